What follows belongs to an exercise in optimizing a design on an open flow for small area and a short achievable clock period; a production flow would make more cautious choices.
Function was checked by simulation only, so behaviour that the tests miss may differ from the original.
The runs stand in the order in which they began. Some may have run side by side, so a run need not build on the results above it, and the first need not be the original design.
The series may have gaps, and a smaller design here may also do less where the tests do not look.
Power and IR drop assume default switching activity.

<file path="design/flow/design.v">
package ecg_pkg;
	localparam int ECG_WIDTH         = 50;	 
	localparam int SIZE_WIDTH        = 6;	 
	localparam int SAMPLES_PER_GROUP = 4;	 
	localparam int MAX_STUFFING      = 17;	 
	localparam int MAX_SIGN_BITS     = 12;	 
	typedef logic [3:0] bits_req_t;
	typedef logic [1:0] ecg_idx_t;
	localparam bits_req_t CPEC_MIN_BITS = 4'd3;	 
	localparam bits_req_t MAX_BITS_REQ  = 4'd9;	 
	localparam ecg_idx_t  LAST_ECG_IDX  = 2'd3;	 
	typedef logic [ECG_WIDTH-1:0] ecg_word_t;
	typedef logic [SIZE_WIDTH-1:0] ecg_size_t;
	typedef logic [SAMPLES_PER_GROUP*MAX_BITS_REQ-1:0] cpec_code_t;
	typedef logic [$clog2(SAMPLES_PER_GROUP*MAX_BITS_REQ+1)-1:0] cpec_size_t;
	typedef logic [6:0] vec_prefix_t;
	typedef logic [4:0] vec_suffix_t;
	typedef logic [2:0] vec_len_t;	 
	typedef logic [MAX_SIGN_BITS-1:0] sign_bits_t;
	typedef logic [$clog2(MAX_SIGN_BITS+1)-1:0] sign_size_t;
	typedef logic [$clog2(MAX_STUFFING+1)-1:0] stuffing_size_t;
	function automatic ecg_word_t place_field(input ecg_word_t value, input ecg_size_t len,
		input ecg_size_t offset);
		ecg_word_t keep;
		ecg_word_t placed;
		keep = ~({ECG_WIDTH{1'b1}} << len);	 
		placed = (value & keep) << (ECG_WIDTH - len);
		placed = placed >> offset;
		place_field = placed;
	endfunction
endpackage
`timescale 1ns/10ps
module ecg_data_packer
(
	input  logic                   data_active,		 
	input  logic                   group_skip,		 
	input  ecg_pkg::bits_req_t     bits_req,
	input  ecg_pkg::cpec_code_t    cpec_code,
	input  ecg_pkg::cpec_size_t    cpec_size,
	input  ecg_pkg::vec_prefix_t   vec_prefix,
	input  ecg_pkg::vec_len_t      vec_prefix_size,
	input  ecg_pkg::vec_suffix_t   vec_suffix,
	input  ecg_pkg::vec_len_t      vec_suffix_size,
	output ecg_pkg::ecg_word_t     data_part,
	output ecg_pkg::ecg_size_t     data_size
);
	logic      is_cpec;		 
	logic      is_vec;		 
	ecg_pkg::ecg_size_t head_len;		 
	ecg_pkg::ecg_size_t suffix_offset;	 
	ecg_pkg::ecg_word_t unary_code;		 
	ecg_pkg::ecg_word_t unary_field;
	ecg_pkg::ecg_word_t cpec_field;
	ecg_pkg::ecg_word_t prefix_field;
	ecg_pkg::ecg_word_t suffix_field;
	assign is_cpec = (bits_req >= ecg_pkg::CPEC_MIN_BITS) && (bits_req <= ecg_pkg::MAX_BITS_REQ);
	assign is_vec  = (bits_req != '0) && (bits_req < ecg_pkg::CPEC_MIN_BITS);
	assign head_len      = ecg_pkg::ecg_size_t'(bits_req) + ecg_pkg::ecg_size_t'(1);
	assign suffix_offset = head_len + ecg_pkg::ecg_size_t'(vec_prefix_size);
	assign unary_code = (ecg_pkg::ecg_word_t'(1) << bits_req) - ecg_pkg::ecg_word_t'(2);
	assign unary_field = ecg_pkg::place_field(unary_code, ecg_pkg::ecg_size_t'(bits_req), ecg_pkg::ecg_size_t'(1));
	assign cpec_field   = ecg_pkg::place_field(ecg_pkg::ecg_word_t'(cpec_code), ecg_pkg::ecg_size_t'(cpec_size), head_len);
	assign prefix_field = ecg_pkg::place_field(ecg_pkg::ecg_word_t'(vec_prefix), ecg_pkg::ecg_size_t'(vec_prefix_size),
		head_len);
	assign suffix_field = ecg_pkg::place_field(ecg_pkg::ecg_word_t'(vec_suffix), ecg_pkg::ecg_size_t'(vec_suffix_size),
		suffix_offset);	 
	always_comb
	begin
		data_part = '0;	 
		data_size = '0;
		if (data_active)
		begin
			if (group_skip)
			begin
				data_part[ecg_pkg::ECG_WIDTH-1] = 1'b1;
				data_size = ecg_pkg::ecg_size_t'(1);
			end
			else if (is_cpec)
			begin
				data_part = unary_field | cpec_field;	 
				data_size = head_len + ecg_pkg::ecg_size_t'(cpec_size);
			end
			else if (is_vec)
			begin
				data_part = unary_field | prefix_field | suffix_field;
				data_size = suffix_offset + ecg_pkg::ecg_size_t'(vec_suffix_size);
			end
		end
	end
endmodule
`timescale 1ns/10ps
module ecg_tail_packer
(
	input  ecg_pkg::ecg_idx_t        ecg_idx,		 
	input  logic                     component_skip,
	input  logic                     underflow_prevention,
	input  ecg_pkg::stuffing_size_t  stuffing_size,
	input  ecg_pkg::sign_bits_t      sign_bits,
	input  ecg_pkg::sign_size_t      sign_bits_size,
	input  ecg_pkg::ecg_size_t       data_size,		 
	output ecg_pkg::ecg_word_t       stuffing_part,
	output ecg_pkg::ecg_size_t       stuffing_len,
	output ecg_pkg::ecg_word_t       sign_part,
	output ecg_pkg::ecg_size_t       sign_len
);
	logic      stuffing_on;
	logic      sign_on;
	ecg_pkg::ecg_size_t sign_offset;
	assign stuffing_on = (ecg_idx != '0) && underflow_prevention;
	assign sign_on = (ecg_idx == ecg_pkg::LAST_ECG_IDX) && !component_skip;
	assign stuffing_len = stuffing_on ? ecg_pkg::ecg_size_t'(stuffing_size) : '0;
	assign sign_len     = sign_on ? ecg_pkg::ecg_size_t'(sign_bits_size) : '0;
	assign stuffing_part = ecg_pkg::place_field({ecg_pkg::ECG_WIDTH{1'b1}}, stuffing_len, data_size);
	assign sign_offset = data_size + stuffing_len;	 
	assign sign_part = ecg_pkg::place_field(ecg_pkg::ecg_word_t'(sign_bits), sign_len, sign_offset);
endmodule
`timescale 1ns/10ps
module ecg_output_stage
(
	input  logic                clk,
	input  logic                rst_n,
	input  logic                in_valid,		 
	input  ecg_pkg::ecg_word_t  data_part,
	input  ecg_pkg::ecg_word_t  stuffing_part,
	input  ecg_pkg::ecg_word_t  sign_part,
	input  ecg_pkg::ecg_size_t  data_size,
	input  ecg_pkg::ecg_size_t  stuffing_len,
	input  ecg_pkg::ecg_size_t  sign_len,
	output ecg_pkg::ecg_word_t  encoded_ecg,
	output ecg_pkg::ecg_size_t  ecg_size,
	output logic                ecg_valid
);
	ecg_pkg::ecg_word_t merged_word;
	ecg_pkg::ecg_size_t total_size;
	assign merged_word = data_part | stuffing_part | sign_part;
	assign total_size  = data_size + stuffing_len + sign_len;
	always_ff @(posedge clk or negedge rst_n)
	begin
		if (!rst_n)
		begin
			encoded_ecg <= '0;
			ecg_size    <= '0;
			ecg_valid   <= 1'b0;
		end
		else
		begin
			ecg_valid <= in_valid;	 
			if (in_valid)
			begin
				encoded_ecg <= merged_word;
				ecg_size    <= total_size;
			end
		end
	end
endmodule
`timescale 1ns/10ps
module ecg_encoder_top
(
	input  logic                     clk,
	input  logic                     rst_n,
	input  logic                     in_valid,		 
	input  logic                     data_active,
	input  logic                     group_skip,
	input  ecg_pkg::bits_req_t       bits_req,
	input  ecg_pkg::cpec_code_t      cpec_code,
	input  ecg_pkg::cpec_size_t      cpec_size,
	input  ecg_pkg::vec_prefix_t     vec_prefix,
	input  ecg_pkg::vec_len_t        vec_prefix_size,
	input  ecg_pkg::vec_suffix_t     vec_suffix,
	input  ecg_pkg::vec_len_t        vec_suffix_size,
	input  ecg_pkg::ecg_idx_t        ecg_idx,
	input  logic                     component_skip,
	input  logic                     underflow_prevention,
	input  ecg_pkg::stuffing_size_t  stuffing_size,
	input  ecg_pkg::sign_bits_t      sign_bits,
	input  ecg_pkg::sign_size_t      sign_bits_size,
	output ecg_pkg::ecg_word_t       encoded_ecg,
	output ecg_pkg::ecg_size_t       ecg_size,
	output logic                     ecg_valid
);
	ecg_pkg::ecg_word_t data_part;
	ecg_pkg::ecg_size_t data_size;		 
	ecg_pkg::ecg_word_t stuffing_part;
	ecg_pkg::ecg_size_t stuffing_len;
	ecg_pkg::ecg_word_t sign_part;
	ecg_pkg::ecg_size_t sign_len;
	ecg_data_packer u_data_packer
	(
		.data_active     (data_active),
		.group_skip      (group_skip),
		.bits_req        (bits_req),
		.cpec_code       (cpec_code),
		.cpec_size       (cpec_size),
		.vec_prefix      (vec_prefix),
		.vec_prefix_size (vec_prefix_size),
		.vec_suffix      (vec_suffix),
		.vec_suffix_size (vec_suffix_size),
		.data_part       (data_part),
		.data_size       (data_size)
	);
	ecg_tail_packer u_tail_packer
	(
		.ecg_idx              (ecg_idx),
		.component_skip       (component_skip),
		.underflow_prevention (underflow_prevention),
		.stuffing_size        (stuffing_size),
		.sign_bits            (sign_bits),
		.sign_bits_size       (sign_bits_size),
		.data_size            (data_size),
		.stuffing_part        (stuffing_part),
		.stuffing_len         (stuffing_len),
		.sign_part            (sign_part),
		.sign_len             (sign_len)
	);
	ecg_output_stage u_output_stage
	(
		.clk           (clk),
		.rst_n         (rst_n),
		.in_valid      (in_valid),
		.data_part     (data_part),
		.stuffing_part (stuffing_part),
		.sign_part     (sign_part),
		.data_size     (data_size),
		.stuffing_len  (stuffing_len),
		.sign_len      (sign_len),
		.encoded_ecg   (encoded_ecg),
		.ecg_size      (ecg_size),
		.ecg_valid     (ecg_valid)
	);
endmodule
</file>
<file path="design/flow/run.sh">
#!/bin/bash
# synth_recipe.tcl (not shown) runs the flow's synth.tcl, then flattens the netlist and writes it again
# the make line also repeats each setting of config.mk as NAME=value (left out here)
make -C /OpenROAD-flow-scripts/flow DESIGN_CONFIG=/design/flow/config.mk WORK_HOME=/design/flow/orfs CLKGATE_MAP_FILE= SYNTH_SCRIPT=/design/flow/synth_recipe.tcl finish
</file>
<file path="design/flow/config.mk">
export PLATFORM = sky130hd
export DESIGN_NAME = ecg_encoder_top
export DESIGN_NICKNAME = ecg_encoder_top
export VERILOG_FILES = /design/flow/design.v
export SDC_FILE = /design/flow/constraint.sdc
export NUM_CORES = 4
export LEC_CHECK = 0
export CAP_MARGIN = 20
export CORE_MARGIN = 2
export CORE_UTILIZATION = 40
export SLEW_MARGIN = 20
</file>
<file path="design/flow/constraint.sdc">
create_clock -name core_clock -period 6.5 [get_ports {clk}]
set_input_delay 1.3000 -clock core_clock [delete_from_list [all_inputs] [get_ports {clk}]]
set_output_delay 1.3000 -clock core_clock [all_outputs]
set_load 0.01 [all_outputs]
</file>
==> reports/results.ini, run 1 <==
[worst_setup_path]
crit-reg2reg-launch = u_output_stage.encoded_ecg[26]
cp-start-kind = primary input
r2r_slack_ns = 4.54
crit_path_start = bits_req[1]
crit_required_ns = 6.73
arrival_ns = 6.58
cp-end-kind = flop
reg2regPathDepth = 6
crit_path_max_fanout = 5
critPathKind = in2reg
r2r-end = u_output_stage.encoded_ecg[26]

[floorplan]
initial_core_util = 0.403
die_w_um = 247
io_pins = 151
die_h_um = 247
die_area_mm2 = 0.0612
fp.coreArea_mm2 = 0.0588
std_cell_rows = 89

[synthesis]
synth_top_area_frac = 0.0602
netlist_area_mm2 = 0.0237
synth_nets = 3754
synth_top_cell_by_area = dfrtp_1
seq_area_frac_synth = 0.0602
yosysWarnings = 3
postSynthCellCount = 3605
synth_ff_type = dfrtp_1
ys_async_sr_fraction = 1.00
synth_enable_flop_cells = 0
synth_top_cells_by_area = dfrtp_1 6.0%, nand2_1 6.0%, nor2_1 5.9%
syn_area_per_cell_um2 = 6.57
yosysUniqueCellTypes = 127
synth_seq_cells = 57

[sta]
period_minus_slack_ns = 6.35
worstMarginPinSlew_ns = 1.17
fmax_mhz = 158
setup_viol = 0
worst_clock_skew_ns = 0
rsz0062_at_grt = false
slew_headroom = 0.218
hold_viol = 0
fin_crit_sh = 0.977
finalMaxSlewViolations = 0
fin_setup_tns_ns = 0

[min_path]
holdPathEnd = u_output_stage.ecg_size[0]
min-delay-path-class = reg2reg
hold_start = u_output_stage.ecg_size[0]
hold_path_depth = 1

[drt]
route.detailed.drc = 0
drtIter0Drc = 6091
routed_via_density = 7.47
num_vias = 33980
routedWlPerCell_um = 30.6
first_pass_iters = 10
routed_wl_mm = 139
ant_nets = 0

[clock_tree]
postCtsSetupBuffers = 0
clkTransAtPathRegs_ns = 0.07
clk_path_buf_depth = 2
cts_inserted_buffers = 9
hold_buffers = 0
cts_sinks = 57
h-tree-depth = 3
cts_resized = 0
cts_root_buf = clkbuf_16
cts_tree = done
insertion_delay_ns = 0.34

[grt]
grt_max_degree = 64
grt_pass1_wl_mm = 204
grt.total_usage = 0.435
gr-total-overflow = 0
grt_pass1_vias = 30298
antenna_found_initial = 7

[pwr]
power_density_mw_per_mm2 = 159
vdd_drop_max_mv = 0.132
p_leak_uw = 0.00996

[finish]
final_core_util = 0.471
mostFrequentLayoutCells = 375 x nand2_1, 373 x nor2_1, 312 x buf_4
final_common_cell = nand2_1
drive_above_1_share = 0.150
fin_nets = 3914
area_growth_pct = 16.9

[job]
drv_cap = 0

[place]
dp_hpwl_mm = 109
gp_congestion = 1.12
port-buffer-count = 150

[status]
outcome = complete, no violations

## area by class of cell
| cell class | count | area [µm²] |
|---|---|---|
| inverter | 84 | 339 |
| timing repair buffer | 467 | 3910 |
| sequential | 57 | 1430 |
| fill | 6196 | 31100 |
| antenna | 4 | 10.0 |
| clock buffer | 9 | 225 |
| tap | 773 | 967 |
| multi-input combinational | 3146 | 20700 |
| clock inverter | 7 | 103 |
## report_power, final
part / switching (µW) / total [µW] / internal [µW]
logic: 2180 / 3340 / 1150
registers: 100 / 524 / 424
clock network: 215 / 554 / 339
## synthesized netlist by cell type, types with 57 or more instances
cell      instances
nor3_1          143
nand3_1         138
buf_2            68
nand2_1         376
dfrtp_1          57
mux2i_1          80
nor2_1          374
a21oi_1         259
o211ai_1         74
o22ai_1          76
inv_1            62
clkbuf_1        183
a31oi_1          80
a211oi_1         85
o21ai_0         230
o221ai_1         59
## cell families (layout without fill, tap and decap cells)
group,Yosys count,after routing,share of synthesized area
mux,131,131,0.0618
xor+xnor,28,28,0.0110
other cells,0,4,0
fa+ha+maj,55,55,0.0306
buf+inv,402,567,0.0762
simple gates,1379,1379,0.281
flops,57,57,0.0602
compound gates,1553,1553,0.479
## critical path: stages
cell and delay, ns:
buf_2 0.15, ha_1 0.18, inv_1 0.07, ha_1 0.43, ha_1 0.29, nor2b_1 0.14, or2_2 0.30, a32o_1 0.25
a221oi_1 0.31, buf_4 0.19, o21a_1 0.34, clkinv_1 0.17, ha_2 0.38, nand2_1 0.09, o21ai_4 0.24, xnor2_2 0.17
nor2_2 0.10, nand3_1 0.22, o221ai_1 0.18, a2111oi_0 0.71, and3_1 0.27, a31oi_1 0.09
## how the worst max path moves through the flow
stage / end
floorplan: u_output_stage.ecg_size[4]
global placement: u_output_stage.encoded_ecg[1]
detailed placement: u_output_stage.encoded_ecg[1]
CTS: u_output_stage.encoded_ecg[1]
global route: u_output_stage.encoded_ecg[1]
finish: u_output_stage.encoded_ecg[1]
## stage by stage
stage	setup slack [ns]	hold WS [ns]	area, µm²	total power [µW]	cells
after global placement	0.0606	0.502	27400	3730	4527
after global routing	0.00318	0.527	27700	4560	4544
final	0.153	0.509	27700	4410	4547
after floorplan	0.00390	0.516	24100	2370	3605
after detailed placement	0.0131	0.495	27400	3680	4527
after CTS	0.339	0.511	27700	4250	4543
## sequential cells by signal, indices dropped and copies added, names as in the netlist
signal / count
u_output_stage.ecg_valid: 1
u_output_stage.encoded_ecg: 50
u_output_stage.ecg_size: 6
## metal layers
| metal | vias up | part of all wire | wire, µm | global-route usage |
|---|---|---|---|---|
| li1 | 14556 | - | - | - |
| met1 | 15973 | 0.40 | 55500 | 0.600 |
| met2 | 2925 | 0.41 | 57600 | 0.646 |
| met3 | 520 | 0.13 | 18600 | 0.104 |
| met4 | 6 | 0.054 | 7580 | 0.174 |
| met5 | - | 0.00026 | 36 | 0 |
==> inputs of run 2 (changes only) <==
==> design/flow/design.v (replaced) <==
package ecg_pkg;
	localparam int ECG_WIDTH         = 50;	 
	localparam int SIZE_WIDTH        = 6;	 
	localparam int SAMPLES_PER_GROUP = 4;	 
	localparam int MAX_STUFFING      = 17;	 
	localparam int MAX_SIGN_BITS     = 12;	 
	typedef logic [3:0] bits_req_t;
	typedef logic [1:0] ecg_idx_t;
	localparam bits_req_t CPEC_MIN_BITS = 4'd3;	 
	localparam bits_req_t MAX_BITS_REQ  = 4'd9;	 
	localparam ecg_idx_t  LAST_ECG_IDX  = 2'd3;	 
	typedef logic [ECG_WIDTH-1:0] ecg_word_t;
	typedef logic [SIZE_WIDTH-1:0] ecg_size_t;
	typedef logic [SAMPLES_PER_GROUP*MAX_BITS_REQ-1:0] cpec_code_t;
	typedef logic [$clog2(SAMPLES_PER_GROUP*MAX_BITS_REQ+1)-1:0] cpec_size_t;
	typedef logic [6:0] vec_prefix_t;
	typedef logic [4:0] vec_suffix_t;
	typedef logic [2:0] vec_len_t;	 
	typedef logic [MAX_SIGN_BITS-1:0] sign_bits_t;
	typedef logic [$clog2(MAX_SIGN_BITS+1)-1:0] sign_size_t;
	typedef logic [$clog2(MAX_STUFFING+1)-1:0] stuffing_size_t;
	function automatic ecg_word_t place_field(input ecg_word_t value, input ecg_size_t len,
		input ecg_size_t offset);
		ecg_word_t keep;
		ecg_word_t placed;
		keep = ~({ECG_WIDTH{1'b1}} << len);	 
		placed = (value & keep) << (ECG_WIDTH - len);
		placed = placed >> offset;
		place_field = placed;
	endfunction
endpackage
`timescale 1ns/10ps
module ecg_encoder_top
(
	input  logic                     clk,
	input  logic                     rst_n,
	input  logic                     in_valid,		 
	input  logic                     data_active,
	input  logic                     group_skip,
	input  ecg_pkg::bits_req_t       bits_req,
	input  ecg_pkg::cpec_code_t      cpec_code,
	input  ecg_pkg::cpec_size_t      cpec_size,
	input  ecg_pkg::vec_prefix_t     vec_prefix,
	input  ecg_pkg::vec_len_t        vec_prefix_size,
	input  ecg_pkg::vec_suffix_t     vec_suffix,
	input  ecg_pkg::vec_len_t        vec_suffix_size,
	input  ecg_pkg::ecg_idx_t        ecg_idx,
	input  logic                     component_skip,
	input  logic                     underflow_prevention,
	input  ecg_pkg::stuffing_size_t  stuffing_size,
	input  ecg_pkg::sign_bits_t      sign_bits,
	input  ecg_pkg::sign_size_t      sign_bits_size,
	output ecg_pkg::ecg_word_t       encoded_ecg,
	output ecg_pkg::ecg_size_t       ecg_size,
	output logic                     ecg_valid
);
	localparam int W = ecg_pkg::ECG_WIDTH;
	logic       gsf;		 
	logic       coded;		 
	logic       is_vec;		 
	logic [5:0] code_len;		 
	logic [5:0] data_size;
	logic [5:0] stuff_len;
	logic [5:0] sign_len;
	logic [5:0] tail_start;		 
	logic [5:0] total;
	assign is_vec = (bits_req == 4'd1) || (bits_req == 4'd2);
	assign gsf    = data_active && group_skip;
	assign coded  = data_active && !group_skip && (bits_req != 4'd0) && (bits_req <= 4'd9);
	assign code_len  = is_vec ? 6'(vec_prefix_size) + 6'(vec_suffix_size) : cpec_size;
	assign data_size = coded ? 6'(bits_req) + 6'd1 + code_len : 6'(gsf);
	assign stuff_len = ((ecg_idx != 2'd0) && underflow_prevention) ? 6'(stuffing_size) : 6'd0;
	assign sign_len  = ((ecg_idx == 2'd3) && !component_skip) ? 6'(sign_bits_size) : 6'd0;
	assign tail_start = data_size + stuff_len;
	assign total      = tail_start + sign_len;
	logic [4:0]  suffix_keep;
	logic [13:0] vec_code;
	logic [35:0] code;
	assign suffix_keep = ~(5'h1f << vec_suffix_size);
	assign vec_code = (14'(vec_prefix) << vec_suffix_size) | 14'(vec_suffix & suffix_keep);
	assign code     = is_vec ? 36'(vec_code) : cpec_code;
	logic [W+35:0] main_src;
	logic [W-1:0]  main_word;
	logic [W+11:0] sign_src;
	logic [W-1:0]  sign_word;
	logic [W-1:0]  tail_mask;	 
	logic [W-1:0]  head_mask;	 
	logic [W-1:0]  head_word;
	logic [W-1:0]  word;
	assign main_src  = {code, {W{1'b1}}};
	assign main_word = W'(main_src >> data_size);
	assign sign_src  = {sign_bits, {W{1'b0}}};
	assign sign_word = W'(sign_src >> total);
	always_comb
	begin
		for (int p = 0; p < W; p++)
		begin
			tail_mask[W-1-p] = (6'(p) < tail_start);
			head_mask[W-1-p] = (p == 0) ? (gsf || coded) : (coded && (4'(p) <= bits_req) && (p < 10));
			head_word[W-1-p] = (p == 0) ? gsf : (coded && (4'(p) < bits_req) && (p < 10));
		end
	end
	assign word = head_mask & head_word | ~head_mask & (tail_mask & main_word | ~tail_mask & sign_word);
	always_ff @(posedge clk or negedge rst_n)
	begin
		if (!rst_n)
			ecg_valid <= 1'b0;
		else
			ecg_valid <= in_valid;
	end
	always_ff @(posedge clk)
	begin
		encoded_ecg <= word;
		ecg_size    <= total;
	end
endmodule
==> reports/results.ini, run 2 <==
[finish]
area_growth_pct = 34.1
largest_reg_flops = 50
seqCellArea_mm2 = 0.00115
drive_above_1_share = 0.178
reg_top3 = encoded_ecg (50), ecg_size (6), ecg_valid (1)
multi_input_area_mm2 = 0.00655
final_common_cell = clkdlybuf4s50_1
final_core_util = 0.550
num_antenna_cells = 0
largest_register = encoded_ecg
fin_nets = 1391
mostFrequentLayoutCells = 150 x clkdlybuf4s50_1, 106 x nand2_1, 106 x nor2_1
fill_cells = 1900

[worst_setup_path]
crit_path_top_delay_cell = fa_1
path_depth = 21
max_stage_delay_ns = 0.57
cp-end-kind = flop
crit_family = adder cells
cp-start-kind = primary input
critPathKind = in2reg
crit_required_ns = 6.71
path_cells = clkdlybuf4s50_1, xor2_2, nand2_1, mux2i_1, ha_2, or3b_1, o31a_2, inv_4, ha_1, inv_1, fa_2, fa_1, buf_12, mux2_2, o21ai_0, nor2_1, a21oi_1, nor2_1, mux2_2, a211oi_2, nor3_1
crit_path_max_fanout = 17
arrival_ns = 6.52
crit_buf_inv = 4

[drt]
routedWlPerCell_um = 22.2
ant_nets = 0
first_pass_iters = 6
route.detailed.drc = 0
highest_layer = met5
routed-wl-met3_mm = 2.82
routed_wl_mm = 34.4
wl_met2_mm = 15.6
num_vias = 9596
drt-met1-wl_mm = 14.5
drtIter0Drc = 965
routed_via_density = 6.20

[clock_tree]
cts_sinks = 57
h-tree-depth = 3
clk_path_buf_depth = 2
cts_inserted_buffers = 9
hold_buffers = 0
cts_root_buf = clkbuf_16
cts_tree = done
clkTransAtPathRegs_ns = 0.06

[pwr]
p_leak_uw = 0.00422
power_density_mw_per_mm2 = 211
vdd_drop_max_mv = 0.145

[synthesis]
synth_ff_type = dfxtp_1
netlist_area_mm2 = 0.00804
ys_async_sr_fraction = 0.0175
synth_top_cell_by_area = dfxtp_1
postSynthCellCount = 1097
yosysWarnings = 1
seq_area_frac_synth = 0.143
synth_top_cells_by_area = dfxtp_1 14%, mux2i_1 9.7%, a21oi_1 5.4%
synth.top_cells.by_count = 108 x nor2_1, 106 x nand2_1, 86 x a21oi_1, 78 x mux2i_1, 70 x o21ai_0
synth_nets = 1210
yosysMostFrequentCell = nor2_1
yosysUniqueCellTypes = 95
synth_seq_cells = 57
syn_area_per_cell_um2 = 7.32
synth_top_area_frac = 0.140
synth_enable_flop_cells = 0

[floorplan]
io_pins = 151
die_area_mm2 = 0.0212
initial_core_util = 0.410
fp.coreArea_mm2 = 0.0196
die_h_um = 146
std_cell_rows = 51
die_w_um = 146

[sta]
layout_setup_ws_ns = 0.187
finalMaxSlewViolations = 0
slew_headroom = 0.443
setup_viol = 0
period_minus_slack_ns = 6.31
hold_viol = 0
worstMarginPinSlew_ns = 0.829
fin_crit_sh = 0.971
fmax_mhz = 158

[status]
outcome = complete, no violations

[min_path]
min-delay-path-class = in2async

[place]
port-buffer-count = 150
gp_congestion = 0.992
dp_hpwl_mm = 27.5
place_ws_ns = -0.239

[grt]
gr-total-overflow = 0
grt.total_usage = 0.315
antenna_found_initial = 1
grt_pass1_wl_mm = 52.9
grt_pass1_vias = 9067
grt_max_degree = 48

[job]
drv_cap = 0

-- run 2: cell type report --
cell class,instances,area share
clock buffer,10,0.0222
sequential,57,0.106
timing repair buffer,257,0.218
tap,265,0.0308
clock inverter,6,0.00406
inverter,29,0.0110
multi-input combinational,924,0.607
-- run 2: metal layers --
metal / vias up / GRT usage
met1: 4445 / 0.426
met4: 2 / 0.134
met3: 79 / 0.0461
li1: 4545 / -
met5: - / 0
met2: 525 / 0.500
-- run 2: timing repair --
item | CTS | global route
hold endpoints to repair | 0 | 0
setup buffers | 0 | 1
resized for setup | 0 | 17
setup endpoints to repair | 0 | 27
-- run 2: stage by stage --
stage | power (µW) | hold slack (ns) | instances | TNS [ns] | area [µm²]
after CTS | 2240 | 1.10 | 1547 | 0 | 10700
final | 2280 | 1.11 | 1548 | 0 | 10800
after detailed placement | 1790 | 1.45 | 1531 | -2.69 | 10400
after floorplan | 1210 | 1.00 | 1097 | -12.98 | 8240
after global placement | 1790 | 1.45 | 1531 | -0.469 | 10400
after global routing | 2390 | 1.11 | 1548 | -0.00141 | 10800
-- run 2: logic make-up (layout without fill, tap and decap cells) --
kind of cell / count (synthesis) / in the layout / synth area share
simple gates: 388 / 388 / 0.233
compound gates: 384 / 384 / 0.328
mux: 116 / 116 / 0.169
buf+inv: 116 / 302 / 0.0679
flops: 57 / 57 / 0.143
fa+ha+maj: 20 / 20 / 0.0350
xor+xnor: 16 / 16 / 0.0244
-- run 2: power breakdown --
part           total, µW  internal (µW)  switching [µW]  leakage, µW
clock                444            268             176     0.000138
combinational       1390            612             776      0.00360
sequential           446            425            22.0     0.000475
-- run 2: worst paths after layout --
check | from | end | slack, ns
setup / recovery | bits_req[1] | encoded_ecg[42] | 0.19
hold / removal | rst_n | ecg_valid | 1.11
max in group asynchronous | rst_n | ecg_valid | 5.30
min in group core_clock | in_valid | ecg_valid | 1.41
==> inputs of run 3 (changes only) <==
--- a/design/flow/design.v
+++ b/design/flow/design.v
@@ -62,7 +62,6 @@
 	logic [5:0] data_size;
 	logic [5:0] stuff_len;
 	logic [5:0] sign_len;
-	logic [5:0] tail_start;		 
 	logic [5:0] total;
 	assign is_vec = (bits_req == 4'd1) || (bits_req == 4'd2);
 	assign gsf    = data_active && group_skip;
@@ -71,8 +70,7 @@
 	assign data_size = coded ? 6'(bits_req) + 6'd1 + code_len : 6'(gsf);
 	assign stuff_len = ((ecg_idx != 2'd0) && underflow_prevention) ? 6'(stuffing_size) : 6'd0;
 	assign sign_len  = ((ecg_idx == 2'd3) && !component_skip) ? 6'(sign_bits_size) : 6'd0;
-	assign tail_start = data_size + stuff_len;
-	assign total      = tail_start + sign_len;
+	assign total     = data_size + stuff_len + sign_len;
 	logic [4:0]  suffix_keep;
 	logic [13:0] vec_code;
 	logic [35:0] code;
@@ -81,26 +79,27 @@
 	assign code     = is_vec ? 36'(vec_code) : cpec_code;
 	logic [W+35:0] main_src;
 	logic [W-1:0]  main_word;
-	logic [W+11:0] sign_src;
-	logic [W-1:0]  sign_word;
-	logic [W-1:0]  tail_mask;	 
 	logic [W-1:0]  head_mask;	 
 	logic [W-1:0]  head_word;
-	logic [W-1:0]  word;
+	logic [W-1:0]  lead_word;	 
 	assign main_src  = {code, {W{1'b1}}};
 	assign main_word = W'(main_src >> data_size);
-	assign sign_src  = {sign_bits, {W{1'b0}}};
-	assign sign_word = W'(sign_src >> total);
 	always_comb
 	begin
 		for (int p = 0; p < W; p++)
 		begin
-			tail_mask[W-1-p] = (6'(p) < tail_start);
 			head_mask[W-1-p] = (p == 0) ? (gsf || coded) : (coded && (4'(p) <= bits_req) && (p < 10));
 			head_word[W-1-p] = (p == 0) ? gsf : (coded && (4'(p) < bits_req) && (p < 10));
 		end
 	end
-	assign word = head_mask & head_word | ~head_mask & (tail_mask & main_word | ~tail_mask & sign_word);
+	logic [14:0]   sign_field;
+	always_comb
+		for (int j = 0; j < 15; j++)
+			sign_field[j] = (4'(j) < sign_len[3:0]) ? ((j < 12) ? sign_bits[j] : 1'b0) : 1'b1;
+	assign lead_word = head_mask & head_word | ~head_mask & main_word;
+	logic [W-1:0] lead_q;
+	logic [5:0]   total_q;
+	logic [14:0]  sign_q;
 	always_ff @(posedge clk or negedge rst_n)
 	begin
 		if (!rst_n)
@@ -110,7 +109,14 @@
 	end
 	always_ff @(posedge clk)
 	begin
-		encoded_ecg <= word;
-		ecg_size    <= total;
+		lead_q  <= lead_word;
+		total_q <= total;
+		sign_q  <= sign_field;
 	end
+	logic [2*W+14:0] tail_src;
+	logic [W-1:0]    tail_word;
+	assign tail_src  = {{W{1'b1}}, sign_q, {W{1'b0}}};
+	assign tail_word = W'(tail_src >> total_q);
+	assign encoded_ecg = lead_q & tail_word;
+	assign ecg_size    = total_q;
 endmodule
==> design/flow/flow/run.sh (new file) <==
#!/bin/bash
set -euo pipefail
bash standard.sh "ADDER_MAP_FILE=" "BUFFER_PORTS_ARGS=-buffer_cell sky130_fd_sc_hd__buf_1" finish > make_finish.log 2>&1
==> design/flow/standard.sh (new file) <==
#!/bin/bash
# synth_recipe.tcl (not shown) runs the flow's synth.tcl, then flattens the netlist and writes it again
# the make line also repeats each setting of config.mk as NAME=value (left out here)
make -C /OpenROAD-flow-scripts/flow DESIGN_CONFIG=/design/flow/config.mk WORK_HOME=/design/flow/orfs CLKGATE_MAP_FILE= SYNTH_SCRIPT=/design/flow/synth_recipe.tcl "${@:-finish}"
--- a/design/flow/config.mk
+++ b/design/flow/config.mk
@@ -8,4 +8,6 @@
 export CAP_MARGIN = 20
 export CORE_MARGIN = 2
 export CORE_UTILIZATION = 40
+export GPL_TIMING_DRIVEN = 0
+export SETUP_SLACK_MARGIN = 1.8
 export SLEW_MARGIN = 20
removed: design/flow/run.sh
==> reports/results.ini, run 3 <==
[synthesis]
synth_compound_area_frac = 0.291
synth_nets = 1105
synthAdderAreaFrac = 0.00307
synth_top_cells_by_area = dfxtp_1 19%, mux2i_1 11%, o21ai_0 5.4%
synth_ff_type = dfxtp_1
postSynthCellCount = 1011
synth_comb_area_leader = compound AO/OA/AOI/OAI gates
synth_top_cell_by_area = dfxtp_1
yosysWarnings = 1
synth_top_area_frac = 0.194
synth_seq_cells = 72
synth.top_cells.by_count = 101 x nand2_1, 93 x nor2_1, 84 x mux2i_1, 79 x o21ai_0, 72 x a21oi_1
yosysUniqueCellTypes = 76
synth_xor_area_frac = 0.0348
seq_area_frac_synth = 0.197
netlist_area_mm2 = 0.00734
synth_enable_flop_cells = 0
yosysMostFrequentCell = nand2_1
synthSimpleGateAreaFrac = 0.234
syn_area_per_cell_um2 = 7.26
ys_async_sr_fraction = 0.0139
synthMuxAreaShare = 0.180

[grt]
grt_pass1_wl_mm = 43.9
grt.total_usage = 0.280
grt_pass1_vias = 8017
gr-total-overflow = 0
antenna_found_initial = 0
grt_max_degree = 14

[worst_setup_path]
arrival_ns = 4.92
crit_path_top_delay_cell = a32oi_2
cp-end-kind = flop
cp-start-kind = primary input
crit_path_max_fanout = 10
max_stage_delay_ns = 0.63
crit_required_ns = 6.72
critPathKind = in2reg
path_cells = buf_1, buf_6, or4_1, and3_4, buf_6, a32oi_2, a21oi_1, mux2_2, mux2_4, a222oi_1, a22o_1, o22ai_1, o21a_1
cp_common_cell = buf_6

[finish]
final_common_cell = buf_1
fill_cells = 1913
num_antenna_cells = 0
mostFrequentLayoutCells = 153 x buf_1, 101 x nand2_1, 92 x nor2_1
fin_nets = 1266
final_area_mm2 = 0.00853
reg_top3 = lead_q (50), sign_q (15), total_q (6)
area_growth_pct = 16.3
largest_register = lead_q
drive_above_1_share = 0.103
largest_reg_flops = 50

[floorplan]
io_pins = 151
die_area_mm2 = 0.0194
fp.coreArea_mm2 = 0.0180
die_h_um = 139
std_cell_rows = 49
initial_core_util = 0.408
die_w_um = 139

[sta]
hold_viol = 0
fmax_mhz = 213
period_minus_slack_ns = 4.70
fin_setup_tns_ns = 0
worst_hold_slack_ns = 0.717
finalMaxSlewViolations = 0
setup_viol = 0
slew_headroom = 0.480
worstMarginPinSlew_ns = 0.780
rsz0062_at_grt = true
fin_crit_sh = 0.723

[place]
gp_congestion = 1.01
place_area_mm2 = 0.00817
dp_hpwl_mm = 22.9
port-buffer-count = 146

[drt]
routedWlPerCell_um = 20.1
ant_nets = 0
route.detailed.drc = 0
routed_wl_mm = 28.2
drtIter0Drc = 830
num_vias = 8533
first_pass_iters = 5
routed_via_density = 6.07

[pwr]
power_density_mw_per_mm2 = 198
p_leak_uw = 0.00318
vdd_drop_max_mv = 0.153

[status]
outcome = complete, no violations

[clock_tree]
cts_inserted_buffers = 9
h-tree-depth = 3
cts_sinks = 72
cts_tree = done
clk_path_buf_depth = 2
cts_root_buf = clkbuf_16
clkTransAtPathRegs_ns = 0.06

[min_path]
min-delay-path-class = in2async

[job]
drv_cap = 0

run 3: cell count changes after synthesis, moves of 11 or more:
cell      previous run  this run
o21a_1               9        20
a21oi_1             86        72
a21boi_0             4        16
dfxtp_1             56        71
ha_1                15         0
nor2_1             108        93
xnor2_1              6        20
inv_1               23        10
nand3_1             43        25
and3_1              10        26
run 3: area by class of cell:
class	count	area, µm²	share of cell area
tap	229	287	0.0336
buffer	90	419	0.0491
inverter	11	41.3	0.00484
clock buffer	10	229	0.0268
timing repair buffer	150	578	0.0677
sequential	72	1450	0.170
multi-input combinational	838	5490	0.643
clock inverter	6	45.0	0.00528
run 3: what timing repair did:
action / 4_1_cts / 5_1_grt
gates cloned: 0 / 0
hold buffers: 0 / 0
pin swaps: 0 / 2
setup endpoints to repair: 18 / 54
gates resized for setup: 3 / 27
setup buffers: 0 / 4
run 3: metrics by stage:
step                utilization  cells  total power (µW)  worst slack (ns)
finish                    0.475   1406              1690              1.80
global route              0.475   1406              1780              1.72
CTS                       0.471   1402              1670              1.77
detailed placement        0.455   1386              1220              1.31
global placement          0.455   1386              1230              1.27
floorplan                     -   1011               983              2.31
run 3: critical path: cells and delay by family:
kind | cells | cell delay, ns
multiplexers | 2 | 0.64
AO/OA/AOI/OAI | 6 | 1.88
buffers and inverters | 3 | 0.37
AND/OR/NAND/NOR | 2 | 0.71
run 3: how the worst max path moves through the flow:
stage | startpoint | to | slack, ns | cells after the start
floorplan | bits_req[1] | lead_q[41] | 2.31 | 12
global placement | bits_req[2] | lead_q[21] | 1.27 | 14
detailed placement | bits_req[2] | lead_q[19] | 1.31 | 13
CTS | bits_req[2] | lead_q[21] | 1.77 | 14
global route | bits_req[2] | lead_q[38] | 1.72 | 14
finish | bits_req[3] | lead_q[40] | 1.80 | 13
run 3: per-layer routing:
metal | part of all wire | vias to the layer above | GRT usage
met1 | 0.44 | 3978 | 0.371
met4 | 0.029 | 0 | 0.0941
met2 | 0.46 | 445 | 0.470
li1 | - | 4047 | -
met3 | 0.078 | 63 | 0.0368
met5 | 0 | - | 0
run 3: cells by family after synthesis:
| family | count (synthesis) |
|---|---|
| adders and majority gates | 2 |
| and+or+nand+nor | 360 |
| AOI/OAI and AO/OA | 329 |
| buffers and inverters | 101 |
| xor gates and xnor gates | 27 |
| muxes | 120 |
| DFF | 72 |
run 3: power by group:
part | internal (µW) | switching (µW)
combinational | 270 | 501
sequential | 463 | 12.3
clock | 259 | 186
==> inputs of run 4 (changes only) <==
==> design/flow/run.sh (new file) <==
#!/bin/bash
# synth_recipe.tcl (not shown) runs the flow's synth.tcl, then flattens the netlist and writes it again
# the make line also repeats each setting of config.mk as NAME=value (left out here)
make -C /OpenROAD-flow-scripts/flow DESIGN_CONFIG=/design/flow/config.mk WORK_HOME=/design/flow/orfs CLKGATE_MAP_FILE= SYNTH_SCRIPT=/design/flow/synth_recipe.tcl finish
removed: design/flow/flow/run.sh
removed: design/flow/standard.sh
==> reports/results.ini, run 4 <==
[pwr]
switching_share = 0.395
p_leak_uw = 0.00401
internal_power_uw = 1260
vdd_drop_max_mv = 0.105
power_density_mw_per_mm2 = 195
seq_power_share = 0.230
power.net_switching_uw = 822
combPwrFrac = 0.515
totalPowerFinal_uw = 2080
clock_power_share = 0.255

[drt]
route.detailed.drc = 0
first_pass_iters = 5
ant_nets = 0
num_vias = 9719
routedWlPerCell_um = 25.4
routed_via_density = 6.57
routed_wl_mm = 37.6
drtIter0Drc = 904

[synthesis]
synth_ff_type = dfxtp_1
syn_area_per_cell_um2 = 7.26
yosysWarnings = 1
ys_async_sr_fraction = 0.0139
postSynthCellCount = 1041
synth_seq_cells = 72
synth.top_cells.by_count = 97 x o21ai_0, 84 x nand2_1, 77 x nor2_1, 71 x a21oi_1, 71 x dfxtp_1
synth_top_cells_by_area = dfxtp_1 19%, mux2i_1 6.5%, o21ai_0 6.4%
netlist_area_mm2 = 0.00756
synth_top_area_frac = 0.188
yosysMostFrequentCell = o21ai_0
synth_enable_flop_cells = 0
synth_nets = 1154
yosysUniqueCellTypes = 82
seq_area_frac_synth = 0.191
synth_top_cell_by_area = dfxtp_1

[worst_setup_path]
cp-start-kind = primary input
crit_path_max_fanout = 5
cp-end-kind = flop
arrival_ns = 5.41
crit_required_ns = 6.76
critPathKind = in2reg

[clock_tree]
clk_path_buf_depth = 2
cts_sinks = 72
cts_inserted_buffers = 9
h-tree-depth = 3
cts_tree = done
clkTransAtPathRegs_ns = 0.06
cts_root_buf = clkbuf_16

[sta]
slew_headroom = 0.337
worstMarginPinSlew_ns = 0.969
setup_viol = 0
fmax_mhz = 194
hold_viol = 0
period_minus_slack_ns = 5.15
finalMaxSlewViolations = 0
rsz0062_at_grt = true
fin_crit_sh = 0.792
worst_hold_slack_ns = 1.11

[finish]
final_cells = 1480
fin_nets = 1354
largest_reg_flops = 50
num_antenna_cells = 0
final_common_cell = clkdlybuf4s50_1
fill_cells = 1785
reg_top3 = lead_q (50), sign_q (15), total_q (6)
final_area_mm2 = 0.0107
mostFrequentLayoutCells = 142 x clkdlybuf4s50_1, 89 x o21ai_0, 80 x nand2_1
area_growth_pct = 41.2
largest_register = lead_q
drive_above_1_share = 0.198

[grt]
grt.total_usage = 0.366
antenna_found_initial = 1
gr-total-overflow = 0
grt_pass1_wl_mm = 56.2
grt_max_degree = 14
grt_pass1_vias = 9426

[job]
drv_cap = 0

[floorplan]
die_w_um = 141
initial_core_util = 0.405
fp.coreArea_mm2 = 0.0186
std_cell_rows = 50
die_area_mm2 = 0.0200
io_pins = 151
die_h_um = 141

[status]
outcome = complete, no violations

[place]
dp.cells = 1424
gp_congestion = 1.03
port-buffer-count = 149
dp_hpwl_mm = 30.0
place_area_mm2 = 0.00949

[min_path]
min-delay-path-class = in2async

[run 4: cell types whose count changed after synthesis, sizes merged, moves of 14 or more]
cell	before	now
a211oi	19	35
nand3	25	62
nand2	102	86
xnor2	20	6
o211ai	14	29
nor2	94	77
mux2i	86	50
o21ai	81	100
[run 4: final timing paths]
| check | start | to | slack, ns | cells past startpoint |
|---|---|---|---|---|
| max | bits_req[1] | total_q[5] | 1.35 | 22 |
| min in group core_clock | bits_req[0] | lead_q[41] | 1.29 | 3 |
| min | rst_n | ecg_valid | 1.11 | 1 |
| max in group asynchronous | rst_n | ecg_valid | 5.30 | 1 |
[run 4: logic make-up after synthesis]
logic type / count (synthesis) / synth area share
mux: 76 / 0.113
xor+xnor: 8 / 0.00927
buf+inv: 116 / 0.0669
fa+ha+maj: 19 / 0.0384
compound gates: 402 / 0.358
flops: 72 / 0.191
simple gates: 348 / 0.223
[run 4: final cells by class]
cell class,instances,area (µm²),share of cell area
flip-flops and latches,72,1450,0.136
clock inverters,6,91.3,0.00856
repair buffers,189,1790,0.168
plain buffers,96,651,0.0610
multi-input cells,853,6080,0.570
well taps,234,293,0.0274
inverters,20,82.6,0.00774
clock buffers,10,239,0.0224
[run 4: metrics by stage]
step	TNS [ns]	utilization	worst slack, ns
2_1_floorplan	0	-	1.23
3_3_place_gp	-0.0628	0.509	-0.0628
3_5_place_dp	0	0.509	0.0203
4_1_cts	0	0.558	1.35
5_1_grt	0	0.572	1.24
6_report	0	0.572	1.35
[run 4: worst max-delay path, cell delays in order]
cell	delay, ns
buf_8	0.10
buf_6	0.12
xor2_4	0.19
nand2_4	0.09
clkbuf_16	0.15
clkbuf_16	0.14
mux2i_2	0.16
ha_2	0.22
fa_2	0.49
nor3b_4	0.26
and3_4	0.25
inv_6	0.05
buf_8	0.11
buf_8	0.11
fa_1	0.49
inv_2	0.05
ha_4	0.15
fa_2	0.34
a21o_1	0.18
a21oi_2	0.14
xnor2_1	0.16
xnor2_1	0.14
[run 4: repair_timing]
action	in CTS	in global routing
pin swaps	34	20
hold buffers	0	0
setup buffers	33	7
endpoints found under the hold margin	0	0
endpoints found under the setup margin	99	78
gates resized for setup	114	64
[run 4: per-layer routing]
layer / share of wire / vias to the layer above / global-route usage
li1: - / 4358 / -
met1: 0.38 / 4480 / 0.438
met2: 0.46 / 689 / 0.615
met3: 0.087 / 190 / 0.0537
met4: 0.078 / 2 / 0.238
met5: 0.00035 / - / 0
[run 4: power by group through the flow]
stage | clock [µW] | sequential, µW | combinational [µW]
detailed placement | 0 | 488 | 939
finish | 530 | 478 | 1070
floorplan | 0 | 485 | 540
global placement | 0 | 487 | 945
CTS | 541 | 478 | 1010
global route | 559 | 480 | 1130
==> inputs of run 5 (changes only) <==
==> design/flow/flow/run.sh (new file) <==
#!/bin/bash
set -euo pipefail
bash standard.sh "ADDER_MAP_FILE=" "BUFFER_PORTS_ARGS=-buffer_cell sky130_fd_sc_hd__buf_1" finish > make_finish.log 2>&1
==> design/flow/standard.sh (new file) <==
#!/bin/bash
# synth_recipe.tcl (not shown) runs the flow's synth.tcl, then flattens the netlist and writes it again
# the make line also repeats each setting of config.mk as NAME=value (left out here)
make -C /OpenROAD-flow-scripts/flow DESIGN_CONFIG=/design/flow/config.mk WORK_HOME=/design/flow/orfs CLKGATE_MAP_FILE= SYNTH_SCRIPT=/design/flow/synth_recipe.tcl "${@:-finish}"
--- a/design/flow/config.mk
+++ b/design/flow/config.mk
@@ -5,9 +5,10 @@
 export SDC_FILE = /design/flow/constraint.sdc
 export NUM_CORES = 4
 export LEC_CHECK = 0
+export ABC_AREA = 1
 export CAP_MARGIN = 20
 export CORE_MARGIN = 2
 export CORE_UTILIZATION = 40
 export GPL_TIMING_DRIVEN = 0
-export SETUP_SLACK_MARGIN = 1.8
+export SETUP_SLACK_MARGIN = 3.0
 export SLEW_MARGIN = 20
removed: design/flow/run.sh
==> reports/results.ini, run 5 <==
[finish]
final_common_cell = nand2_1
drive_above_1_share = 0.229
num_antenna_cells = 0
final_area_mm2 = 0.00960
mostFrequentLayoutCells = 457 x nand2_1, 131 x buf_1, 97 x inv_1
fin_nets = 1584
reg_top3 = lead_q (50), sign_q (15), total_q (6)
seqCellArea_mm2 = 0.00146
multi_input_area_mm2 = 0.00564
largest_reg_flops = 50
final_cells = 1720
largest_register = lead_q
fill_cells = 1850
area_growth_pct = 35.3

[sta]
rsz0062_at_grt = true
period_minus_slack_ns = 3.44
slew_headroom = 0.636
fin_crit_sh = 0.529
fmax_mhz = 291
finalMaxSlewViolations = 0
worstMarginPinSlew_ns = 0.547
setup_viol = 0
hold_viol = 0
fin_setup_tns_ns = 0

[drt]
drtIter0Drc = 779
routed_wl_mm = 28.8
routedWlPerCell_um = 16.8
num_vias = 9278
ant_nets = 0
routed_via_density = 5.39
route.detailed.drc = 0
first_pass_iters = 5

[clock_tree]
hold_buffers = 0
cts_tree = done
clk_path_buf_depth = 2
cts_root_buf = clkbuf_16
h-tree-depth = 3
clkTransAtPathRegs_ns = 0.06
cts_sinks = 72
cts_inserted_buffers = 9

[synthesis]
synth_top_area_frac = 0.258
synth_compound_area_frac = 0.230
synth_nets = 1402
synth_seq_cells = 72
synth_top_cell_by_area = nand2_1
synthMuxAreaShare = 0.0113
synth_comb_area_leader = simple AND/OR/NAND/NOR gates
yosysMostFrequentCell = nand2_1
synth_top_cells_by_area = nand2_1 26%, dfxtp_1 20%, o21ai_0 10%
synthAdderAreaFrac = 0
yosysUniqueCellTypes = 47
yosysWarnings = 1
synth.top_cells.by_count = 487 x nand2_1, 147 x o21ai_0, 116 x nand3_1, 104 x inv_1, 71 x dfxtp_1
synthSimpleGateAreaFrac = 0.430
postSynthCellCount = 1308
synth_xor_area_frac = 0.00864
ys_async_sr_fraction = 0.0139
synth_enable_flop_cells = 0
syn_area_per_cell_um2 = 5.42
synth_ff_type = dfxtp_1
netlist_area_mm2 = 0.00709
seq_area_frac_synth = 0.204

[grt]
gr-total-overflow = 0
grt_pass1_vias = 8154
grt.total_usage = 0.296
antenna_found_initial = 0
grt_max_degree = 13
grt_pass1_wl_mm = 43.4

[min_path]
min-delay-path-class = in2async

[floorplan]
std_cell_rows = 48
initial_core_util = 0.410
die_area_mm2 = 0.0188
die_w_um = 137
io_pins = 151
fp.coreArea_mm2 = 0.0173
die_h_um = 137

[worst_setup_path]
cp-start-kind = primary input
crit_required_ns = 6.73
cp-end-kind = flop
crit_path_max_fanout = 10
critPathKind = in2reg
arrival_ns = 3.67

[place]
port-buffer-count = 149
dp_hpwl_mm = 22.9
gp_congestion = 1.03
dp.cells = 1682
place_area_mm2 = 0.00794

[job]
drv_cap = 0

[pwr]
vdd_drop_max_mv = 0.131
p_leak_uw = 0.00456
totalPowerFinal_uw = 1920
power_density_mw_per_mm2 = 200

[status]
outcome = complete, no violations

run 5: cell count changes after synthesis, sizes merged, moves of 15 or more:
cell / delta
nand2: +405
o21ai: +113
inv: +93
nand3: +61
mux2i: -42
a21oi: -34
a211oi: -33
nor3: -29
clkbuf: -25
mux2: -21
o211ai: -19
o21a: -17
nor2b: -15
run 5: what timing repair did:
item | in CTS | in global routing
hold endpoints to repair | 0 | 0
pin swaps | 10 | 51
setup buffers | 5 | 14
resized for setup | 122 | 355
endpoints found under the setup margin | 100 | 96
cloned | 0 | 3
run 5: final timing paths:
kind	slack (ns)	depth (start not counted)	to	from
worst min-delay path	0.72	1	ecg_valid	rst_n
worst max-delay path	3.06	17	lead_q[23]	bits_req[3]
max in group asynchronous	5.68	1	ecg_valid	rst_n
min in group core_clock	1.07	1	ecg_valid	in_valid
run 5: worst max-delay path: stages:
cell and delay [ns]:
buf_12 0.11, nor2_4 0.19, nand2_2 0.11, nor2_4 0.19, nand3_2 0.14, nand2_2 0.09
nand2_1 0.09, nand2_1 0.10, inv_1 0.07, nand2_2 0.11, nand3_2 0.11, nand3_4 0.14
buf_6 0.17, buf_6 0.18, mux2i_2 0.31, nand3_1 0.12, o211ai_1 0.14
run 5: logic make-up after synthesis:
logic type / Yosys count
AND/OR/NAND/NOR: 724
AO/OA/AOI/OAI: 300
buffers and inverters: 197
flip-flops: 72
multiplexers: 8
XOR/XNOR: 7
run 5: final cells by class:
| type | instances | area share |
|---|---|---|
| buffer | 80 | 0.0681 |
| clock buffer | 12 | 0.0246 |
| clock inverter | 4 | 0.00730 |
| inverter | 117 | 0.0489 |
| multi-input combinational | 1040 | 0.587 |
| sequential | 72 | 0.152 |
| tap | 225 | 0.0293 |
| timing repair buffer | 170 | 0.0828 |
run 5: through the flow:
stage                     setup WS, ns  hold WS [ns]  utilization
final                             3.06         0.721        0.555
after global routing              2.92         0.711        0.555
after CTS                         2.92         0.717        0.492
after detailed placement          2.22          1.07        0.459
after global placement            2.22          1.06        0.459
after floorplan                   3.26          1.00            -
run 5: power breakdown:
| part | internal (µW) | total, µW | switching, µW |
|---|---|---|---|
| clock network | 335 | 505 | 170 |
| registers | 467 | 485 | 18.4 |
| logic | 320 | 933 | 613 |
run 5: routing by layer:
layer	wire [µm]	GRT usage	vias up
met4	964	0.107	0
met5	0	0	-
li1	-	-	4660
met3	1870	0.0350	71
met1	12500	0.397	4144
met2	13500	0.490	403
==> inputs of run 6 (changes only) <==
--- a/design/flow/design.v
+++ b/design/flow/design.v
@@ -54,52 +54,61 @@
 	output ecg_pkg::ecg_size_t       ecg_size,
 	output logic                     ecg_valid
 );
-	localparam int W = ecg_pkg::ECG_WIDTH;
+	localparam int W  = ecg_pkg::ECG_WIDTH;
+	localparam int S  = 3;			 
+	localparam int T  = 3;			 
+	localparam int CW = 36 + (1 << S) - 1;	 
+	localparam int TW = 15 + (1 << T) - 1;	 
 	logic       gsf;		 
 	logic       coded;		 
 	logic       is_vec;		 
+	logic       stuff_on;
+	logic       sign_on;
 	logic [5:0] code_len;		 
-	logic [5:0] data_size;
-	logic [5:0] stuff_len;
-	logic [5:0] sign_len;
+	logic [5:0] code_end;		 
 	logic [5:0] total;
-	assign is_vec = (bits_req == 4'd1) || (bits_req == 4'd2);
-	assign gsf    = data_active && group_skip;
-	assign coded  = data_active && !group_skip && (bits_req != 4'd0) && (bits_req <= 4'd9);
+	assign is_vec   = (bits_req == 4'd1) || (bits_req == 4'd2);
+	assign gsf      = data_active && group_skip;
+	assign coded    = data_active && !group_skip && (bits_req != 4'd0) && (bits_req <= 4'd9);
+	assign stuff_on = (ecg_idx != 2'd0) && underflow_prevention;
+	assign sign_on  = (ecg_idx == 2'd3) && !component_skip;
 	assign code_len  = is_vec ? 6'(vec_prefix_size) + 6'(vec_suffix_size) : cpec_size;
-	assign data_size = coded ? 6'(bits_req) + 6'd1 + code_len : 6'(gsf);
-	assign stuff_len = ((ecg_idx != 2'd0) && underflow_prevention) ? 6'(stuffing_size) : 6'd0;
-	assign sign_len  = ((ecg_idx == 2'd3) && !component_skip) ? 6'(sign_bits_size) : 6'd0;
-	assign total     = data_size + stuff_len + sign_len;
+	assign code_end  = coded ? 6'(bits_req) + code_len : 6'd0;
+	assign total     = code_end + 6'(coded || gsf) + (stuff_on ? 6'(stuffing_size) : 6'd0)
+		+ (sign_on ? 6'(sign_bits_size) : 6'd0);
 	logic [4:0]  suffix_keep;
 	logic [13:0] vec_code;
 	logic [35:0] code;
 	assign suffix_keep = ~(5'h1f << vec_suffix_size);
 	assign vec_code = (14'(vec_prefix) << vec_suffix_size) | 14'(vec_suffix & suffix_keep);
 	assign code     = is_vec ? 36'(vec_code) : cpec_code;
-	logic [W+35:0] main_src;
-	logic [W-1:0]  main_word;
-	logic [W-1:0]  head_mask;	 
-	logic [W-1:0]  head_word;
-	logic [W-1:0]  lead_word;	 
-	assign main_src  = {code, {W{1'b1}}};
-	assign main_word = W'(main_src >> data_size);
+	logic [14:0] sign_field;
+	always_comb
+		for (int j = 0; j < 15; j++)
+			sign_field[j] = (sign_on && (4'(j) < sign_bits_size)) ? ((j < 12) ? sign_bits[j] : 1'b0) : 1'b1;
+	logic [CW-1:0] code_win;
+	logic [TW-1:0] tail_win;
 	always_comb
 	begin
-		for (int p = 0; p < W; p++)
-		begin
-			head_mask[W-1-p] = (p == 0) ? (gsf || coded) : (coded && (4'(p) <= bits_req) && (p < 10));
-			head_word[W-1-p] = (p == 0) ? gsf : (coded && (4'(p) < bits_req) && (p < 10));
-		end
+		logic [CW-1:0] c;
+		logic [TW-1:0] t;
+		c = {code, {((1 << S) - 1){1'b1}}};
+		for (int b = 0; b < S; b++)
+			if (code_end[b])
+				c = c >> (1 << b);
+		code_win = c;
+		t = {sign_field, {((1 << T) - 1){1'b0}}};
+		for (int b = 0; b < T; b++)
+			if (total[b])
+				t = ~(~t >> (1 << b));
+		tail_win = t;
 	end
-	logic [14:0]   sign_field;
-	always_comb
-		for (int j = 0; j < 15; j++)
-			sign_field[j] = (4'(j) < sign_len[3:0]) ? ((j < 12) ? sign_bits[j] : 1'b0) : 1'b1;
-	assign lead_word = head_mask & head_word | ~head_mask & main_word;
-	logic [W-1:0] lead_q;
-	logic [5:0]   total_q;
-	logic [14:0]  sign_q;
+	logic [CW-1:0] code_q;
+	logic [5-S:0]  code_end_q;	 
+	logic          coded_q;
+	logic [3:0]    bits_req_q;
+	logic [TW-1:0] tail_q;
+	logic [5:0]    total_q;
 	always_ff @(posedge clk or negedge rst_n)
 	begin
 		if (!rst_n)
@@ -109,14 +118,34 @@
 	end
 	always_ff @(posedge clk)
 	begin
-		lead_q  <= lead_word;
-		total_q <= total;
-		sign_q  <= sign_field;
+		code_q     <= code_win;
+		code_end_q <= code_end[5:S];
+		coded_q    <= coded;
+		bits_req_q <= bits_req;
+		tail_q     <= tail_win;
+		total_q    <= total;
 	end
-	logic [2*W+14:0] tail_src;
-	logic [W-1:0]    tail_word;
-	assign tail_src  = {{W{1'b1}}, sign_q, {W{1'b0}}};
-	assign tail_word = W'(tail_src >> total_q);
-	assign encoded_ecg = lead_q & tail_word;
+	logic [W-1:0] lead_word;	 
+	logic [W-1:0] tail_word;	 
+	always_comb
+	begin
+		logic [CW+W-(1<<S):0] c;
+		logic [W+TW+W-(1<<T):0] t;
+		c = {code_q, {(W-(1 << S)){1'b1}}};
+		for (int b = S; b < 6; b++)
+			if (code_end_q[b-S])
+				c = c >> (1 << b);
+		lead_word = c[W-1:0];
+		lead_word[W-1] = !coded_q;	 
+		for (int p = 1; p < 10; p++)
+			if (coded_q && (4'(p) <= bits_req_q))
+				lead_word[W-1-p] = (4'(p) < bits_req_q);
+		t = {{W{1'b1}}, tail_q, {(W-(1 << T)+1){1'b0}}};
+		for (int b = T; b < 6; b++)
+			if (total_q[b])
+				t = ~(~t >> (1 << b));
+		tail_word = t[W-1:0];
+	end
+	assign encoded_ecg = lead_word & tail_word;
 	assign ecg_size    = total_q;
 endmodule
--- a/design/flow/config.mk
+++ b/design/flow/config.mk
@@ -8,7 +8,8 @@
 export ABC_AREA = 1
 export CAP_MARGIN = 20
 export CORE_MARGIN = 2
-export CORE_UTILIZATION = 40
+export CORE_UTILIZATION = 45
+export CTS_BUF_LIST = sky130_fd_sc_hd__clkbuf_8
 export GPL_TIMING_DRIVEN = 0
 export SETUP_SLACK_MARGIN = 3.0
 export SLEW_MARGIN = 20
==> reports/results.ini, run 6 <==
[status]
outcome = complete, no violations

[worst_setup_path]
critPathKind = reg2out
crit_required_ns = 5.20
cp_common_cell = inv_1
crit_path_top_delay_cell = dfxtp_1
crit_path_max_fanout = 10
crit_path_start = code_end_q[2]
cp-start-kind = flop
path_cells = buf_6, inv_1, nor2_4, inv_2, buf_4, o211ai_1, o21ai_0, inv_1, buf_1
cp-end-kind = primary output
max_stage_delay_ns = 0.33
arrival_ns = 2.12

[synthesis]
synth_top_cell_by_area = nand2_1
synth_seq_cells = 80
seq_area_frac_synth = 0.225
synth_xor_area_frac = 0.00369
synth_top_area_frac = 0.243
synth_enable_flop_cells = 0
yosysMostFrequentCell = nand2_1
ys_async_sr_fraction = 0.0125
synth_compound_area_frac = 0.235
synthAdderAreaFrac = 0
synth_nets = 1360
yosysUniqueCellTypes = 46
synth_comb_area_leader = simple AND/OR/NAND/NOR gates
synth_ff_type = dfxtp_1
syn_area_per_cell_um2 = 5.63
synthMuxAreaShare = 0.0435
postSynthCellCount = 1266
synth.top_cells.by_count = 462 x nand2_1, 163 x o21ai_0, 114 x inv_1, 103 x nor2_1, 79 x dfxtp_1
netlist_area_mm2 = 0.00713
yosysWarnings = 1
synthSimpleGateAreaFrac = 0.385
synth_top_cells_by_area = nand2_1 24%, dfxtp_1 22%, o21ai_0 11%

[sta]
slew_headroom = 0.547
fmax_mhz = 293
worst_hold_slack_ns = 0.688
worstMarginPinSlew_ns = 0.680
finalMaxSlewViolations = 0
setup_viol = 0
hold_viol = 0
rsz0062_at_grt = true
fin_setup_tns_ns = 0
period_minus_slack_ns = 3.42
fin_crit_sh = 0.526

[place]
dp.cells = 1631
dp_hpwl_mm = 21.8
gp_congestion = 0.988
port-buffer-count = 149

[finish]
fill_cells = 1730
drive_above_1_share = 0.0967
num_antenna_cells = 0
final_cells = 1653
reg_top3 = code_q (43), tail_q (22), total_q (6)
mostFrequentLayoutCells = 458 x nand2_1, 145 x buf_1, 143 x o21ai_0
final_common_cell = nand2_1
largest_reg_flops = 43
largest_register = code_q
fin_nets = 1526
final_core_util = 0.543
area_growth_pct = 19.3

[pwr]
totalPowerFinal_uw = 1760
power_density_mw_per_mm2 = 207
p_leak_uw = 0.00408
vdd_drop_max_mv = 0.0942

[floorplan]
initial_core_util = 0.455
io_pins = 151
std_cell_rows = 46
die_h_um = 130
die_w_um = 130
fp.coreArea_mm2 = 0.0157
die_area_mm2 = 0.0169

[clock_tree]
clkTransAtPathRegs_ns = 0.08
cts_root_buf = clkbuf_8
h-tree-depth = 3
hold_buffers = 0
cts_sinks = 80
cts_inserted_buffers = 9
clk_path_buf_depth = 2
cts_tree = done

[drt]
ant_nets = 0
route.detailed.drc = 0
routed_wl_mm = 26.2
num_vias = 8877
drtIter0Drc = 825
routedWlPerCell_um = 15.9
routed_via_density = 5.37
first_pass_iters = 8

[grt]
grt.total_usage = 0.311
grt_max_degree = 14
antenna_found_initial = 0
grt_pass1_wl_mm = 41.0
grt_pass1_vias = 7917
gr-total-overflow = 0

[job]
drv_cap = 0

[min_path]
min-delay-path-class = in2async

-- run 6: report_power, final --
group,internal (µW),leakage [µW],switching [µW]
registers,565,0.000673,45.9
logic,246,0.00329,501
clock network,234,0.000122,167
-- run 6: kinds of logic after synthesis --
logic type                count (synthesis)
muxes                                    31
AOI/OAI and AO/OA                       293
xor gates and xnor gates                  3
and+or+nand+nor                         664
DFF                                      80
buffers and inverters                   195
-- run 6: metal layers --
metal | global-route usage | vias up | wire length [µm]
met1 | 0.446 | 3941 | 12200
li1 | - | 4481 | -
met4 | 0.123 | 0 | 916
met5 | 0 | - | 0
met3 | 0.0344 | 61 | 2000
met2 | 0.477 | 394 | 11100
-- run 6: area by class of cell --
class / instances / area, µm² / share of cell area
Buffer: 73 / 397 / 0.0466
Clock buffer: 11 / 151 / 0.0178
Clock inverter: 5 / 72.6 / 0.00853
Inverter: 122 / 460 / 0.0541
Multi-Input combinational cell: 991 / 4930 / 0.580
Sequential cell: 80 / 1610 / 0.189
Tap cell: 216 / 270 / 0.0318
Timing Repair Buffer: 155 / 614 / 0.0722
-- run 6: repair_timing --
item	CTS	global route
endpoints found under the setup margin	54	92
cloned	0	0
endpoints found under the hold margin	0	0
pin swaps	4	11
gates resized for setup	39	98
setup buffers	3	3
-- run 6: path summary, 6_finish.rpt --
path,to,depth (start not counted)
worst max-delay path,encoded_ecg[22],9
worst min-delay path,ecg_valid,1
max in group asynchronous,ecg_valid,1
min in group core_clock,ecg_valid,1
-- run 6: through the flow --
stage / area, µm² / setup WS, ns
6_report: 8500 / 3.08
5_1_grt: 8500 / 2.95
4_1_cts: 8280 / 3.01
3_5_place_dp: 7960 / 2.53
3_3_place_gp: 7960 / 2.53
2_1_floorplan: 7130 / 3.30
-- run 6: worst max-delay path, delay by kind of cell (launching register included) --
kind / cells / cell delay (ns)
AOI/OAI and AO/OA: 2 / 0.51
buffers and inverters: 6 / 0.80
DFF: 1 / 0.33
and+or+nand+nor: 1 / 0.13
==> inputs of run 7 (changes only) <==
--- a/design/flow/design.v
+++ b/design/flow/design.v
@@ -81,7 +81,7 @@
 	logic [35:0] code;
 	assign suffix_keep = ~(5'h1f << vec_suffix_size);
 	assign vec_code = (14'(vec_prefix) << vec_suffix_size) | 14'(vec_suffix & suffix_keep);
-	assign code     = is_vec ? 36'(vec_code) : cpec_code;
+	assign code     = {cpec_code[35:14], is_vec ? vec_code : cpec_code[13:0]};
 	logic [14:0] sign_field;
 	always_comb
 		for (int j = 0; j < 15; j++)
==> reports/results.ini, run 7 <==
[drt]
drtIter0Drc = 883
num_vias = 8793
first_pass_iters = 5
route.detailed.drc = 0
routed_wl_mm = 26.1
ant_nets = 0
routedWlPerCell_um = 16.0
routed_via_density = 5.39

[sta]
finalMaxSlewViolations = 0
fmax_mhz = 291
rsz0062_at_grt = true
hold_viol = 0
setup_viol = 0
fin_crit_sh = 0.529
fin_setup_tns_ns = 0
period_minus_slack_ns = 3.44
worstMarginPinSlew_ns = 0.738
slew_headroom = 0.508

[synthesis]
yosysUniqueCellTypes = 45
postSynthCellCount = 1249
synthAdderAreaFrac = 0
netlist_area_mm2 = 0.00704
synthMuxAreaShare = 0.0427
syn_area_per_cell_um2 = 5.64
synth_top_cell_by_area = nand2_1
synthSimpleGateAreaFrac = 0.378
synth_ff_type = dfxtp_1
seq_area_frac_synth = 0.228
synth.top_cells.by_count = 467 x nand2_1, 149 x o21ai_0, 112 x nor2_1, 109 x inv_1, 79 x dfxtp_1
synth_enable_flop_cells = 0
synth_xor_area_frac = 0.00373
synth_top_cells_by_area = nand2_1 25%, dfxtp_1 22%, o21ai_0 11%
ys_async_sr_fraction = 0.0125
synth_compound_area_frac = 0.239
synth_nets = 1343
yosysWarnings = 1
synth_top_area_frac = 0.249
yosysMostFrequentCell = nand2_1
synth_seq_cells = 80
synth_comb_area_leader = simple AND/OR/NAND/NOR gates

[worst_setup_path]
max_stage_delay_ns = 0.37
cp_common_cell = inv_1
path_cells = clkbuf_4, inv_1, nor2_4, inv_2, buf_4, o211ai_1, o21ai_0, inv_1, buf_1
crit_path_top_delay_cell = o211ai_1
cp-end-kind = primary output
arrival_ns = 2.14
crit_path_max_fanout = 10
crit_required_ns = 5.20
crit_family = buffers and inverters
crit_buf_inv = 6
critPathKind = reg2out
cp-start-kind = flop

[place]
dp_hpwl_mm = 21.5
gp_congestion = 0.968
place_area_mm2 = 0.00786
port-buffer-count = 148

[floorplan]
die_h_um = 129
die_area_mm2 = 0.0167
fp.coreArea_mm2 = 0.0153
io_pins = 151
die_w_um = 129
initial_core_util = 0.461
std_cell_rows = 45

[pwr]
power_density_mw_per_mm2 = 207
vdd_drop_max_mv = 0.0916
p_leak_uw = 0.00406

[grt]
grt_pass1_vias = 7629
grt_max_degree = 13
grt_pass1_wl_mm = 40.0
antenna_found_initial = 0
grt.total_usage = 0.307
gr-total-overflow = 0

[finish]
num_antenna_cells = 0
mostFrequentLayoutCells = 466 x nand2_1, 138 x buf_1, 126 x o21ai_0
largest_reg_flops = 43
drive_above_1_share = 0.100
fin_nets = 1509
largest_register = code_q
reg_top3 = code_q (43), tail_q (22), total_q (6)
final_common_cell = nand2_1
final_area_mm2 = 0.00840
area_growth_pct = 19.3

[clock_tree]
cts_tree = done
clkTransAtPathRegs_ns = 0.08
clk_path_buf_depth = 2
h-tree-depth = 3
cts_sinks = 80
cts_inserted_buffers = 9
hold_buffers = 0
cts_root_buf = clkbuf_8

[min_path]
min-delay-path-class = in2async

[status]
outcome = complete, no violations

[job]
drv_cap = 0

run 7: changes by cell type after synthesis, moves of 4 or more:
cell	previous run	this run
a221oi_1	5	9
a31oi_1	39	45
buf_1	8	3
inv_1	114	109
nand2_1	462	467
nand2_2	7	3
nand3_1	50	35
nor2_1	103	112
o21ai_0	163	149
o221ai_1	4	0
or2_2	12	5
run 7: cells by family (layout without fill, tap and decap cells):
group,after synthesis,in the layout
buffers and inverters,191,362
AND/OR/NAND/NOR,654,654
XOR/XNOR,3,3
multiplexers,30,30
AO/OA/AOI/OAI,291,291
flip-flops,80,80
run 7: through the flow:
stage	hold WS [ns]	instances	setup slack, ns	utilization	power [µW]
after floorplan	1.00	1249	3.32	-	1060
after global routing	0.685	1631	2.98	0.550	1850
after CTS	0.683	1626	3.00	0.536	1690
final	0.708	1631	3.06	0.550	1740
after global placement	1.06	1608	2.53	0.515	1300
after detailed placement	1.07	1608	2.49	0.515	1300
run 7: metal layers:
| layer | global-route usage | routed length [µm] | share of wire |
|---|---|---|---|
| met3 | 0.0400 | 1900 | 0.073 |
| met1 | 0.449 | 12600 | 0.48 |
| met2 | 0.455 | 10900 | 0.42 |
| met4 | 0.124 | 797 | 0.031 |
| met5 | 0 | 0 | 0 |
run 7: power breakdown:
group | switching (µW) | internal [µW] | total (µW)
logic | 495 | 245 | 740
clock network | 163 | 222 | 385
registers | 47.2 | 564 | 611
run 7: area by class of cell:
type                            count  area, µm²
Buffer                             71        410
Sequential cell                    80       1610
Tap cell                          211        264
Clock buffer                       10        138
Inverter                          120        455
Timing Repair Buffer              155        647
Clock inverter                      6       76.3
Fill cell                        1668       6860
Multi-Input combinational cell    978       4800
run 7: how the worst max path moves through the flow:
stage,slack (ns),to,startpoint,depth (start not counted)
floorplan,3.32,encoded_ecg[5],total_q[3],5
global placement,2.53,encoded_ecg[19],code_end_q[2],9
detailed placement,2.49,code_q[26],bits_req[1],13
CTS,3.00,encoded_ecg[28],total_q[4],7
global route,2.98,encoded_ecg[46],code_end_q[0],10
finish,3.06,encoded_ecg[20],code_end_q[2],9
run 7: what timing repair did:
| item | 4_1_cts | 5_1_grt |
|---|---|---|
| hold endpoints to repair | 0 | 0 |
| pin swaps | 3 | 10 |
| setup buffers | 2 | 5 |
| setup endpoints to repair | 50 | 102 |
| gates resized for setup | 52 | 90 |
==> inputs of run 8 (changes only) <==
==> design/flow/flow/run.sh (replaced) <==
#!/bin/bash
set -euo pipefail
bash standard.sh "ADDER_MAP_FILE=" \
	"BUFFER_PORTS_ARGS=-buffer_cell sky130_fd_sc_hd__buf_1" \
	"CTS_ARGS=-sink_clustering_enable -repair_clock_nets -buf_list sky130_fd_sc_hd__clkbuf_8 -dont_use_dummy_load" \
	finish > make_finish.log 2>&1
==> reports/results.ini, run 8 <==
[sta]
fmax_mhz = 290
setup_viol = 0
hold_viol = 0
period_minus_slack_ns = 3.45
layout_setup_ws_ns = 3.05
worstMarginPinSlew_ns = 0.678
fin_setup_tns_ns = 0
worst_hold_slack_ns = 0.709
fin_crit_sh = 0.530
slew_headroom = 0.548
finalMaxSlewViolations = 0
rsz0062_at_grt = true

[floorplan]
die_h_um = 129
io_pins = 151
die_area_mm2 = 0.0167
initial_core_util = 0.461
die_w_um = 129
std_cell_rows = 45
fp.coreArea_mm2 = 0.0153

[place]
dp_hpwl_mm = 21.5
port-buffer-count = 148
gp_congestion = 0.968
place_ws_ns = 2.49

[drt]
routedWlPerCell_um = 16.0
ant_nets = 0
routed_wl_mm = 25.9
routed_via_density = 5.42
drtIter0Drc = 803
route.detailed.drc = 0
num_vias = 8793
highest_layer = met4
first_pass_iters = 5
wl_met2_mm = 10.6
routed-wl-met3_mm = 1.98
drt-met1-wl_mm = 12.4

[finish]
mostFrequentLayoutCells = 465 x nand2_1, 140 x buf_1, 125 x o21ai_0
num_antenna_cells = 0
area_growth_pct = 17.3
largest_reg_flops = 43
fill_cells = 1683
final_core_util = 0.541
seqCellArea_mm2 = 0.00161
drive_above_1_share = 0.0957
fin_nets = 1507
final_common_cell = nand2_1
reg_top3 = code_q (43), tail_q (22), total_q (6)
largest_register = code_q
multi_input_area_mm2 = 0.00479

[grt]
grt_pass1_vias = 7587
antenna_found_initial = 0
gr-total-overflow = 0
grt_pass1_wl_mm = 39.9
grt_max_degree = 13
grt.total_usage = 0.306

[clock_tree]
cts_tree = done
clk_path_buf_depth = 2
clkTransAtPathRegs_ns = 0.08
cts_sinks = 80
cts_inserted_buffers = 9
cts_root_buf = clkbuf_8
h-tree-depth = 3

[worst_setup_path]
critPathKind = reg2out
cp-end-kind = primary output
crit_required_ns = 5.20
arrival_ns = 2.15
crit_path_max_fanout = 10
cp-start-kind = flop

[synthesis]
seq_area_frac_synth = 0.228
yosysUniqueCellTypes = 45
synth_seq_cells = 80
synth_top_area_frac = 0.249
syn_area_per_cell_um2 = 5.64
ys_async_sr_fraction = 0.0125
netlist_area_mm2 = 0.00704
synth_enable_flop_cells = 0
synth_top_cell_by_area = nand2_1
yosysMostFrequentCell = nand2_1
synth_ff_type = dfxtp_1
yosysWarnings = 1
synth_nets = 1343
postSynthCellCount = 1249
synth_top_cells_by_area = nand2_1 25%, dfxtp_1 22%, o21ai_0 11%
synth.top_cells.by_count = 467 x nand2_1, 149 x o21ai_0, 112 x nor2_1, 109 x inv_1, 79 x dfxtp_1

[min_path]
min-delay-path-class = in2async

[pwr]
power_density_mw_per_mm2 = 195
vdd_drop_max_mv = 0.0770
p_leak_uw = 0.00398

[job]
drv_cap = 0

[status]
outcome = complete, no violations

[run 8: cells by family after synthesis]
logic type	count (synthesis)	synth area share
compound gates	291	0.239
simple gates	654	0.378
mux	30	0.0427
buf+inv	191	0.109
xor+xnor	3	0.00373
flops	80	0.228
[run 8: layer usage]
layer,vias to the layer above,track usage
met1,3895,0.448
met3,56,0.0417
li1,4416,-
met4,0,0.116
met5,-,0
met2,426,0.455
[run 8: stage by stage]
step / std cells / cell area [µm²] / total power [µW]
after CTS: 1619 / 8080 / 1580
after global placement: 1608 / 7860 / 1300
after floorplan: 1249 / 7040 / 1060
after detailed placement: 1608 / 7860 / 1300
after global routing: 1622 / 8250 / 1720
final: 1622 / 8250 / 1610
[run 8: report_power, final]
group / internal (µW) / switching (µW)
clock network: 124 / 146
logic: 240 / 491
registers: 564 / 46.0
[run 8: how the worst max path moves through the flow]
stage | from | endpoint | cells after the start
after floorplan | total_q[3] | encoded_ecg[5] | 5
after global routing | code_end_q[0] | encoded_ecg[43] | 10
final | code_end_q[0] | encoded_ecg[24] | 10
after global placement | code_end_q[2] | encoded_ecg[19] | 9
after CTS | code_end_q[0] | encoded_ecg[47] | 9
after detailed placement | bits_req[1] | code_q[26] | 13
[run 8: area by class of cell]
class	instances	area share
multi-input cells	978	0.581
flip-flops and latches	80	0.195
repair buffers	153	0.0747
inverters	120	0.0549
plain buffers	71	0.0482
well taps	211	0.0320
clock buffers	9	0.0150
[run 8: repair_timing]
action | in CTS | in global routing
endpoints found under the setup margin | 50 | 100
pin swaps | 6 | 3
hold buffers | 0 | 0
setup buffers | 2 | 3
gates resized for setup | 50 | 84
[run 8: worst max-delay path: stages, from the launching register on]
cell	delay [ns]
dfxtp_1	0.32
buf_4	0.18
clkbuf_8	0.19
buf_4	0.21
nand2_1	0.07
nand2_1	0.14
nand2_1	0.08
o211ai_1	0.19
o21ai_1	0.18
inv_1	0.08
buf_1	0.16
==> inputs of run 9 (changes only) <==
--- a/design/flow/design.v
+++ b/design/flow/design.v
@@ -64,7 +64,9 @@
 	logic       is_vec;		 
 	logic       stuff_on;
 	logic       sign_on;
-	logic [5:0] code_len;		 
+	logic [5:0] end_cpec;		 
+	logic [5:0] end_vec;		 
+	logic [5:0] tail_len;		 
 	logic [5:0] code_end;		 
 	logic [5:0] total;
 	assign is_vec   = (bits_req == 4'd1) || (bits_req == 4'd2);
@@ -72,10 +74,11 @@
 	assign coded    = data_active && !group_skip && (bits_req != 4'd0) && (bits_req <= 4'd9);
 	assign stuff_on = (ecg_idx != 2'd0) && underflow_prevention;
 	assign sign_on  = (ecg_idx == 2'd3) && !component_skip;
-	assign code_len  = is_vec ? 6'(vec_prefix_size) + 6'(vec_suffix_size) : cpec_size;
-	assign code_end  = coded ? 6'(bits_req) + code_len : 6'd0;
-	assign total     = code_end + 6'(coded || gsf) + (stuff_on ? 6'(stuffing_size) : 6'd0)
-		+ (sign_on ? 6'(sign_bits_size) : 6'd0);
+	assign end_cpec  = 6'(bits_req) + cpec_size;
+	assign end_vec   = 6'(bits_req) + 6'(vec_prefix_size) + 6'(vec_suffix_size);
+	assign code_end  = coded ? (is_vec ? end_vec : end_cpec) : 6'd0;
+	assign tail_len  = (stuff_on ? 6'(stuffing_size) : 6'd0) + (sign_on ? 6'(sign_bits_size) : 6'd0);
+	assign total     = code_end + tail_len + 6'(coded || gsf);
 	logic [4:0]  suffix_keep;
 	logic [13:0] vec_code;
 	logic [35:0] code;
==> reports/results.ini, run 9 <==
[sta]
worstMarginPinSlew_ns = 0.594
hold_viol = 0
finalMaxSlewViolations = 0
fin_crit_sh = 0.534
fin_setup_tns_ns = 0
slew_headroom = 0.604
rsz0062_at_grt = true
setup_viol = 0
fmax_mhz = 288
period_minus_slack_ns = 3.47

[finish]
area_growth_pct = 14.8
fill_cells = 1748
fin_nets = 1515
final_common_cell = nand2_1
reg_top3 = code_q (43), tail_q (22), total_q (6)
largest_reg_flops = 43
mostFrequentLayoutCells = 455 x nand2_1, 171 x o21ai_0, 147 x buf_1
drive_above_1_share = 0.0669
num_antenna_cells = 0
largest_register = code_q

[grt]
antenna_found_initial = 0
grt.total_usage = 0.297
gr-total-overflow = 0
grt_pass1_wl_mm = 39.0
grt_max_degree = 15
grt_pass1_vias = 7557

[worst_setup_path]
cp-start-kind = flop
critPathKind = reg2out
cp-end-kind = primary output
crit_required_ns = 5.20
arrival_ns = 2.17
crit_path_max_fanout = 10

[floorplan]
std_cell_rows = 45
die_h_um = 129
fp.coreArea_mm2 = 0.0153
die_area_mm2 = 0.0167
io_pins = 151
die_w_um = 129
initial_core_util = 0.464

[synthesis]
seq_area_frac_synth = 0.227
yosysMostFrequentCell = nand2_1
synth_top_cells_by_area = nand2_1 24%, dfxtp_1 22%, o21ai_0 13%
yosysUniqueCellTypes = 46
synth_enable_flop_cells = 0
synth_top_area_frac = 0.242
synth_nets = 1353
yosysWarnings = 1
ys_async_sr_fraction = 0.0125
syn_area_per_cell_um2 = 5.62
synth.top_cells.by_count = 456 x nand2_1, 181 x o21ai_0, 118 x inv_1, 104 x nor2_1, 79 x dfxtp_1
synth_seq_cells = 80
netlist_area_mm2 = 0.00708
synth_top_cell_by_area = nand2_1
postSynthCellCount = 1259
synth_ff_type = dfxtp_1

[drt]
ant_nets = 0
route.detailed.drc = 0
drtIter0Drc = 788
routed_via_density = 5.30
routedWlPerCell_um = 15.4
num_vias = 8644
first_pass_iters = 7
routed_wl_mm = 25.0

[clock_tree]
cts_root_buf = clkbuf_8
cts_sinks = 80
clkTransAtPathRegs_ns = 0.08
cts_inserted_buffers = 9
hold_buffers = 0
clk_path_buf_depth = 2
cts_tree = done
h-tree-depth = 3

[min_path]
min-delay-path-class = in2async

[place]
gp_congestion = 0.941
port-buffer-count = 149
dp_hpwl_mm = 20.9

[job]
drv_cap = 0

[pwr]
totalPowerFinal_uw = 1610
power_density_mw_per_mm2 = 198
p_leak_uw = 0.00390
vdd_drop_max_mv = 0.0775

[status]
outcome = complete, no violations

run 9: power breakdown:
group / internal [µW] / switching, µW / leakage (µW)
sequential: 568 / 46.4 / 0.000673
clock: 123 / 147 / 0.0000647
combinational: 235 / 491 / 0.00316
run 9: worst max-delay path by stage:
stage          cells after the start         endpoint           from  slack, ns
2_1_floorplan                      8  encoded_ecg[45]  code_end_q[2]       3.42
3_3_place_gp                       9  encoded_ecg[20]  code_end_q[2]       2.55
3_5_place_dp                       9  encoded_ecg[20]  code_end_q[2]       2.56
4_1_cts                            9  encoded_ecg[20]  code_end_q[2]       2.95
5_1_grt                            9  encoded_ecg[20]  code_end_q[2]       2.98
6_report                           9  encoded_ecg[20]  code_end_q[1]       3.03
run 9: routing by layer:
metal,track usage,wire length (µm),vias up
met2,0.448,10300,403
met1,0.436,12000,3768
li1,-,-,4418
met5,0,0,-
met4,0.113,936,0
met3,0.0322,1840,55
run 9: final cells by class:
cell class	instances	area (µm²)	area share
multi-input cells	983	4700	0.579
flip-flops and latches	80	1610	0.198
repair buffers	151	578	0.0711
inverters	130	493	0.0606
plain buffers	66	359	0.0442
well taps	211	264	0.0325
clock buffers	9	124	0.0152
run 9: worst max-delay path, cell delays in order, from the launching register on:
cell	delay (ns)
dfxtp_1	0.36
clkbuf_4	0.24
nand2_4	0.14
inv_1	0.10
buf_2	0.25
nand2_1	0.09
o211ai_1	0.17
o21ai_0	0.20
inv_1	0.10
buf_1	0.16
run 9: cells by family after synthesis:
logic type	Yosys count	share of synthesized area
AND/OR/NAND/NOR	634	0.360
AO/OA/AOI/OAI	313	0.252
buffers and inverters	196	0.110
flip-flops	80	0.227
multiplexers	33	0.0467
XOR/XNOR	3	0.00371
run 9: what timing repair did:
action	CTS	global route
setup endpoints to repair	48	62
pin swaps	3	1
gates resized for setup	26	52
setup buffers	2	0
run 9: through the flow:
stage / instance area (µm²) / utilization / hold slack (ns) / std cells / setup slack, ns
3_3_place_gp: 7900 / 0.518 / 1.06 / 1619 / 2.55
3_5_place_dp: 7900 / 0.518 / 1.06 / 1619 / 2.56
2_1_floorplan: 7080 / - / 1.00 / 1259 / 3.42
4_1_cts: 8090 / 0.530 / 0.673 / 1630 / 2.95
6_report: 8130 / 0.533 / 0.687 / 1630 / 3.03
5_1_grt: 8130 / 0.533 / 0.675 / 1630 / 2.98
==> inputs of run 10 (changes only) <==
--- a/design/flow/design.v
+++ b/design/flow/design.v
@@ -108,8 +108,7 @@
 	end
 	logic [CW-1:0] code_q;
 	logic [5-S:0]  code_end_q;	 
-	logic          coded_q;
-	logic [3:0]    bits_req_q;
+	logic [3:0]    head_q;		 
 	logic [TW-1:0] tail_q;
 	logic [5:0]    total_q;
 	always_ff @(posedge clk or negedge rst_n)
@@ -123,8 +122,7 @@
 	begin
 		code_q     <= code_win;
 		code_end_q <= code_end[5:S];
-		coded_q    <= coded;
-		bits_req_q <= bits_req;
+		head_q     <= coded ? bits_req : 4'd0;
 		tail_q     <= tail_win;
 		total_q    <= total;
 	end
@@ -139,10 +137,10 @@
 			if (code_end_q[b-S])
 				c = c >> (1 << b);
 		lead_word = c[W-1:0];
-		lead_word[W-1] = !coded_q;	 
+		lead_word[W-1] = (head_q == 4'd0);
 		for (int p = 1; p < 10; p++)
-			if (coded_q && (4'(p) <= bits_req_q))
-				lead_word[W-1-p] = (4'(p) < bits_req_q);
+			if (4'(p) <= head_q)
+				lead_word[W-1-p] = (4'(p) < head_q);
 		t = {{W{1'b1}}, tail_q, {(W-(1 << T)+1){1'b0}}};
 		for (int b = T; b < 6; b++)
 			if (total_q[b])
==> reports/results.ini, run 10 <==
[status]
outcome = complete, no violations

[floorplan]
die_w_um = 129
io_pins = 151
die_area_mm2 = 0.0167
fp.coreArea_mm2 = 0.0153
initial_core_util = 0.462
die_h_um = 129
std_cell_rows = 45

[clock_tree]
postCtsSetupBuffers = 0
cts_sinks = 79
clkTransAtPathRegs_ns = 0.07
clk_path_buf_depth = 2
hold_buffers = 0
cts_tree = done
h-tree-depth = 3
cts_inserted_buffers = 9
cts_root_buf = clkbuf_8

[grt]
grt.total_usage = 0.304
grt_max_degree = 14
grt_pass1_vias = 7806
grt_pass1_wl_mm = 39.7
gr-total-overflow = 0
antenna_found_initial = 0

[synthesis]
syn_area_per_cell_um2 = 5.61
netlist_area_mm2 = 0.00706
synth_seq_cells = 79
synth_top_area_frac = 0.235
synth_enable_flop_cells = 0
seq_area_frac_synth = 0.225
yosysWarnings = 1
synth_top_cell_by_area = nand2_1
yosysUniqueCellTypes = 47
synth.top_cells.by_count = 441 x nand2_1, 163 x o21ai_0, 117 x inv_1, 102 x nor2_1, 78 x dfxtp_1
synth_top_cells_by_area = nand2_1 23%, dfxtp_1 22%, o21ai_0 12%
yosysMostFrequentCell = nand2_1
synth_ff_type = dfxtp_1
postSynthCellCount = 1257
synth_nets = 1351
ys_async_sr_fraction = 0.0127

[worst_setup_path]
path_cells = clkbuf_4, inv_1, clkbuf_4, nand2_1, nand3_1, o21ai_0, o22ai_1, nand2_1, a22oi_2, buf_1
critPathKind = reg2out
crit_path_top_delay_cell = dfxtp_1
cp-start-kind = flop
arrival_ns = 2.16
crit_path_max_fanout = 10
cp-end-kind = primary output
crit_required_ns = 5.20
max_stage_delay_ns = 0.30

[pwr]
power_density_mw_per_mm2 = 197
p_leak_uw = 0.00384
vdd_drop_max_mv = 0.0936

[sta]
fin_setup_tns_ns = 0
hold_viol = 0
rsz0062_at_grt = true
worst_hold_slack_ns = 0.682
slew_headroom = 0.592
finalMaxSlewViolations = 0
fin_crit_sh = 0.533
worstMarginPinSlew_ns = 0.611
setup_viol = 0
period_minus_slack_ns = 3.46
fmax_mhz = 289

[drt]
drtIter0Drc = 743
ant_nets = 0
num_vias = 8720
routedWlPerCell_um = 15.4
routed_wl_mm = 25.1
routed_via_density = 5.36
route.detailed.drc = 0
first_pass_iters = 5

[finish]
reg_top3 = code_q (43), tail_q (22), total_q (6)
area_growth_pct = 15.2
final_cells = 1627
final_common_cell = nand2_1
largest_register = code_q
drive_above_1_share = 0.0713
fin_nets = 1512
final_core_util = 0.533
fill_cells = 1737
mostFrequentLayoutCells = 441 x nand2_1, 152 x o21ai_0, 147 x buf_1
num_antenna_cells = 0
largest_reg_flops = 43

[place]
dp_hpwl_mm = 20.9
dp.cells = 1618
port-buffer-count = 150
gp_congestion = 0.956

[min_path]
min-delay-path-class = in2async

[job]
drv_cap = 0

==> run 10: power breakdown <==
part	internal (µW)	switching, µW	total (µW)	leakage (µW)
sequential	559	46.0	605	0.000664
combinational	233	479	712	0.00311
clock	124	157	281	0.0000647
==> run 10: cell type report <==
cell class | count | area, µm² | area share
Buffer | 66 | 345 | 0.0425
Clock buffer | 9 | 124 | 0.0152
Inverter | 131 | 494 | 0.0608
Multi-Input combinational cell | 981 | 4740 | 0.584
Sequential cell | 79 | 1590 | 0.195
Tap cell | 211 | 264 | 0.0325
Timing Repair Buffer | 150 | 568 | 0.0699
==> run 10: metal layers <==
metal,part of all wire,global-route usage
met1,0.47,0.441
met2,0.43,0.468
met3,0.068,0.0268
met4,0.029,0.111
met5,0,0
==> run 10: worst paths after layout <==
check | startpoint | to | slack (ns) | cells after the start
max | code_end_q[0] | encoded_ecg[43] | 3.04 | 10
min | rst_n | ecg_valid | 0.68 | 1
max in group asynchronous | rst_n | ecg_valid | 5.72 | 1
min in group core_clock | in_valid | ecg_valid | 1.03 | 1
==> run 10: logic make-up after synthesis <==
family / share of synthesized area
AO/OA/AOI/OAI: 0.252
flip-flops: 0.225
AND/OR/NAND/NOR: 0.366
buffers and inverters: 0.110
multiplexers: 0.0426
XOR/XNOR: 0.00372
==> run 10: repair_timing <==
| action | in CTS | in global routing |
|---|---|---|
| resized for setup | 28 | 46 |
| pin swaps | 2 | 2 |
| setup endpoints to repair | 49 | 33 |
==> run 10: metrics by stage <==
stage | area [µm²] | total power [µW] | setup slack, ns
detailed placement | 7880 | 1290 | 2.76
global route | 8130 | 1710 | 2.93
CTS | 8050 | 1580 | 2.97
finish | 8130 | 1600 | 3.04
floorplan | 7060 | 1060 | 3.54
global placement | 7880 | 1290 | 2.78
==> run 10: critical path, delay by kind of cell, from the launching register on <==
family	cells	cell delay, ns
DFF	1	0.30
buffers and inverters	4	0.70
and+or+nand+nor	3	0.30
AOI/OAI and AO/OA	3	0.52
==> inputs of run 11 (changes only) <==
--- a/design/flow/design.v
+++ b/design/flow/design.v
@@ -69,7 +69,7 @@
 	logic [5:0] tail_len;		 
 	logic [5:0] code_end;		 
 	logic [5:0] total;
-	assign is_vec   = (bits_req == 4'd1) || (bits_req == 4'd2);
+	assign is_vec   = (bits_req < 4'd3);	 
 	assign gsf      = data_active && group_skip;
 	assign coded    = data_active && !group_skip && (bits_req != 4'd0) && (bits_req <= 4'd9);
 	assign stuff_on = (ecg_idx != 2'd0) && underflow_prevention;
==> reports/results.ini, run 11 <==
[grt]
gr-total-overflow = 0
grt_max_degree = 15
antenna_found_initial = 1
grt.total_usage = 0.298
grt_pass1_wl_mm = 38.4
grt_pass1_vias = 7422

[synthesis]
yosysMostFrequentCell = nand2_1
ys_async_sr_fraction = 0.0127
synth_top_area_frac = 0.222
syn_area_per_cell_um2 = 5.80
synth_top_cell_by_area = dfxtp_1
synth_top_cells_by_area = dfxtp_1 22%, nand2_1 22%, o21ai_0 11%
postSynthCellCount = 1211
seq_area_frac_synth = 0.226
synth_enable_flop_cells = 0
synth_seq_cells = 79
yosysUniqueCellTypes = 47
synth.top_cells.by_count = 415 x nand2_1, 161 x o21ai_0, 115 x inv_1, 91 x nor2_1, 78 x dfxtp_1
yosysWarnings = 1
synth_ff_type = dfxtp_1
synth_nets = 1305
netlist_area_mm2 = 0.00703

[worst_setup_path]
cp-end-kind = flop
cp-start-kind = primary input
crit_path_top_delay_cell = o21ai_0
path_cells = buf_1, nor2_2, nand2_2, nand3_4, inv_2, nand3_2, inv_2, buf_1, nand2_1, o21ai_0, o21ai_0, o21ai_0
crit_required_ns = 6.70
cp_common_cell = o21ai_0
crit_buf_inv = 4
critPathKind = in2reg
crit_path_max_fanout = 10
arrival_ns = 3.62
crit_family = buffers and inverters
max_stage_delay_ns = 0.51

[sta]
hold_viol = 0
setup_viol = 0
fin_setup_tns_ns = 0
slew_headroom = 0.598
period_minus_slack_ns = 3.43
fmax_mhz = 292
worstMarginPinSlew_ns = 0.603
layout_setup_ws_ns = 3.07
rsz0062_at_grt = true
fin_crit_sh = 0.527
finalMaxSlewViolations = 0

[floorplan]
fp.coreArea_mm2 = 0.0153
die_h_um = 129
die_area_mm2 = 0.0166
std_cell_rows = 45
initial_core_util = 0.461
io_pins = 151
die_w_um = 129

[finish]
final_common_cell = nand2_1
fin_nets = 1466
final_area_mm2 = 0.00808
num_antenna_cells = 0
drive_above_1_share = 0.0854
area_growth_pct = 15.0
largest_register = code_q
mostFrequentLayoutCells = 414 x nand2_1, 151 x buf_1, 149 x o21ai_0
multi_input_area_mm2 = 0.00469
largest_reg_flops = 43
reg_top3 = code_q (43), tail_q (22), total_q (6)
fill_cells = 1749
seqCellArea_mm2 = 0.00159

[job]
drv_cap = 0

[drt]
route.detailed.drc = 0
num_vias = 8439
first_pass_iters = 5
drtIter0Drc = 742
routedWlPerCell_um = 15.7
routed_wl_mm = 24.8
ant_nets = 0
routed_via_density = 5.34

[pwr]
power_density_mw_per_mm2 = 200
vdd_drop_max_mv = 0.0937
p_leak_uw = 0.00395

[status]
outcome = complete, no violations

[clock_tree]
cts_root_buf = clkbuf_8
cts_sinks = 79
clk_path_buf_depth = 2
cts_inserted_buffers = 9
cts_tree = done
clkTransAtPathRegs_ns = 0.09
h-tree-depth = 3

[place]
place_ws_ns = 2.75
port-buffer-count = 148
dp_hpwl_mm = 20.7
place_area_mm2 = 0.00785
gp_congestion = 0.937

[min_path]
min-delay-path-class = in2async

run 11: cell types whose count changed after synthesis, sizes merged, moves of 7 or more:
| cell | change |
|---|---|
| o21a | -11 |
| o21ai | -14 |
| nand2 | -28 |
| or2 | +7 |
| nor2 | -10 |
| mux2i | +14 |
| nand3 | -8 |
| o221ai | +7 |
run 11: logic make-up after synthesis:
kind of cell / share of synthesized area
and+or+nand+nor: 0.350
AOI/OAI and AO/OA: 0.245
xor gates and xnor gates: 0.00498
buffers and inverters: 0.112
muxes: 0.0627
DFF: 0.226
run 11: per-stage QoR:
stage                     std cells   util  power [µW]  hold slack (ns)
after CTS                      1581  0.526        1600            0.679
after global routing           1581  0.530        1730            0.693
final                          1581  0.530        1610            0.698
after detailed placement       1570  0.514        1320             1.06
after global placement         1570  0.514        1320             1.06
after floorplan                1211      -        1080             1.00
run 11: final cells by class:
| type | count | area share |
|---|---|---|
| inverter | 127 | 0.0598 |
| sequential | 79 | 0.196 |
| multi-input combinational | 938 | 0.581 |
| buffer | 67 | 0.0443 |
| timing repair buffer | 150 | 0.0708 |
| clock buffer | 9 | 0.0153 |
| tap | 211 | 0.0327 |
run 11: worst max path at each step:
stage | start | endpoint | cells past startpoint
finish | bits_req[2] | code_q[20] | 12
floorplan | bits_req[1] | tail_q[7] | 16
global placement | bits_req[2] | code_q[19] | 11
CTS | code_end_q[0] | encoded_ecg[23] | 8
detailed placement | bits_req[2] | code_q[19] | 11
global route | code_end_q[0] | encoded_ecg[48] | 9
run 11: repair_timing:
action	CTS	global route
hold buffers	0	0
pin swaps	1	0
resized for setup	26	48
setup endpoints to repair	49	41
setup buffers	2	0
run 11: power by group:
group | internal [µW] | switching [µW]
clock | 124 | 149
sequential | 559 | 48.0
combinational | 239 | 494
total | 922 | 690
run 11: per-layer routing:
metal | vias to the layer above | GRT usage | share of wire
met5 | - | 0 | 0
met4 | 0 | 0.0927 | 0.026
met3 | 38 | 0.0337 | 0.074
met2 | 382 | 0.457 | 0.42
met1 | 3725 | 0.436 | 0.48
li1 | 4294 | - | -
==> inputs of run 12 (changes only) <==
==> design/flow/flow/run.sh (replaced) <==
#!/bin/bash
set -euo pipefail
bash standard.sh "ADDER_MAP_FILE=" \
	"BUFFER_PORTS_ARGS=-buffer_cell sky130_fd_sc_hd__buf_1" \
	"CTS_ARGS=-sink_clustering_enable -repair_clock_nets -buf_list sky130_fd_sc_hd__clkbuf_8 -dont_use_dummy_load" \
	"MATCH_CELL_FOOTPRINT=0" \
	finish > make_finish.log 2>&1
--- a/design/flow/config.mk
+++ b/design/flow/config.mk
@@ -11,5 +11,5 @@
 export CORE_UTILIZATION = 45
 export CTS_BUF_LIST = sky130_fd_sc_hd__clkbuf_8
 export GPL_TIMING_DRIVEN = 0
-export SETUP_SLACK_MARGIN = 3.0
+export SETUP_SLACK_MARGIN = 3.2
 export SLEW_MARGIN = 20
==> reports/results.ini, run 12 <==
[finish]
mostFrequentLayoutCells = 414 x nand2_1, 140 x buf_1, 132 x o21ai_0
largest_reg_flops = 43
area_growth_pct = 19.1
multi_input_area_mm2 = 0.00486
final_area_mm2 = 0.00837
largest_register = code_q
final_common_cell = nand2_1
num_antenna_cells = 0
fin_nets = 1469
reg_top3 = code_q (43), tail_q (22), total_q (6)
fill_cells = 1714
final_core_util = 0.549
drive_above_1_share = 0.125
seqCellArea_mm2 = 0.00159

[sta]
setup_viol = 0
fin_crit_sh = 0.505
period_minus_slack_ns = 3.28
slew_headroom = 0.569
fmax_mhz = 305
hold_viol = 0
layout_setup_ws_ns = 3.22
rsz0062_at_grt = true
finalMaxSlewViolations = 0
fin_setup_tns_ns = 0
worstMarginPinSlew_ns = 0.647

[worst_setup_path]
crit_family = compound AO/OA/AOI/OAI gates
cp-end-kind = primary output
crit_path_start = code_end_q[0]
cp-start-kind = flop
crit_required_ns = 5.20
path_cells = buf_6, buf_6, o21ai_1, nand2_1, o21ai_0, inv_1, a221oi_1, buf_1
critPathKind = reg2out
crit_path_top_delay_cell = a221oi_1
max_stage_delay_ns = 0.33
cp_common_cell = buf_6
crit_buf_inv = 4
arrival_ns = 1.98
crit_path_max_fanout = 10

[place]
port-buffer-count = 148
dp_hpwl_mm = 20.7
place_ws_ns = 2.75
gp_congestion = 0.937
place_area_mm2 = 0.00785

[synthesis]
synthMuxAreaShare = 0.0627
synth_seq_cells = 79
synth_top_cells_by_area = dfxtp_1 22%, nand2_1 22%, o21ai_0 11%
seq_area_frac_synth = 0.226
synthAdderAreaFrac = 0
synth_nets = 1305
synth_xor_area_frac = 0.00498
yosysUniqueCellTypes = 47
synth_compound_area_frac = 0.245
synthSimpleGateAreaFrac = 0.350
yosysMostFrequentCell = nand2_1
synth_enable_flop_cells = 0
synth_top_cell_by_area = dfxtp_1
postSynthCellCount = 1211
ys_async_sr_fraction = 0.0127
netlist_area_mm2 = 0.00703
synth_top_area_frac = 0.222
yosysWarnings = 1
syn_area_per_cell_um2 = 5.80
synth_comb_area_leader = simple AND/OR/NAND/NOR gates
synth.top_cells.by_count = 415 x nand2_1, 161 x o21ai_0, 115 x inv_1, 91 x nor2_1, 78 x dfxtp_1
synth_ff_type = dfxtp_1

[clock_tree]
cts_root_buf = clkbuf_8
cts_sinks = 79
h-tree-depth = 3
cts_tree = done
hold_buffers = 0
clkTransAtPathRegs_ns = 0.07
clk_path_buf_depth = 2
cts_inserted_buffers = 9

[drt]
route.detailed.drc = 0
routed_wl_mm = 25.2
drtIter0Drc = 761
num_vias = 8559
routedWlPerCell_um = 15.9
routed_via_density = 5.40
first_pass_iters = 5
ant_nets = 0

[job]
drv_cap = 0

[pwr]
power_density_mw_per_mm2 = 198
vdd_drop_max_mv = 0.0936
p_leak_uw = 0.00407

[floorplan]
std_cell_rows = 45
initial_core_util = 0.461
die_h_um = 129
io_pins = 151
fp.coreArea_mm2 = 0.0153
die_w_um = 129
die_area_mm2 = 0.0166

[grt]
antenna_found_initial = 1
grt_max_degree = 15
gr-total-overflow = 0
grt.total_usage = 0.300
grt_pass1_wl_mm = 38.8
grt_pass1_vias = 7489

[status]
outcome = complete, no violations

[min_path]
min-delay-path-class = in2async

[run 12: cell counts after synthesis]
Identical to the previous run, type by type.
[run 12: per-stage QoR]
stage / hold slack (ns) / instances / total power, µW
4_1_cts: 0.679 / 1583 / 1620
3_5_place_dp: 1.06 / 1570 / 1320
3_3_place_gp: 1.06 / 1570 / 1320
2_1_floorplan: 1.00 / 1211 / 1080
5_1_grt: 0.693 / 1584 / 1770
6_report: 0.698 / 1584 / 1660
[run 12: final timing paths]
kind / to / slack, ns / cells after the start
hold / removal: ecg_valid / 0.70 / 1
min in group core_clock: ecg_valid / 1.05 / 1
max in group asynchronous: ecg_valid / 5.71 / 1
setup / recovery: encoded_ecg[28] / 3.22 / 8
[run 12: what timing repair did]
action,in CTS,in global routing
pin swaps,1,5
gates resized for setup,134,87
setup buffers,3,1
setup endpoints to repair,53,96
gates cloned,1,0
[run 12: cell type report]
| class | instances | area share |
|---|---|---|
| Buffer | 67 | 0.0529 |
| Sequential cell | 79 | 0.190 |
| Timing Repair inverter | 1 | 0.000897 |
| Tap cell | 211 | 0.0315 |
| Timing Repair Buffer | 152 | 0.0713 |
| Clock buffer | 9 | 0.0148 |
| Multi-Input combinational cell | 938 | 0.581 |
| Inverter | 127 | 0.0580 |
[run 12: layer usage]
layer	track usage	part of all wire	vias to the layer above
met2	0.461	0.43	402
met3	0.0341	0.075	34
met1	0.437	0.47	3816
met5	0	0	-
li1	-	-	4307
met4	0.0978	0.025	0
[run 12: cells by family after synthesis]
logic type | after synthesis
multiplexers | 44
flip-flops | 79
AND/OR/NAND/NOR | 599
buffers and inverters | 194
AO/OA/AOI/OAI | 291
XOR/XNOR | 4
[run 12: report_power, final]
| group | leakage, µW | switching (µW) | internal, µW |
|---|---|---|---|
| clock network | 0.0000647 | 148 | 124 |
| logic | 0.00334 | 511 | 264 |
| registers | 0.000664 | 50.0 | 559 |

-- afterwards: timing with drivers on the ports --
How much do the figures lean on ideal ports? The routed layouts below were timed once more, with nothing changed but the port constraints. Step 1, drivers: a clkbuf_16 drives clk and a buf_2 each remaining input, both assumed. Step 2 also shifts input and output timing later by t, the mid clock arrival at the registers, as if the neighbouring blocks saw the same clock. Slacks: no drivers / after step 1 / after step 2; pairs: no drivers / after step 1.
| run | shift t [ns] | setup slack, ns | worst setup path after step 2 | clock arrival spread, ns |
|---|---|---|---|---|
| run 1 | 0.393 | 0.153 / 0.174 / -0.219 | input to register | 0.018 / 0.018 |
| run 2 | 0.371 | 0.187 / 0.205 / -0.166 | input to register | 0.007 / 0.006 |
| run 3 | 0.370 | 1.801 / 1.820 / 1.450 | input to register | 0.008 / 0.008 |
| run 4 | 0.365 | 1.350 / 1.343 / 0.978 | input to register | 0.007 / 0.007 |
| run 5 | 0.355 | 3.063 / 3.029 / 2.687 | input to register | 0.012 / 0.012 |
| run 6 | 0.382 | 3.082 / 3.046 / 2.780 | input to register | 0.015 / 0.014 |
| run 7 | 0.381 | 3.060 / 3.022 / 2.855 | input to register | 0.010 / 0.010 |
| run 8 | 0.371 | 3.054 / 3.018 / 2.856 | input to register | 0.020 / 0.020 |
| run 9 | 0.379 | 3.030 / 2.995 / 2.880 | input to register | 0.022 / 0.022 |
| run 10 | 0.392 | 3.038 / 3.004 / 2.771 | input to register | 0.023 / 0.023 |
| run 11 | 0.380 | 3.075 / 3.046 / 2.708 | input to register | 0.027 / 0.028 |
| run 12 | 0.380 | 3.220 / 3.185 / 2.947 | input to register | 0.027 / 0.027 |
Met with ideal ports but missed after step 2: setup timing in run 1 and run 2. For run 5, which loses most, drivers alone change the setup slack by -0.034 ns; drivers and shift together by -0.376 ns.
